Context: an optimization exercise on an open-source flow, tuned for a short achievable clock period and few clock cycles per item. The choices shown serve that exercise and are no tape-out recipe.
At most, simulation tests tie the RTL to the original design; equivalence was not proved.
Order is by start time. A run may have started before the one above it ended, and the first run may already hold edits.
The series may have gaps, and a smaller design here may also do less where the tests do not look.
Function not checked in run 1: the RTL went through the layout flow alone.
Power figures rest on the tool's default switching activity, not on a simulated workload.

`flow/config.mk`:
```
export PLATFORM = sky130hd
export DESIGN_NAME = vliwTop
export DESIGN_NICKNAME = vliwTop
export VERILOG_FILES = /design/flow/design.v
export SDC_FILE = /design/flow/constraint.sdc
export NUM_CORES = 4
export LEC_CHECK = 0
export CAP_MARGIN = 20
export CORE_MARGIN = 2
export CORE_UTILIZATION = 40
export SETUP_SLACK_MARGIN = 2.5
export SLEW_MARGIN = 20
```
`flow/constraint.sdc`:
```
create_clock -name core_clock -period 4.5 [get_ports {clock_i}]
set_input_delay 0.9000 -clock core_clock [delete_from_list [all_inputs] [get_ports {clock_i}]]
set_output_delay 0.9000 -clock core_clock [all_outputs]
set_load 0.01 [all_outputs]
```
`flow/design.v`:
```
package vliwPkg;
	localparam int dataWidth = 16;
	localparam int regCount = 32;
	localparam int regAddrWidth = 5;
	localparam logic [1:0] respOkay = 2'b00;
	localparam logic [1:0] respSlverr = 2'b10;
	localparam logic [7:0] slotAOffset = 8'h00;
	localparam logic [7:0] slotBOffset = 8'h04;
	typedef enum logic [3:0] {
		opAdd = 4'h0,
		opSub = 4'h1,
		opAnd = 4'h2,
		opOr  = 4'h3,
		opXor = 4'h4,
		opShl = 4'h5,
		opShr = 4'h6,
		opMov = 4'h7,
		opNop = 4'h8
	} opcode_e;
	typedef struct packed {
		logic regImm;
		opcode_e opcode;
		logic [regAddrWidth-1:0] dest;
		logic [regAddrWidth-1:0] src;
		logic [dataWidth-1:0] imm;
		logic spare;
	} instr_t;
	typedef struct packed {
		logic awvalid;
		logic [7:0] awaddr;
		logic wvalid;
		logic [31:0] wdata;
		logic [3:0] wstrb;
		logic bready;
	} axiLiteReq_t;
	typedef struct packed {
		logic awready;
		logic wready;
		logic bvalid;
		logic [1:0] bresp;
	} axiLiteRsp_t;
	typedef struct packed {
		logic valid;
		logic [regAddrWidth-1:0] dest;
		logic [regCount-1:0] destHot;
		logic opArith;
		logic opAnd;
		logic opOr;
		logic opXor;
		logic opShl;
		logic opShr;
		logic opMov;
		logic sub;
	} laneOp_t;
	typedef struct packed {
		logic [regCount-1:0] sel;
		logic fwdA;
		logic fwdB;
		logic useImm;
	} readSel_t;
	typedef struct packed {
		laneOp_t op;
		readSel_t prim;
		readSel_t sec;
		logic [dataWidth-1:0] imm;
	} readSlot_t;
	typedef struct packed {
		laneOp_t op;
		logic [dataWidth-1:0] primVal;
		logic [dataWidth-1:0] secVal;
		logic [dataWidth-1:0] prop;
		logic [dataWidth-1:0] gen;
	} execSlot_t;
	typedef struct packed {
		logic valid;
		logic [regAddrWidth-1:0] dest;
		logic [dataWidth-1:0] data;
	} wbLane_t;
endpackage
module bundleFetch
(
	input  logic        clock_i,
	input  logic        reset_i,
	input  logic        resetLate_i,
	input  vliwPkg::axiLiteReq_t axiReq_i,
	output vliwPkg::axiLiteRsp_t axiRsp_o,
	output logic        issue_o,
	output vliwPkg::instr_t slotA_o,
	output vliwPkg::instr_t slotB_o
);
	logic awRdy;
	logic wRdy;
	logic awGot;
	logic wGot;
	logic bValid;
	logic [1:0] bResp;
	logic heldSlotA;
	logic heldSlotB;
	logic [31:0] wData;
	logic [3:0] wStrb;
	logic isSlotA;
	logic isSlotB;
	logic [31:0] curData;
	logic [3:0] curStrb;
	vliwPkg::instr_t slotA;
	vliwPkg::instr_t slotB;
	vliwPkg::instr_t mergedA;
	vliwPkg::instr_t mergedB;
	logic awFire;
	logic wFire;
	logic awHas;
	logic wHas;
	logic done;
	logic bNext;
	function automatic logic [31:0] mergeStrobe(
		input logic [31:0] oldWord,
		input logic [31:0] newWord,
		input logic [3:0] strb
	);
		logic [31:0] merged;
		merged = oldWord;
		for (int i = 0; i < 4; i++)
		begin
			if (strb[i])
				merged[8*i +: 8] = newWord[8*i +: 8];
		end
		mergeStrobe = merged;
	endfunction
	assign awFire = axiReq_i.awvalid && awRdy;
	assign wFire = axiReq_i.wvalid && wRdy;
	assign awHas = awGot || awFire;
	assign wHas = wGot || wFire;
	assign done = awHas && wHas;
	assign bNext = done || (bValid && !axiReq_i.bready);
	always_ff @(posedge clock_i)
	begin
		if (reset_i)
		begin
			awRdy <= 1'b1;
			wRdy <= 1'b1;
			awGot <= 1'b0;
			wGot <= 1'b0;
			bValid <= 1'b0;
		end
		else
		begin
			awGot <= awHas && !wHas;
			wGot <= wHas && !awHas;
			bValid <= bNext;
			awRdy <= !(awHas && !wHas) && !bNext;
			wRdy <= !(wHas && !awHas) && !bNext;
		end
	end
	always_ff @(posedge clock_i)
	begin
		if (awRdy)
		begin
			heldSlotA <= (axiReq_i.awaddr == vliwPkg::slotAOffset);
			heldSlotB <= (axiReq_i.awaddr == vliwPkg::slotBOffset);
			bResp <= (axiReq_i.awaddr == vliwPkg::slotAOffset || axiReq_i.awaddr == vliwPkg::slotBOffset)
				? vliwPkg::respOkay : vliwPkg::respSlverr;
		end
		if (wRdy)
		begin
			wData <= axiReq_i.wdata;
			wStrb <= axiReq_i.wstrb;
		end
	end
	assign isSlotA = awGot ? heldSlotA : (axiReq_i.awaddr == vliwPkg::slotAOffset);
	assign isSlotB = awGot ? heldSlotB : (axiReq_i.awaddr == vliwPkg::slotBOffset);
	assign curData = wGot ? wData : axiReq_i.wdata;
	assign curStrb = wGot ? wStrb : axiReq_i.wstrb;
	assign mergedA = vliwPkg::instr_t'(mergeStrobe(slotA, curData, curStrb));
	assign mergedB = vliwPkg::instr_t'(mergeStrobe(slotB, curData, curStrb));
	always_ff @(posedge clock_i)
	begin
		if (resetLate_i)
		begin
			slotA <= '0;
			slotB <= '0;
		end
		else if (done)
		begin
			if (isSlotA)
				slotA <= mergedA;
			if (isSlotB)
				slotB <= mergedB;
		end
	end
	assign axiRsp_o.awready = awRdy;
	assign axiRsp_o.wready = wRdy;
	assign axiRsp_o.bvalid = bValid;
	assign axiRsp_o.bresp = bResp;
	assign issue_o = done && isSlotB;
	assign slotA_o = slotA;
	assign slotB_o = mergedB;
endmodule
module slotDecode
(
	input  logic                  issue_i,
	input  vliwPkg::instr_t       instr_i,
	input  logic [vliwPkg::regCount-1:0] busyA_i,
	input  logic [vliwPkg::regCount-1:0] busyB_i,
	input  vliwPkg::laneOp_t      execA_i,
	input  vliwPkg::laneOp_t      execB_i,
	output vliwPkg::readSlot_t    read_o
);
	logic [3:0] op;
	assign op = instr_i.opcode;
	always_comb
	begin
		read_o.op.valid = issue_i && !op[3];
		read_o.op.dest = instr_i.dest;
		read_o.op.destHot = '0;
		read_o.op.destHot[instr_i.dest] = 1'b1;
		read_o.op.opArith = (op == vliwPkg::opAdd) || (op == vliwPkg::opSub);
		read_o.op.opAnd = (op == vliwPkg::opAnd);
		read_o.op.opOr = (op == vliwPkg::opOr);
		read_o.op.opXor = (op == vliwPkg::opXor);
		read_o.op.opShl = (op == vliwPkg::opShl);
		read_o.op.opShr = (op == vliwPkg::opShr);
		read_o.op.opMov = (op == vliwPkg::opMov);
		read_o.op.sub = (op == vliwPkg::opSub);
		read_o.imm = instr_i.imm;
	end
	hazardCheck primSel (
		.addr_i  (instr_i.dest),
		.useImm_i(1'b0),
		.busyA_i (busyA_i),
		.busyB_i (busyB_i),
		.execAValid_i(execA_i.valid),
		.execADest_i (execA_i.dest),
		.execBValid_i(execB_i.valid),
		.execBDest_i (execB_i.dest),
		.sel_o   (read_o.prim)
	);
	hazardCheck secSel (
		.addr_i  (instr_i.src),
		.useImm_i(instr_i.regImm),
		.busyA_i (busyA_i),
		.busyB_i (busyB_i),
		.execAValid_i(execA_i.valid),
		.execADest_i (execA_i.dest),
		.execBValid_i(execB_i.valid),
		.execBDest_i (execB_i.dest),
		.sel_o   (read_o.sec)
	);
endmodule
module hazardCheck
(
	input  logic [vliwPkg::regAddrWidth-1:0] addr_i,
	input  logic useImm_i,
	input  logic [vliwPkg::regCount-1:0] busyA_i,
	input  logic [vliwPkg::regCount-1:0] busyB_i,
	input  logic execAValid_i,
	input  logic [vliwPkg::regAddrWidth-1:0] execADest_i,
	input  logic execBValid_i,
	input  logic [vliwPkg::regAddrWidth-1:0] execBDest_i,
	output vliwPkg::readSel_t sel_o
);
	logic [vliwPkg::regCount-1:0] hot;
	always_comb
	begin
		hot = '0;
		if (!useImm_i)
			hot[addr_i] = 1'b1;
	end
	assign sel_o.sel = hot & ~busyA_i & ~busyB_i;
	assign sel_o.fwdB = !useImm_i && execBValid_i && execBDest_i == addr_i;
	assign sel_o.fwdA = !useImm_i && execAValid_i && execADest_i == addr_i
		&& !(execBValid_i && execBDest_i == addr_i);
	assign sel_o.useImm = useImm_i;
endmodule
module registerFile
(
	input  logic         clock_i,
	input  logic         resetLate_i,
	input  logic [vliwPkg::regCount-1:0] weA_i,
	input  logic [vliwPkg::regCount-1:0] weB_i,
	input  logic [vliwPkg::dataWidth-1:0] dataA_i,
	input  logic [vliwPkg::dataWidth-1:0] dataB_i,
	input  vliwPkg::readSel_t primA_i,
	input  vliwPkg::readSel_t secA_i,
	input  vliwPkg::readSel_t primB_i,
	input  vliwPkg::readSel_t secB_i,
	input  logic [vliwPkg::dataWidth-1:0] immA_i,
	input  logic [vliwPkg::dataWidth-1:0] immB_i,
	output logic [vliwPkg::dataWidth-1:0] primA_o,
	output logic [vliwPkg::dataWidth-1:0] secA_o,
	output logic [vliwPkg::dataWidth-1:0] primB_o,
	output logic [vliwPkg::dataWidth-1:0] secB_o
);
	logic [vliwPkg::dataWidth-1:0] regs [vliwPkg::regCount];
	always_ff @(posedge clock_i)
	begin
		for (int i = 0; i < vliwPkg::regCount; i++)
		begin
			if (resetLate_i)
				regs[i] <= '0;
			else if (weB_i[i])
				regs[i] <= dataB_i;
			else if (weA_i[i])
				regs[i] <= dataA_i;
		end
	end
	function automatic logic [vliwPkg::dataWidth-1:0] readPort(
		input vliwPkg::readSel_t sel,
		input logic [vliwPkg::dataWidth-1:0] imm
	);
		logic [vliwPkg::dataWidth-1:0] val;
		val = ({vliwPkg::dataWidth{sel.fwdA}} & dataA_i)
			| ({vliwPkg::dataWidth{sel.fwdB}} & dataB_i)
			| ({vliwPkg::dataWidth{sel.useImm}} & imm);
		for (int i = 0; i < vliwPkg::regCount; i++)
			val = val | ({vliwPkg::dataWidth{sel.sel[i]}} & regs[i]);
		readPort = val;
	endfunction
	assign primA_o = readPort(primA_i, immA_i);
	assign secA_o = readPort(secA_i, immA_i);
	assign primB_o = readPort(primB_i, immB_i);
	assign secB_o = readPort(secB_i, immB_i);
endmodule
module arithmeticUnit
(
	input  logic      clock_i,
	input  logic      reset_i,
	input  vliwPkg::execSlot_t exec_i,
	output vliwPkg::wbLane_t   wb_o,
	output logic [vliwPkg::dataWidth-1:0] data_o,
	output logic [vliwPkg::regCount-1:0] we_o
);
	logic [vliwPkg::dataWidth-1:0] sum;
	logic [vliwPkg::dataWidth-1:0] result;
	function automatic logic [vliwPkg::dataWidth-1:0] prefixCarry(
		input logic [vliwPkg::dataWidth-1:0] prop,
		input logic [vliwPkg::dataWidth-1:0] gen,
		input logic cin
	);
		logic [vliwPkg::dataWidth-1:0] p;
		logic [vliwPkg::dataWidth-1:0] g;
		logic [vliwPkg::dataWidth-1:0] gn;
		logic [vliwPkg::dataWidth-1:0] pn;
		p = prop;
		g = gen;
		for (int d = 1; d < vliwPkg::dataWidth; d = d * 2)
		begin
			gn = g;
			pn = p;
			for (int i = d; i < vliwPkg::dataWidth; i++)
			begin
				gn[i] = g[i] | (p[i] & g[i-d]);
				pn[i] = p[i] & p[i-d];
			end
			g = gn;
			p = pn;
		end
		prefixCarry = {g[vliwPkg::dataWidth-2:0], cin};
	endfunction
	assign sum = exec_i.prop ^ prefixCarry(exec_i.prop, exec_i.gen, exec_i.op.sub);
	always_comb
	begin
		result = ({vliwPkg::dataWidth{exec_i.op.opArith}} & sum)
			| ({vliwPkg::dataWidth{exec_i.op.opAnd}} & exec_i.gen)
			| ({vliwPkg::dataWidth{exec_i.op.opOr}} & (exec_i.prop | exec_i.gen))
			| ({vliwPkg::dataWidth{exec_i.op.opXor}} & exec_i.prop)
			| ({vliwPkg::dataWidth{exec_i.op.opShl}} & (exec_i.primVal << exec_i.secVal[3:0]))
			| ({vliwPkg::dataWidth{exec_i.op.opShr}} & (exec_i.primVal >> exec_i.secVal[3:0]))
			| ({vliwPkg::dataWidth{exec_i.op.opMov}} & exec_i.secVal);
	end
	always_ff @(posedge clock_i)
	begin
		wb_o.dest <= exec_i.op.dest;
		wb_o.data <= result;
		if (exec_i.op.valid)
			data_o <= result;
		if (reset_i)
		begin
			wb_o.valid <= 1'b0;
			we_o <= '0;
		end
		else
		begin
			wb_o.valid <= exec_i.op.valid;
			we_o <= exec_i.op.valid ? exec_i.op.destHot : '0;
		end
	end
endmodule
module vliwCore
(
	input  logic        clock_i,
	input  logic        reset_i,
	input  vliwPkg::axiLiteReq_t axiReq_i,
	output vliwPkg::axiLiteRsp_t axiRsp_o,
	output vliwPkg::wbLane_t     wbA_o,
	output vliwPkg::wbLane_t     wbB_o
);
	logic resetLate;
	logic issue;
	vliwPkg::instr_t slotA;
	vliwPkg::instr_t slotB;
	vliwPkg::readSlot_t nextA;
	vliwPkg::readSlot_t nextB;
	vliwPkg::readSlot_t readA;
	vliwPkg::readSlot_t readB;
	logic [vliwPkg::dataWidth-1:0] primA;
	logic [vliwPkg::dataWidth-1:0] secA;
	logic [vliwPkg::dataWidth-1:0] primB;
	logic [vliwPkg::dataWidth-1:0] secB;
	vliwPkg::execSlot_t execA;
	vliwPkg::execSlot_t execB;
	logic [vliwPkg::dataWidth-1:0] dataA;
	logic [vliwPkg::dataWidth-1:0] dataB;
	logic [vliwPkg::regCount-1:0] busyA;
	logic [vliwPkg::regCount-1:0] busyB;
	logic [vliwPkg::regCount-1:0] weA;
	logic [vliwPkg::regCount-1:0] weB;
	always_ff @(posedge clock_i)
		resetLate <= reset_i;
	bundleFetch fetch (
		.clock_i    (clock_i),
		.reset_i    (reset_i),
		.resetLate_i(resetLate),
		.axiReq_i   (axiReq_i),
		.axiRsp_o   (axiRsp_o),
		.issue_o    (issue),
		.slotA_o    (slotA),
		.slotB_o    (slotB)
	);
	slotDecode decodeA (
		.issue_i(issue),
		.instr_i(slotA),
		.busyA_i(busyA),
		.busyB_i(busyB),
		.execA_i(execA.op),
		.execB_i(execB.op),
		.read_o (nextA)
	);
	slotDecode decodeB (
		.issue_i(issue),
		.instr_i(slotB),
		.busyA_i(busyA),
		.busyB_i(busyB),
		.execA_i(execA.op),
		.execB_i(execB.op),
		.read_o (nextB)
	);
	always_ff @(posedge clock_i)
	begin
		readA <= nextA;
		readB <= nextB;
		if (reset_i)
		begin
			readA.op.valid <= 1'b0;
			readB.op.valid <= 1'b0;
		end
	end
	registerFile registers (
		.clock_i    (clock_i),
		.resetLate_i(resetLate),
		.weA_i      (weA),
		.weB_i      (weB),
		.dataA_i    (dataA),
		.dataB_i    (dataB),
		.primA_i    (readA.prim),
		.secA_i     (readA.sec),
		.primB_i    (readB.prim),
		.secB_i     (readB.sec),
		.immA_i     (readA.imm),
		.immB_i     (readB.imm),
		.primA_o    (primA),
		.secA_o     (secA),
		.primB_o    (primB),
		.secB_o     (secB)
	);
	function automatic logic [2*vliwPkg::dataWidth-1:0] adderTerms(
		input logic [vliwPkg::dataWidth-1:0] a,
		input logic [vliwPkg::dataWidth-1:0] b,
		input logic sub
	);
		logic [vliwPkg::dataWidth-1:0] bb;
		logic [vliwPkg::dataWidth-1:0] p;
		logic [vliwPkg::dataWidth-1:0] g;
		bb = sub ? ~b : b;
		p = a ^ bb;
		g = a & bb;
		g[0] = g[0] | (p[0] & sub);
		adderTerms = {p, g};
	endfunction
	always_ff @(posedge clock_i)
	begin
		execA.op <= readA.op;
		execA.primVal <= primA;
		execA.secVal <= secA;
		{execA.prop, execA.gen} <= adderTerms(primA, secA, readA.op.sub);
		execB.op <= readB.op;
		execB.primVal <= primB;
		execB.secVal <= secB;
		{execB.prop, execB.gen} <= adderTerms(primB, secB, readB.op.sub);
		if (reset_i)
		begin
			execA.op.valid <= 1'b0;
			execB.op.valid <= 1'b0;
			busyA <= '0;
			busyB <= '0;
		end
		else
		begin
			busyA <= readA.op.valid ? readA.op.destHot : '0;
			busyB <= readB.op.valid ? readB.op.destHot : '0;
		end
	end
	arithmeticUnit laneA (
		.clock_i(clock_i),
		.reset_i(reset_i),
		.exec_i (execA),
		.wb_o   (wbA_o),
		.data_o (dataA),
		.we_o   (weA)
	);
	arithmeticUnit laneB (
		.clock_i(clock_i),
		.reset_i(reset_i),
		.exec_i (execB),
		.wb_o   (wbB_o),
		.data_o (dataB),
		.we_o   (weB)
	);
endmodule
module vliwTop
(
	input  logic        clock_i,
	input  logic        reset_i,
	input  logic        awvalid_i,
	input  logic [7:0]  awaddr_i,
	input  logic        wvalid_i,
	input  logic [31:0] wdata_i,
	input  logic [3:0]  wstrb_i,
	input  logic        bready_i,
	output logic        awready_o,
	output logic        wready_o,
	output logic        bvalid_o,
	output logic [1:0]  bresp_o,
	output logic        wbAValid_o,
	output logic [4:0]  wbADest_o,
	output logic [15:0] wbAData_o,
	output logic        wbBValid_o,
	output logic [4:0]  wbBDest_o,
	output logic [15:0] wbBData_o
);
	vliwPkg::axiLiteReq_t axiReq;
	vliwPkg::axiLiteRsp_t axiRsp;
	vliwPkg::wbLane_t wbA;
	vliwPkg::wbLane_t wbB;
	assign axiReq.awvalid = awvalid_i;
	assign axiReq.awaddr = awaddr_i;
	assign axiReq.wvalid = wvalid_i;
	assign axiReq.wdata = wdata_i;
	assign axiReq.wstrb = wstrb_i;
	assign axiReq.bready = bready_i;
	vliwCore core (
		.clock_i (clock_i),
		.reset_i (reset_i),
		.axiReq_i(axiReq),
		.axiRsp_o(axiRsp),
		.wbA_o   (wbA),
		.wbB_o   (wbB)
	);
	assign awready_o = axiRsp.awready;
	assign wready_o = axiRsp.wready;
	assign bvalid_o = axiRsp.bvalid;
	assign bresp_o = axiRsp.bresp;
	assign wbAValid_o = wbA.valid;
	assign wbADest_o = wbA.dest;
	assign wbAData_o = wbA.data;
	assign wbBValid_o = wbB.valid;
	assign wbBDest_o = wbB.dest;
	assign wbBData_o = wbB.data;
endmodule
```
`flow/flow/run.sh`:
```
#!/bin/bash
# Standard synthesis, then the standard layout steps with delay cells kept
# out of port buffering and repair, and sizing not held to cell footprints.
set -euo pipefail
DONT_USE="$(cat flow/dontuse.txt)"
bash standard.sh synth > synth.log 2>&1
bash standard.sh MATCH_CELL_FOOTPRINT=0 "DONT_USE_CELLS=$DONT_USE" finish > layout.log 2>&1
```
`flow/flow/dontuse.txt`:
```
sky130_fd_sc_hd__probe_p_8 sky130_fd_sc_hd__probec_p_8 sky130_fd_sc_hd__lpflow_bleeder_1 sky130_fd_sc_hd__lpflow_clkbufkapwr_1 sky130_fd_sc_hd__lpflow_clkbufkapwr_16 sky130_fd_sc_hd__lpflow_clkbufkapwr_2 sky130_fd_sc_hd__lpflow_clkbufkapwr_4 sky130_fd_sc_hd__lpflow_clkbufkapwr_8 sky130_fd_sc_hd__lpflow_clkinvkapwr_1 sky130_fd_sc_hd__lpflow_clkinvkapwr_16 sky130_fd_sc_hd__lpflow_clkinvkapwr_2 sky130_fd_sc_hd__lpflow_clkinvkapwr_4 sky130_fd_sc_hd__lpflow_clkinvkapwr_8 sky130_fd_sc_hd__lpflow_decapkapwr_12 sky130_fd_sc_hd__lpflow_decapkapwr_3 sky130_fd_sc_hd__lpflow_decapkapwr_4 sky130_fd_sc_hd__lpflow_decapkapwr_6 sky130_fd_sc_hd__lpflow_decapkapwr_8 sky130_fd_sc_hd__lpflow_inputiso0n_1 sky130_fd_sc_hd__lpflow_inputiso0p_1 sky130_fd_sc_hd__lpflow_inputiso1n_1 sky130_fd_sc_hd__lpflow_inputiso1p_1 sky130_fd_sc_hd__lpflow_inputisolatch_1 sky130_fd_sc_hd__lpflow_isobufsrc_1 sky130_fd_sc_hd__lpflow_isobufsrc_16 sky130_fd_sc_hd__lpflow_isobufsrc_2 sky130_fd_sc_hd__lpflow_isobufsrc_4 sky130_fd_sc_hd__lpflow_isobufsrc_8 sky130_fd_sc_hd__lpflow_isobufsrckapwr_16 sky130_fd_sc_hd__lpflow_lsbuf_lh_hl_isowell_tap_1 sky130_fd_sc_hd__lpflow_lsbuf_lh_hl_isowell_tap_2 sky130_fd_sc_hd__lpflow_lsbuf_lh_hl_isowell_tap_4 sky130_fd_sc_hd__lpflow_lsbuf_lh_isowell_4 sky130_fd_sc_hd__lpflow_lsbuf_lh_isowell_tap_1 sky130_fd_sc_hd__lpflow_lsbuf_lh_isowell_tap_2 sky130_fd_sc_hd__lpflow_lsbuf_lh_isowell_tap_4 sky130_fd_sc_hd__dlygate4sd1_1 sky130_fd_sc_hd__dlygate4sd2_1 sky130_fd_sc_hd__dlygate4sd3_1 sky130_fd_sc_hd__clkdlybuf4s15_1 sky130_fd_sc_hd__clkdlybuf4s15_2 sky130_fd_sc_hd__clkdlybuf4s18_1 sky130_fd_sc_hd__clkdlybuf4s18_2 sky130_fd_sc_hd__clkdlybuf4s25_1 sky130_fd_sc_hd__clkdlybuf4s25_2 sky130_fd_sc_hd__clkdlybuf4s50_1 sky130_fd_sc_hd__clkdlybuf4s50_2 sky130_fd_sc_hd__dlymetal6s2s_1 sky130_fd_sc_hd__dlymetal6s4s_1 sky130_fd_sc_hd__dlymetal6s6s_1
```
`flow/standard.sh`:
```
#!/bin/bash
# synth_recipe.tcl (not shown) runs the flow's synth.tcl, then flattens the netlist and writes it again
# the make line also repeats each setting of config.mk as NAME=value (left out here)
make -C /OpenROAD-flow-scripts/flow DESIGN_CONFIG=/design/flow/config.mk WORK_HOME=/design/flow/orfs CLKGATE_MAP_FILE= SYNTH_SCRIPT=/design/flow/synth_recipe.tcl "${@:-finish}"
```
==> results.rst, run 1 <==
.. list-table::
   :header-rows: 1

   * - Metric
     - Value
   * - Number of buffers inserted during clock tree synthesis
     - between 100 and 150
   * - Async S/R FF share, synth
     - 0%
   * - Buffer depth of the longest clock path
     - 3
   * - Summed instance area of the synthesized netlist
     - roughly 62000 um2
   * - Net count of the mapped netlist
     - around 7k
   * - Syn_area_per_cell
     - around 8.8 um2
   * - Gate count after technology mapping
     - 7077
   * - Count of input and output buffers
     - 95
   * - Total placed cells including tap cells
     - between 8k and 9k
   * - Buffer type at the clock tree root
     - sky130_fd_sc_hd__clkbuf_16
   * - Fraction of post-synthesis cell area in the top cell type by area
     - 39.7%
   * - Vertical die dimension
     - roughly 400 um
   * - Initial Util
     - between 40% and 50%
   * - Top_reg_cell synth
     - sky130_fd_sc_hd__dfxtp_1
   * - Total grt overflow
     - 9
   * - Number of sinks handled by clock tree synthesis
     - 1304
   * - Error msg
     - [ERROR GRT-0232] Routing congestion too high. Check the congestion heatmap in the GUI.
   * - Cell with the most instances after synthesis
     - sky130_fd_sc_hd__nor2_1
   * - Top cells by area, synth
     - sky130_fd_sc_hd__dfxtp_1 (40%), sky130_fd_sc_hd__mux2i_1 (10%), sky130_fd_sc_hd__a22oi_1 (9.4%)
   * - Weighted congestion at the end of routability-driven global placement
     - around 1.2
   * - Status
     - aborted with a tool error
   * - Library cell with the largest summed area after synthesis
     - sky130_fd_sc_hd__dfxtp_1
   * - Count of distinct cell types in the synthesized netlist
     - 81
   * - Total cell area at the placement stage
     - 64300 um2
   * - Number of standard-cell rows in the floorplan
     - 144
   * - DPL Wire Length
     - 276000 um
   * - Yosys synthesis warning count
     - 7
   * - Number of flip-flops and latches in the synthesized netlist
     - approximately 1.3k
   * - Global Route Usage Sum
     - 58.5%
   * - Die Width
     - 398 um
   * - Hold-fix buffers, CTS
     - 0
   * - Halt Stage
     - global routing (5_1_grt)
   * - Largest net degree at the start of global routing
     - around 100
   * - Most used standard cells in the synthesized netlist
     - sky130_fd_sc_hd__nor2_1 (1255), sky130_fd_sc_hd__dfxtp_1 (1234), sky130_fd_sc_hd__a22oi_1 (780)
   * - Ports
     - 98
   * - Clock H-tree levels
     - 4
   * - Number of flops mapped to enable cells by yosys
     - 70
   * - Post-synthesis sequential area ratio
     - a little over two fifths
[routing by layer]
metal / track usage [%] / GRT overflow
met5: 23.3 / 4
met4: 49.6 / 1
met3: 44.6 / 3
met2: 70.8 / 1
met1: 63.3 / 0
[power groups by stage]
stage	sequential [mW]	clock [mW]	combinational, mW
2_1_floorplan	12.2	0	0.909
3_3_place_gp	12.8	0	1.26
3_5_place_dp	12.8	0	1.26
4_1_cts	12.2	12.7	2.26
[cell families after synthesis]
family | share of synthesized area, %
other | 0.00603
AND/OR/NAND/NOR | 16.4
adder cells (fa/ha/maj) | 1.11
multiplexers | 11.1
AO/OA/AOI/OAI | 22.1
flip-flops | 43.1
XOR/XNOR | 1.46
buffers and inverters | 4.81
[timing repair]
item | in CTS
gates cloned | 11
pin swaps | 322
setup buffers | 691
resized for setup | 1685
setup endpoints to repair | 687
[per-stage QoR]
stage          utilization (%)  worst slack (ns)
2_1_floorplan                -              1.73
4_1_cts                   51.3              2.00
3_3_place_gp              41.6             0.884
3_5_place_dp              41.7             0.815
[how the worst max path moves through the flow]
stage / from / to / cells after the start
2_1_floorplan: awaddr_i[5] / core.fetch.slotA[17] / 8
3_3_place_gp: wstrb_i[3] / core.readB[73] / 8
3_5_place_dp: wstrb_i[3] / core.readB[73] / 8
4_1_cts: core.execB[20] / core.laneB.data_o[11] / 6
==> inputs of run 2 (changes only) <==
==> flow/design.v (replaced) <==
package vliwPkg;
	localparam int dataWidth = 16;
	localparam int regCount = 32;
	localparam int regAddrWidth = 5;
	localparam logic [1:0] respOkay = 2'b00;
	localparam logic [1:0] respSlverr = 2'b10;
	localparam logic [7:0] slotAOffset = 8'h00;
	localparam logic [7:0] slotBOffset = 8'h04;
	typedef enum logic [3:0] {
		opAdd = 4'h0,
		opSub = 4'h1,
		opAnd = 4'h2,
		opOr  = 4'h3,
		opXor = 4'h4,
		opShl = 4'h5,
		opShr = 4'h6,
		opMov = 4'h7,
		opNop = 4'h8
	} opcode_e;
	typedef struct packed {
		logic regImm;
		opcode_e opcode;
		logic [regAddrWidth-1:0] dest;
		logic [regAddrWidth-1:0] src;
		logic [dataWidth-1:0] imm;
		logic spare;
	} instr_t;
	typedef struct packed {
		logic awvalid;
		logic [7:0] awaddr;
		logic wvalid;
		logic [31:0] wdata;
		logic [3:0] wstrb;
		logic bready;
	} axiLiteReq_t;
	typedef struct packed {
		logic awready;
		logic wready;
		logic bvalid;
		logic [1:0] bresp;
	} axiLiteRsp_t;
	typedef struct packed {
		logic valid;
		logic [regAddrWidth-1:0] dest;
		logic opArith;
		logic opAnd;
		logic opOr;
		logic opXor;
		logic opShl;
		logic opShr;
		logic opMov;
		logic sub;
	} laneOp_t;
	typedef struct packed {
		logic useRead;
		logic useNewA;
		logic useNewB;
		logic useOldA;
		logic useOldB;
	} fwdSel_t;
	typedef struct packed {
		logic newA;
		logic newB;
		logic oldA;
		logic oldB;
	} fwdHit_t;
	typedef struct packed {
		laneOp_t op;
		logic [regCount-1:0] primSel;
		logic [regCount-1:0] secSel;
		logic secImm;
		logic [dataWidth-1:0] imm;
		fwdHit_t primHit;
		fwdHit_t secHit;
	} readSlot_t;
	typedef struct packed {
		laneOp_t op;
		logic [dataWidth-1:0] prim;
		logic [dataWidth-1:0] sec;
		fwdSel_t primFwd;
		fwdSel_t secFwd;
	} opndSlot_t;
	typedef struct packed {
		laneOp_t op;
		logic [2:0] resSel;
		logic [2:0] resSelLive;
		logic [dataWidth-1:0] prop;
		logic [dataWidth-1:0] groupProp;
		logic [dataWidth-1:0] groupGen;
		logic [dataWidth-1:0] other;
		logic [dataWidth-1:0] shlPart;
		logic [dataWidth-1:0] shrPart;
		logic [3:0] shiftHi;
	} execSlot_t;
	typedef struct packed {
		logic valid;
		logic [regAddrWidth-1:0] dest;
		logic [dataWidth-1:0] data;
	} wbLane_t;
endpackage
module bundleFetch
(
	input  logic        clock_i,
	input  logic        reset_i,
	input  logic        resetLate_i,
	input  vliwPkg::axiLiteReq_t axiReq_i,
	output vliwPkg::axiLiteRsp_t axiRsp_o,
	output logic        issue_o,
	output vliwPkg::instr_t slotA_o,
	output vliwPkg::instr_t slotB_o
);
	logic awRdy;
	logic wRdy;
	logic awGot;
	logic wGot;
	logic bValid;
	logic [1:0] bResp;
	logic heldSlotA;
	logic heldSlotB;
	logic [31:0] wData;
	logic [3:0] wStrb;
	logic isSlotA;
	logic isSlotB;
	logic [31:0] curData;
	logic [3:0] curStrb;
	vliwPkg::instr_t slotA;
	vliwPkg::instr_t slotB;
	vliwPkg::instr_t mergedA;
	vliwPkg::instr_t mergedB;
	vliwPkg::instr_t takenA;
	vliwPkg::instr_t takenB;
	logic takenIsA;
	logic takenIsB;
	logic awFire;
	logic wFire;
	logic awHas;
	logic wHas;
	logic done;
	logic bNext;
	function automatic logic [31:0] mergeStrobe(
		input logic [31:0] oldWord,
		input logic [31:0] newWord,
		input logic [3:0] strb
	);
		logic [31:0] merged;
		merged = oldWord;
		for (int i = 0; i < 4; i++)
		begin
			if (strb[i])
				merged[8*i +: 8] = newWord[8*i +: 8];
		end
		mergeStrobe = merged;
	endfunction
	assign awFire = axiReq_i.awvalid && !awGot && !bValid;
	assign wFire = axiReq_i.wvalid && !wGot && !bValid;
	assign awHas = awGot || awFire;
	assign wHas = wGot || wFire;
	assign done = awHas && wHas;
	assign bNext = done || (bValid && !axiReq_i.bready);
	always_ff @(posedge clock_i)
	begin
		if (reset_i)
		begin
			awRdy <= 1'b1;
			wRdy <= 1'b1;
			awGot <= 1'b0;
			wGot <= 1'b0;
			bValid <= 1'b0;
			takenIsA <= 1'b0;
			takenIsB <= 1'b0;
		end
		else
		begin
			awGot <= awHas && !wHas;
			wGot <= wHas && !awHas;
			bValid <= bNext;
			awRdy <= !(awHas && !wHas) && !bNext;
			wRdy <= !(wHas && !awHas) && !bNext;
			takenIsA <= done && isSlotA;
			takenIsB <= done && isSlotB;
		end
	end
	always_ff @(posedge clock_i)
	begin
		if (!awGot && !bValid)
		begin
			heldSlotA <= (axiReq_i.awaddr == vliwPkg::slotAOffset);
			heldSlotB <= (axiReq_i.awaddr == vliwPkg::slotBOffset);
			bResp <= (axiReq_i.awaddr == vliwPkg::slotAOffset || axiReq_i.awaddr == vliwPkg::slotBOffset)
				? vliwPkg::respOkay : vliwPkg::respSlverr;
		end
		if (!wGot && !bValid)
		begin
			wData <= axiReq_i.wdata;
			wStrb <= axiReq_i.wstrb;
		end
		takenA <= mergedA;
		takenB <= mergedB;
	end
	assign isSlotA = awGot ? heldSlotA : (axiReq_i.awaddr == vliwPkg::slotAOffset);
	assign isSlotB = awGot ? heldSlotB : (axiReq_i.awaddr == vliwPkg::slotBOffset);
	assign curData = wGot ? wData : axiReq_i.wdata;
	assign curStrb = wGot ? wStrb : axiReq_i.wstrb;
	assign mergedA = vliwPkg::instr_t'(mergeStrobe(slotA, curData, curStrb));
	assign mergedB = vliwPkg::instr_t'(mergeStrobe(slotB, curData, curStrb));
	always_ff @(posedge clock_i)
	begin
		if (resetLate_i)
		begin
			slotA <= '0;
			slotB <= '0;
		end
		else
		begin
			if (takenIsA)
				slotA <= takenA;
			if (takenIsB)
				slotB <= takenB;
		end
	end
	assign axiRsp_o.awready = awRdy;
	assign axiRsp_o.wready = wRdy;
	assign axiRsp_o.bvalid = bValid;
	assign axiRsp_o.bresp = bResp;
	assign issue_o = done && isSlotB;
	assign slotA_o = slotA;
	assign slotB_o = mergedB;
endmodule
module slotDecode
(
	input  logic                  issue_i,
	input  vliwPkg::instr_t       instr_i,
	input  vliwPkg::laneOp_t      newA_i,
	input  vliwPkg::laneOp_t      newB_i,
	input  vliwPkg::laneOp_t      oldA_i,
	input  vliwPkg::laneOp_t      oldB_i,
	output vliwPkg::readSlot_t    read_o
);
	logic [3:0] op;
	assign op = instr_i.opcode;
	always_comb
	begin
		read_o.op.valid = issue_i && !op[3];
		read_o.op.dest = instr_i.dest;
		read_o.op.opArith = (op == vliwPkg::opAdd) || (op == vliwPkg::opSub);
		read_o.op.opAnd = (op == vliwPkg::opAnd);
		read_o.op.opOr = (op == vliwPkg::opOr);
		read_o.op.opXor = (op == vliwPkg::opXor);
		read_o.op.opShl = (op == vliwPkg::opShl);
		read_o.op.opShr = (op == vliwPkg::opShr);
		read_o.op.opMov = (op == vliwPkg::opMov);
		read_o.op.sub = (op == vliwPkg::opSub);
		read_o.primSel = '0;
		read_o.primSel[instr_i.dest] = 1'b1;
		read_o.secSel = '0;
		if (!instr_i.regImm)
			read_o.secSel[instr_i.src] = 1'b1;
		read_o.secImm = instr_i.regImm;
		read_o.imm = instr_i.imm;
	end
	hazardCheck primFwd (
		.addr_i  (instr_i.dest),
		.useImm_i(1'b0),
		.newA_i  (newA_i),
		.newB_i  (newB_i),
		.oldA_i  (oldA_i),
		.oldB_i  (oldB_i),
		.hit_o   (read_o.primHit)
	);
	hazardCheck secFwd (
		.addr_i  (instr_i.src),
		.useImm_i(instr_i.regImm),
		.newA_i  (newA_i),
		.newB_i  (newB_i),
		.oldA_i  (oldA_i),
		.oldB_i  (oldB_i),
		.hit_o   (read_o.secHit)
	);
endmodule
module hazardCheck
(
	input  logic [vliwPkg::regAddrWidth-1:0] addr_i,
	input  logic useImm_i,
	input  vliwPkg::laneOp_t newA_i,
	input  vliwPkg::laneOp_t newB_i,
	input  vliwPkg::laneOp_t oldA_i,
	input  vliwPkg::laneOp_t oldB_i,
	output vliwPkg::fwdHit_t hit_o
);
	assign hit_o.newA = !useImm_i && newA_i.valid && newA_i.dest == addr_i;
	assign hit_o.newB = !useImm_i && newB_i.valid && newB_i.dest == addr_i;
	assign hit_o.oldA = !useImm_i && oldA_i.valid && oldA_i.dest == addr_i;
	assign hit_o.oldB = !useImm_i && oldB_i.valid && oldB_i.dest == addr_i;
endmodule
module fwdPick
(
	input  vliwPkg::fwdHit_t hit_i,
	output vliwPkg::fwdSel_t fwd_o
);
	assign fwd_o.useRead = !hit_i.newA && !hit_i.newB && !hit_i.oldA && !hit_i.oldB;
	assign fwd_o.useNewB = hit_i.newB;
	assign fwd_o.useNewA = hit_i.newA && !hit_i.newB;
	assign fwd_o.useOldB = hit_i.oldB && !hit_i.newA && !hit_i.newB;
	assign fwd_o.useOldA = hit_i.oldA && !hit_i.oldB && !hit_i.newA && !hit_i.newB;
endmodule
module registerFile
(
	input  logic         clock_i,
	input  logic         resetLate_i,
	input  logic [vliwPkg::regCount-1:0] weA_i,
	input  logic [vliwPkg::regCount-1:0] weB_i,
	input  logic [vliwPkg::dataWidth-1:0] dataA_i,
	input  logic [vliwPkg::dataWidth-1:0] dataB_i,
	input  logic [3:0][vliwPkg::regCount-1:0] sel_i,
	output logic [3:0][vliwPkg::dataWidth-1:0] val_o
);
	logic [vliwPkg::dataWidth-1:0] regs [vliwPkg::regCount];
	logic [vliwPkg::regCount-1:0] enable;
	logic [vliwPkg::regCount-1:0] takeB;
	logic [vliwPkg::dataWidth-1:0] dataA;
	assign enable = weA_i | weB_i | {vliwPkg::regCount{resetLate_i}};
	assign takeB = weB_i & ~{vliwPkg::regCount{resetLate_i}};
	assign dataA = resetLate_i ? '0 : dataA_i;
	always_ff @(posedge clock_i)
	begin
		for (int i = 0; i < vliwPkg::regCount; i++)
		begin
			if (enable[i])
				regs[i] <= takeB[i] ? dataB_i : dataA;
		end
	end
	always_comb
	begin
		for (int p = 0; p < 4; p++)
		begin
			val_o[p] = '0;
			for (int i = 0; i < vliwPkg::regCount; i++)
				val_o[p] = val_o[p] | ({vliwPkg::dataWidth{sel_i[p][i]}} & regs[i]);
		end
	end
endmodule
module arithmeticUnit
(
	input  logic      clock_i,
	input  logic      reset_i,
	input  vliwPkg::execSlot_t exec_i,
	output vliwPkg::wbLane_t   wb_o,
	output logic [vliwPkg::dataWidth-1:0] data_o,
	output logic [vliwPkg::regCount-1:0] we_o
);
	logic [vliwPkg::dataWidth-1:0] sum;
	logic [vliwPkg::dataWidth-1:0] shl;
	logic [vliwPkg::dataWidth-1:0] shr;
	logic [vliwPkg::dataWidth-1:0] result;
	logic [vliwPkg::dataWidth-1:0] resultLive;
	function automatic logic [vliwPkg::dataWidth-1:0] prefixCarry(
		input logic [vliwPkg::dataWidth-1:0] prop,
		input logic [vliwPkg::dataWidth-1:0] gen,
		input logic cin
	);
		logic [vliwPkg::dataWidth-1:0] p;
		logic [vliwPkg::dataWidth-1:0] g;
		logic [vliwPkg::dataWidth-1:0] gn;
		logic [vliwPkg::dataWidth-1:0] pn;
		p = prop;
		g = gen;
		for (int d = 4; d < vliwPkg::dataWidth; d = d * 2)
		begin
			gn = g;
			pn = p;
			for (int i = d; i < vliwPkg::dataWidth; i++)
			begin
				gn[i] = g[i] | (p[i] & g[i-d]);
				pn[i] = p[i] & p[i-d];
			end
			g = gn;
			p = pn;
		end
		prefixCarry = {g[vliwPkg::dataWidth-2:0], cin};
	endfunction
	assign sum = exec_i.prop ^ prefixCarry(exec_i.groupProp, exec_i.groupGen, exec_i.op.sub);
	always_comb
	begin
		shl = '0;
		shr = '0;
		for (int k = 0; k < 4; k++)
		begin
			shl = shl | ({vliwPkg::dataWidth{exec_i.shiftHi[k]}} & (exec_i.shlPart << (4 * k)));
			shr = shr | ({vliwPkg::dataWidth{exec_i.shiftHi[k]}} & (exec_i.shrPart >> (4 * k)));
		end
	end
	function automatic logic [vliwPkg::dataWidth-1:0] pickResult(input logic [2:0] sel);
		if (sel[0])
			pickResult = sum;
		else if (sel[1])
			pickResult = shl;
		else if (sel[2])
			pickResult = shr;
		else
			pickResult = exec_i.other;
	endfunction
	assign result = pickResult(exec_i.resSel);
	assign resultLive = pickResult(exec_i.resSelLive);
	always_ff @(posedge clock_i)
	begin
		wb_o.dest <= exec_i.op.dest;
		wb_o.data <= result;
		data_o <= resultLive;
		we_o <= '0;
		we_o[exec_i.op.dest] <= exec_i.op.valid;
		if (reset_i)
			wb_o.valid <= 1'b0;
		else
			wb_o.valid <= exec_i.op.valid;
	end
endmodule
module vliwCore
(
	input  logic        clock_i,
	input  logic        reset_i,
	input  vliwPkg::axiLiteReq_t axiReq_i,
	output vliwPkg::axiLiteRsp_t axiRsp_o,
	output vliwPkg::wbLane_t     wbA_o,
	output vliwPkg::wbLane_t     wbB_o
);
	logic resetLate;
	logic issue;
	vliwPkg::instr_t slotA;
	vliwPkg::instr_t slotB;
	vliwPkg::readSlot_t nextA;
	vliwPkg::readSlot_t nextB;
	vliwPkg::readSlot_t readA;
	vliwPkg::readSlot_t readB;
	logic [3:0][vliwPkg::regCount-1:0] rdSel;
	logic [3:0][vliwPkg::dataWidth-1:0] rdVal;
	vliwPkg::fwdSel_t primFwdA;
	vliwPkg::fwdSel_t secFwdA;
	vliwPkg::fwdSel_t primFwdB;
	vliwPkg::fwdSel_t secFwdB;
	vliwPkg::opndSlot_t opndA;
	vliwPkg::opndSlot_t opndB;
	logic [vliwPkg::dataWidth-1:0] primA;
	logic [vliwPkg::dataWidth-1:0] secA;
	logic [vliwPkg::dataWidth-1:0] primB;
	logic [vliwPkg::dataWidth-1:0] secB;
	vliwPkg::execSlot_t execA;
	vliwPkg::execSlot_t execB;
	logic [vliwPkg::dataWidth-1:0] dataA;
	logic [vliwPkg::dataWidth-1:0] dataB;
	logic [vliwPkg::regCount-1:0] weA;
	logic [vliwPkg::regCount-1:0] weB;
	logic [vliwPkg::dataWidth-1:0] oldA;
	logic [vliwPkg::dataWidth-1:0] oldB;
	always_ff @(posedge clock_i)
		resetLate <= reset_i;
	bundleFetch fetch (
		.clock_i    (clock_i),
		.reset_i    (reset_i),
		.resetLate_i(resetLate),
		.axiReq_i   (axiReq_i),
		.axiRsp_o   (axiRsp_o),
		.issue_o    (issue),
		.slotA_o    (slotA),
		.slotB_o    (slotB)
	);
	slotDecode decodeA (
		.issue_i(issue),
		.instr_i(slotA),
		.newA_i (opndA.op),
		.newB_i (opndB.op),
		.oldA_i (execA.op),
		.oldB_i (execB.op),
		.read_o (nextA)
	);
	slotDecode decodeB (
		.issue_i(issue),
		.instr_i(slotB),
		.newA_i (opndA.op),
		.newB_i (opndB.op),
		.oldA_i (execA.op),
		.oldB_i (execB.op),
		.read_o (nextB)
	);
	always_ff @(posedge clock_i)
	begin
		readA <= nextA;
		readB <= nextB;
		if (reset_i)
		begin
			readA.op.valid <= 1'b0;
			readB.op.valid <= 1'b0;
		end
	end
	assign rdSel[0] = readA.primSel;
	assign rdSel[1] = readA.secSel;
	assign rdSel[2] = readB.primSel;
	assign rdSel[3] = readB.secSel;
	registerFile registers (
		.clock_i    (clock_i),
		.resetLate_i(resetLate),
		.weA_i      (weA),
		.weB_i      (weB),
		.dataA_i    (dataA),
		.dataB_i    (dataB),
		.sel_i      (rdSel),
		.val_o      (rdVal)
	);
	fwdPick pickPrimA (.hit_i(readA.primHit), .fwd_o(primFwdA));
	fwdPick pickSecA (.hit_i(readA.secHit), .fwd_o(secFwdA));
	fwdPick pickPrimB (.hit_i(readB.primHit), .fwd_o(primFwdB));
	fwdPick pickSecB (.hit_i(readB.secHit), .fwd_o(secFwdB));
	always_ff @(posedge clock_i)
	begin
		opndA.op <= readA.op;
		opndA.prim <= rdVal[0];
		opndA.sec <= rdVal[1] | ({vliwPkg::dataWidth{readA.secImm}} & readA.imm);
		opndA.primFwd <= primFwdA;
		opndA.secFwd <= secFwdA;
		opndB.op <= readB.op;
		opndB.prim <= rdVal[2];
		opndB.sec <= rdVal[3] | ({vliwPkg::dataWidth{readB.secImm}} & readB.imm);
		opndB.primFwd <= primFwdB;
		opndB.secFwd <= secFwdB;
		if (reset_i)
		begin
			opndA.op.valid <= 1'b0;
			opndB.op.valid <= 1'b0;
		end
	end
	function automatic logic [vliwPkg::dataWidth-1:0] forward(
		input vliwPkg::fwdSel_t fwd,
		input logic [vliwPkg::dataWidth-1:0] readVal,
		input logic [vliwPkg::dataWidth-1:0] newA,
		input logic [vliwPkg::dataWidth-1:0] newB,
		input logic [vliwPkg::dataWidth-1:0] oldA,
		input logic [vliwPkg::dataWidth-1:0] oldB
	);
		forward = ({vliwPkg::dataWidth{fwd.useRead}} & readVal)
			| ({vliwPkg::dataWidth{fwd.useNewA}} & newA)
			| ({vliwPkg::dataWidth{fwd.useNewB}} & newB)
			| ({vliwPkg::dataWidth{fwd.useOldA}} & oldA)
			| ({vliwPkg::dataWidth{fwd.useOldB}} & oldB);
	endfunction
	assign primA = forward(opndA.primFwd, opndA.prim, dataA, dataB, oldA, oldB);
	assign secA = forward(opndA.secFwd, opndA.sec, dataA, dataB, oldA, oldB);
	assign primB = forward(opndB.primFwd, opndB.prim, dataA, dataB, oldA, oldB);
	assign secB = forward(opndB.secFwd, opndB.sec, dataA, dataB, oldA, oldB);
	function automatic logic [3*vliwPkg::dataWidth-1:0] adderTerms(
		input logic [vliwPkg::dataWidth-1:0] a,
		input logic [vliwPkg::dataWidth-1:0] b,
		input logic sub
	);
		logic [vliwPkg::dataWidth-1:0] bb;
		logic [vliwPkg::dataWidth-1:0] p;
		logic [vliwPkg::dataWidth-1:0] g;
		logic [vliwPkg::dataWidth-1:0] gp;
		logic [vliwPkg::dataWidth-1:0] gg;
		logic [vliwPkg::dataWidth-1:0] gn;
		logic [vliwPkg::dataWidth-1:0] pn;
		bb = sub ? ~b : b;
		p = a ^ bb;
		g = a & bb;
		g[0] = g[0] | (p[0] & sub);
		gp = p;
		gg = g;
		for (int d = 1; d < 4; d = d * 2)
		begin
			gn = gg;
			pn = gp;
			for (int i = d; i < vliwPkg::dataWidth; i++)
			begin
				gn[i] = gg[i] | (gp[i] & gg[i-d]);
				pn[i] = gp[i] & gp[i-d];
			end
			gg = gn;
			gp = pn;
		end
		adderTerms = {p, gp, gg};
	endfunction
	function automatic logic [vliwPkg::dataWidth-1:0] otherResult(
		input vliwPkg::laneOp_t op,
		input logic [vliwPkg::dataWidth-1:0] a,
		input logic [vliwPkg::dataWidth-1:0] b
	);
		otherResult = ({vliwPkg::dataWidth{op.opAnd}} & (a & b))
			| ({vliwPkg::dataWidth{op.opOr}} & (a | b))
			| ({vliwPkg::dataWidth{op.opXor}} & (a ^ b))
			| ({vliwPkg::dataWidth{op.opMov}} & b);
	endfunction
	function automatic logic [2*vliwPkg::dataWidth-1:0] shiftPart(
		input logic [vliwPkg::dataWidth-1:0] a,
		input logic [1:0] amount
	);
		logic [vliwPkg::dataWidth-1:0] l;
		logic [vliwPkg::dataWidth-1:0] r;
		l = '0;
		r = '0;
		for (int k = 0; k < 4; k++)
		begin
			l = l | ({vliwPkg::dataWidth{amount == k}} & (a << k));
			r = r | ({vliwPkg::dataWidth{amount == k}} & (a >> k));
		end
		shiftPart = {l, r};
	endfunction
	function automatic logic [3:0] hot2(input logic [1:0] v);
		hot2 = 4'b0001 << v;
	endfunction
	function automatic logic [2:0] resultSel(input vliwPkg::laneOp_t op);
		resultSel = {op.opShr, op.opShl, op.opArith};
	endfunction
	always_ff @(posedge clock_i)
	begin
		execA.op <= opndA.op;
		execA.resSel <= resultSel(opndA.op);
		execA.resSelLive <= opndA.op.valid ? resultSel(opndA.op) : '0;
		{execA.prop, execA.groupProp, execA.groupGen} <= adderTerms(primA, secA, opndA.op.sub);
		execA.other <= otherResult(opndA.op, primA, secA);
		{execA.shlPart, execA.shrPart} <= shiftPart(primA, secA[1:0]);
		execA.shiftHi <= hot2(secA[3:2]);
		execB.op <= opndB.op;
		execB.resSel <= resultSel(opndB.op);
		execB.resSelLive <= opndB.op.valid ? resultSel(opndB.op) : '0;
		{execB.prop, execB.groupProp, execB.groupGen} <= adderTerms(primB, secB, opndB.op.sub);
		execB.other <= otherResult(opndB.op, primB, secB);
		{execB.shlPart, execB.shrPart} <= shiftPart(primB, secB[1:0]);
		execB.shiftHi <= hot2(secB[3:2]);
		if (reset_i)
		begin
			execA.op.valid <= 1'b0;
			execB.op.valid <= 1'b0;
		end
	end
	arithmeticUnit laneA (
		.clock_i(clock_i),
		.reset_i(reset_i),
		.exec_i (execA),
		.wb_o   (wbA_o),
		.data_o (dataA),
		.we_o   (weA)
	);
	arithmeticUnit laneB (
		.clock_i(clock_i),
		.reset_i(reset_i),
		.exec_i (execB),
		.wb_o   (wbB_o),
		.data_o (dataB),
		.we_o   (weB)
	);
	always_ff @(posedge clock_i)
	begin
		oldA <= dataA;
		oldB <= dataB;
	end
endmodule
module vliwTop
(
	input  logic        clock_i,
	input  logic        reset_i,
	input  logic        awvalid_i,
	input  logic [7:0]  awaddr_i,
	input  logic        wvalid_i,
	input  logic [31:0] wdata_i,
	input  logic [3:0]  wstrb_i,
	input  logic        bready_i,
	output logic        awready_o,
	output logic        wready_o,
	output logic        bvalid_o,
	output logic [1:0]  bresp_o,
	output logic        wbAValid_o,
	output logic [4:0]  wbADest_o,
	output logic [15:0] wbAData_o,
	output logic        wbBValid_o,
	output logic [4:0]  wbBDest_o,
	output logic [15:0] wbBData_o
);
	vliwPkg::axiLiteReq_t axiReq;
	vliwPkg::axiLiteRsp_t axiRsp;
	vliwPkg::wbLane_t wbA;
	vliwPkg::wbLane_t wbB;
	assign axiReq.awvalid = awvalid_i;
	assign axiReq.awaddr = awaddr_i;
	assign axiReq.wvalid = wvalid_i;
	assign axiReq.wdata = wdata_i;
	assign axiReq.wstrb = wstrb_i;
	assign axiReq.bready = bready_i;
	vliwCore core (
		.clock_i (clock_i),
		.reset_i (reset_i),
		.axiReq_i(axiReq),
		.axiRsp_o(axiRsp),
		.wbA_o   (wbA),
		.wbB_o   (wbB)
	);
	assign awready_o = axiRsp.awready;
	assign wready_o = axiRsp.wready;
	assign bvalid_o = axiRsp.bvalid;
	assign bresp_o = axiRsp.bresp;
	assign wbAValid_o = wbA.valid;
	assign wbADest_o = wbA.dest;
	assign wbAData_o = wbA.data;
	assign wbBValid_o = wbB.valid;
	assign wbBDest_o = wbB.dest;
	assign wbBData_o = wbB.data;
endmodule
==> flow/flow/run.sh (replaced) <==
#!/bin/bash
# The standard flow, with a narrower cell set: delay cells are kept out of
# port buffering and repair, and adders and slow wide or stacked cells out of
# technology mapping (no register cell is affected); sizing is not held to
# cell footprints. Each step's output goes to a log of its own here.
set -euo pipefail
DONT_USE="$(cat flow/dontuse.txt)"
bash standard.sh "DONT_USE_CELLS=$DONT_USE" synth > synth.log 2>&1
bash standard.sh MATCH_CELL_FOOTPRINT=0 "DONT_USE_CELLS=$DONT_USE" finish > layout.log 2>&1
==> flow/flow/dontuse.txt (replaced) <==
sky130_fd_sc_hd__probe_p_8 sky130_fd_sc_hd__probec_p_8 sky130_fd_sc_hd__lpflow_bleeder_1 sky130_fd_sc_hd__lpflow_clkbufkapwr_1 sky130_fd_sc_hd__lpflow_clkbufkapwr_16 sky130_fd_sc_hd__lpflow_clkbufkapwr_2 sky130_fd_sc_hd__lpflow_clkbufkapwr_4 sky130_fd_sc_hd__lpflow_clkbufkapwr_8 sky130_fd_sc_hd__lpflow_clkinvkapwr_1 sky130_fd_sc_hd__lpflow_clkinvkapwr_16 sky130_fd_sc_hd__lpflow_clkinvkapwr_2 sky130_fd_sc_hd__lpflow_clkinvkapwr_4 sky130_fd_sc_hd__lpflow_clkinvkapwr_8 sky130_fd_sc_hd__lpflow_decapkapwr_12 sky130_fd_sc_hd__lpflow_decapkapwr_3 sky130_fd_sc_hd__lpflow_decapkapwr_4 sky130_fd_sc_hd__lpflow_decapkapwr_6 sky130_fd_sc_hd__lpflow_decapkapwr_8 sky130_fd_sc_hd__lpflow_inputiso0n_1 sky130_fd_sc_hd__lpflow_inputiso0p_1 sky130_fd_sc_hd__lpflow_inputiso1n_1 sky130_fd_sc_hd__lpflow_inputiso1p_1 sky130_fd_sc_hd__lpflow_inputisolatch_1 sky130_fd_sc_hd__lpflow_isobufsrc_1 sky130_fd_sc_hd__lpflow_isobufsrc_16 sky130_fd_sc_hd__lpflow_isobufsrc_2 sky130_fd_sc_hd__lpflow_isobufsrc_4 sky130_fd_sc_hd__lpflow_isobufsrc_8 sky130_fd_sc_hd__lpflow_isobufsrckapwr_16 sky130_fd_sc_hd__lpflow_lsbuf_lh_hl_isowell_tap_1 sky130_fd_sc_hd__lpflow_lsbuf_lh_hl_isowell_tap_2 sky130_fd_sc_hd__lpflow_lsbuf_lh_hl_isowell_tap_4 sky130_fd_sc_hd__lpflow_lsbuf_lh_isowell_4 sky130_fd_sc_hd__lpflow_lsbuf_lh_isowell_tap_1 sky130_fd_sc_hd__lpflow_lsbuf_lh_isowell_tap_2 sky130_fd_sc_hd__lpflow_lsbuf_lh_isowell_tap_4 sky130_fd_sc_hd__dlygate4sd1_1 sky130_fd_sc_hd__dlygate4sd2_1 sky130_fd_sc_hd__dlygate4sd3_1 sky130_fd_sc_hd__clkdlybuf4s15_1 sky130_fd_sc_hd__clkdlybuf4s15_2 sky130_fd_sc_hd__clkdlybuf4s18_1 sky130_fd_sc_hd__clkdlybuf4s18_2 sky130_fd_sc_hd__clkdlybuf4s25_1 sky130_fd_sc_hd__clkdlybuf4s25_2 sky130_fd_sc_hd__clkdlybuf4s50_1 sky130_fd_sc_hd__clkdlybuf4s50_2 sky130_fd_sc_hd__dlymetal6s2s_1 sky130_fd_sc_hd__dlymetal6s4s_1 sky130_fd_sc_hd__dlymetal6s6s_1 sky130_fd_sc_hd__fa_1 sky130_fd_sc_hd__fa_2 sky130_fd_sc_hd__fa_4 sky130_fd_sc_hd__fah_1 sky130_fd_sc_hd__fahcin_1 sky130_fd_sc_hd__fahcon_1 sky130_fd_sc_hd__ha_1 sky130_fd_sc_hd__ha_2 sky130_fd_sc_hd__ha_4 sky130_fd_sc_hd__a2111o_1 sky130_fd_sc_hd__a2111o_2 sky130_fd_sc_hd__a2111o_4 sky130_fd_sc_hd__a2111oi_0 sky130_fd_sc_hd__a2111oi_1 sky130_fd_sc_hd__a2111oi_2 sky130_fd_sc_hd__a2111oi_4 sky130_fd_sc_hd__nor3_1 sky130_fd_sc_hd__nor3_2 sky130_fd_sc_hd__nor3_4 sky130_fd_sc_hd__nor3b_1 sky130_fd_sc_hd__nor3b_2 sky130_fd_sc_hd__nor3b_4 sky130_fd_sc_hd__nor4_1 sky130_fd_sc_hd__nor4_2 sky130_fd_sc_hd__nor4_4 sky130_fd_sc_hd__nor4b_1 sky130_fd_sc_hd__nor4b_2 sky130_fd_sc_hd__nor4b_4 sky130_fd_sc_hd__nor4bb_1 sky130_fd_sc_hd__nor4bb_2 sky130_fd_sc_hd__nor4bb_4 sky130_fd_sc_hd__o2111a_1 sky130_fd_sc_hd__o2111a_2 sky130_fd_sc_hd__o2111a_4 sky130_fd_sc_hd__o2111ai_1 sky130_fd_sc_hd__o2111ai_2 sky130_fd_sc_hd__o2111ai_4 sky130_fd_sc_hd__or3_1 sky130_fd_sc_hd__or3_2 sky130_fd_sc_hd__or3_4 sky130_fd_sc_hd__or3b_1 sky130_fd_sc_hd__or3b_2 sky130_fd_sc_hd__or3b_4 sky130_fd_sc_hd__or4_1 sky130_fd_sc_hd__or4_2 sky130_fd_sc_hd__or4_4 sky130_fd_sc_hd__or4b_1 sky130_fd_sc_hd__or4b_2 sky130_fd_sc_hd__or4b_4 sky130_fd_sc_hd__or4bb_1 sky130_fd_sc_hd__or4bb_2 sky130_fd_sc_hd__or4bb_4  sky130_fd_sc_hd__a222oi_1 sky130_fd_sc_hd__a311o_1 sky130_fd_sc_hd__a311o_2 sky130_fd_sc_hd__a311o_4 sky130_fd_sc_hd__a311oi_1 sky130_fd_sc_hd__a311oi_2 sky130_fd_sc_hd__a311oi_4 sky130_fd_sc_hd__a32o_1 sky130_fd_sc_hd__a32o_2 sky130_fd_sc_hd__a32o_4 sky130_fd_sc_hd__a32oi_1 sky130_fd_sc_hd__a32oi_2 sky130_fd_sc_hd__a32oi_4 sky130_fd_sc_hd__a41o_1 sky130_fd_sc_hd__a41o_2 sky130_fd_sc_hd__a41o_4 sky130_fd_sc_hd__a41oi_1 sky130_fd_sc_hd__a41oi_2 sky130_fd_sc_hd__a41oi_4 sky130_fd_sc_hd__and4_1 sky130_fd_sc_hd__and4_2 sky130_fd_sc_hd__and4_4 sky130_fd_sc_hd__and4b_1 sky130_fd_sc_hd__and4b_2 sky130_fd_sc_hd__and4b_4 sky130_fd_sc_hd__and4bb_1 sky130_fd_sc_hd__and4bb_2 sky130_fd_sc_hd__and4bb_4 sky130_fd_sc_hd__maj3_1 sky130_fd_sc_hd__maj3_2 sky130_fd_sc_hd__maj3_4 sky130_fd_sc_hd__nand4_1 sky130_fd_sc_hd__nand4_2 sky130_fd_sc_hd__nand4_4 sky130_fd_sc_hd__nand4b_1 sky130_fd_sc_hd__nand4b_2 sky130_fd_sc_hd__nand4b_4 sky130_fd_sc_hd__nand4bb_1 sky130_fd_sc_hd__nand4bb_2 sky130_fd_sc_hd__nand4bb_4 sky130_fd_sc_hd__o311a_1 sky130_fd_sc_hd__o311a_2 sky130_fd_sc_hd__o311a_4 sky130_fd_sc_hd__o311ai_0 sky130_fd_sc_hd__o311ai_1 sky130_fd_sc_hd__o311ai_2 sky130_fd_sc_hd__o311ai_4 sky130_fd_sc_hd__o32a_1 sky130_fd_sc_hd__o32a_2 sky130_fd_sc_hd__o32a_4 sky130_fd_sc_hd__o32ai_1 sky130_fd_sc_hd__o32ai_2 sky130_fd_sc_hd__o32ai_4 sky130_fd_sc_hd__o41a_1 sky130_fd_sc_hd__o41a_2 sky130_fd_sc_hd__o41a_4 sky130_fd_sc_hd__o41ai_1 sky130_fd_sc_hd__o41ai_2 sky130_fd_sc_hd__o41ai_4 
--- a/flow/config.mk
+++ b/flow/config.mk
@@ -7,6 +7,7 @@
 export LEC_CHECK = 0
 export CAP_MARGIN = 20
 export CORE_MARGIN = 2
-export CORE_UTILIZATION = 40
-export SETUP_SLACK_MARGIN = 2.5
+export CORE_UTILIZATION = 30
+export PLACE_DENSITY = 0.35
+export SETUP_SLACK_MARGIN = 2.6
 export SLEW_MARGIN = 20
==> results.rst, run 2 <==
.. list-table::
   :header-rows: 1

   * - Metric
     - Value
   * - Status
     - no timing/DRC/antenna violations
   * - Library cell with the largest summed area after synthesis
     - sky130_fd_sc_hd__edfxtp_1
   * - Static power due to leakage
     - around 31 nW
   * - Worst endpoint required time
     - roughly 3.6 ns
   * - Unrepaired setup endpoints after global routing
     - true
   * - Clock insertion delay at the later pin of the skew report
     - a little over 0.9 ns
   * - Buffer type at the clock tree root
     - sky130_fd_sc_hd__clkbuf_16
   * - Async S/R FF share, synth
     - 0% (unchanged)
   * - Total grt overflow
     - 0
   * - Commonest cells after routing, fill and taps aside
     - sky130_fd_sc_hd__nor2_1 (1035), sky130_fd_sc_hd__mux2i_1 (600), sky130_fd_sc_hd__a22oi_1 (583), sky130_fd_sc_hd__dfxtp_1 (560), sky130_fd_sc_hd__edfxtp_1 (550)
   * - Slew of the pin with the lowest slew margin
     - ~1.2 ns
   * - Final routed wirelength across all metal layers
     - ~530000 um
   * - Top_reg_cell synth
     - sky130_fd_sc_hd__dfxtp_1
   * - Total setup violations reported at the end of the flow
     - 0
   * - Critical-path cell list
     - buf_1
   * - Cell with the most instances after synthesis
     - sky130_fd_sc_hd__nor2_1
   * - Maximum operating frequency
     - around 440 MHz
   * - Initial Util
     - 30.1% (-10 points)
   * - Buffers & Inverters on Critical Path
     - 1
   * - Yosys synthesis warning count
     - 6 (-1)
   * - Critical path data arrival time
     - about 1.4 ns
   * - Type of element capturing the critical path
     - output pin
   * - Top cells by area, synth
     - sky130_fd_sc_hd__edfxtp_1 (24%), sky130_fd_sc_hd__dfxtp_1 (24%), sky130_fd_sc_hd__mux2i_1 (9.0%)
   * - Net count of the mapped netlist
     - 7071 (-1.5%)
   * - Number of flops mapped to enable cells by yosys
     - 550 (+690%)
   * - Number of cells in the finished layout apart from fillers
     - 10.7k
   * - Category of the most critical setup path
     - reg2out
   * - Fraction of post-synthesis cell area in the top cell type by area
     - 24.5% (-15 points)
   * - Post-synthesis sequential area ratio
     - 48.6% (+5.5 points)
   * - Count of input and output buffers
     - 95 (unchanged)
   * - Max-slew violation count
     - 0
   * - ANT nets after route
     - 0
   * - Max VDD drop
     - between 0.3 and 0.4 mV
   * - Total number of vias
     - ~70k
   * - Buffer depth of the longest clock path
     - 3 (unchanged)
   * - Layout-stage area growth over the synthesis result
     - 27.9%
   * - Type of element launching the critical path
     - register
   * - Weighted congestion at the end of routability-driven global placement
     - 1.04 (-10%)
   * - Vias per Instance
     - about 6.6
   * - Cell Pwr Density
     - ~440 nW/um2
   * - Post-route setup TNS
     - 0 ns
   * - Syn_area_per_cell
     - 9.61 um2 (+9.3%)
   * - Class of the most critical hold timing path
     - in2reg
   * - Antenna violations before repair
     - 80
   * - Summed instance area of the synthesized netlist
     - 67500 um2 (+8.5%)
   * - Share of post-route cells with drive strength above 1
     - approximately a quarter
   * - Core Box Area
     - 224000 um2
   * - Clock H-tree levels
     - 4 (unchanged)
   * - Gate count after technology mapping
     - 7022 (-0.78%)
   * - Drt pass-1 iters
     - 12
   * - Number of sinks handled by clock tree synthesis
     - 1364 (+4.6%)
   * - Ports
     - 98 (unchanged)
   * - Setup Skew
     - 0.0598 ns
   * - Count of nets after finishing
     - about 7.5k
   * - Final count of hold timing violations
     - 0
   * - Average routed wire per standard cell
     - ~50 um
   * - Flip-flop count of the largest register, all copies and words added
     - 512
   * - DPL Wire Length
     - 323000 um (+17%)
   * - Number of standard-cell rows in the floorplan
     - 174 (+21%)
   * - Largest net degree at the start of global routing
     - between 150 and 200
   * - Most common cell after layout, fill and taps aside
     - sky130_fd_sc_hd__nor2_1
   * - Worst-path fanout max
     - 1
   * - Biggest registers after layout
     - core.registers.regs: 512 flops, core.execA: 107 flops, core.execB: 107 flops
   * - Count of distinct cell types in the synthesized netlist
     - 67 (-17%)
   * - Max-cap violations
     - 0
   * - Vias in the first global route
     - ~63k
   * - Period utilisation layout
     - 50.4%
   * - Total placed cells including tap cells
     - 9655 (+10%)
   * - Most used standard cells in the synthesized netlist
     - sky130_fd_sc_hd__nor2_1 (1143), sky130_fd_sc_hd__dfxtp_1 (814), sky130_fd_sc_hd__a22oi_1 (669)
   * - Final min period
     - roughly 2.3 ns
   * - Number of buffers inserted during clock tree synthesis
     - 165 (+15%)
   * - Gate family responsible for the most delay along the worst path
     - flip-flops
   * - Worst slew margin relative to its limit
     - approximately a fifth
   * - Global Route Usage Sum
     - between 40% and 50%
   * - First DRT Iteration DRCs
     - roughly 11k
   * - CP max-delay cell
     - sky130_fd_sc_hd__edfxtp_1
   * - Number of flip-flops and latches in the synthesized netlist
     - 1364 (+4.6%)
   * - Die Width
     - 478 um (+20%)
   * - DRC errors left
     - 0
   * - TritonCTS clock tree
     - built
   * - Full die area
     - 229000 um2
   * - Worst path max stage delay
     - 0.36 ns
   * - Vertical die dimension
     - 478 um (+20%)
   * - Largest reg by FF count
     - core.registers.regs
   * - Reg clk slew, reported paths
     - approximately 0.06 ns
   * - Global-route wire length before repair
     - between 600000 and 700000 um
## run 2: timing repair
action / in CTS / in global routing
pin swaps: 126 / 285
endpoints found under the setup margin: 1536 / 661
resized for setup: 1103 / 774
endpoints found under the hold margin: 0 / 0
setup buffers: 345 / 309
cloned: 11 / 2
hold buffers: 0 / 0
## run 2: final timing paths
kind	startpoint	end	slack (ns)	cells past startpoint
worst max-delay path	core.fetch.bResp[1]	bresp_o[1]	2.23	1
worst min-delay path	wstrb_i[0]	core.fetch.wStrb[0]	0.22	1
worst max register to register	core.opndB[8]	core.execB[54]	2.35	10
worst min register to register	core.readB[91]	core.opndB[44]	0.32	0
## run 2: per-stage QoR
stage	util (%)	instance area (um2)	total power, mW	setup slack, ns	hold WS [ns]
6_report	38.5	86300	37.6	2.23	0.217
5_1_grt	38.4	86200	38.4	2.19	0.209
4_1_cts	36.5	81900	36.5	2.18	0.187
3_5_place_dp	31.4	70400	21.3	1.35	0.313
3_3_place_gp	31.4	70400	21.4	1.39	0.311
2_1_floorplan	-	67600	18.3	2.49	0.310
## run 2: cell type report
class / instances / area [um2]
fillers: 22300 / 138000
multi-input cells: 4886 / 35300
flip-flops and latches: 1364 / 33600
repair buffers: 1049 / 7700
clock buffers: 234 / 4740
well taps: 2992 / 3740
clock inverters: 73 / 877
inverters: 32 / 144
diodes: 53 / 133
## run 2: cell families after synthesis
kind of cell,Yosys count,share of synthesized area (%)
xor gates and xnor gates,176,2.36
muxes,608,9.04
other,1,0.00556
buffers and inverters,780,4.82
and+or+nand+nor,2200,14.1
DFF,1364,48.6
AOI/OAI and AO/OA,1893,21.1
## run 2: power by group
group          total (mW)  switching (mW)  leakage (nW)  internal [mW]
sequential           15.5            1.61          12.5           13.9
clock                14.1            6.05          2.75           8.05
combinational        7.93            5.20          15.5           2.73
## run 2: layer usage
layer  vias to the layer above  wire length (um)  track usage, %  part of all wire [%]
met5                         -               552            2.61                  0.10
met4                        44             52900            33.2                    10
met1                     35200            196000            52.8                    37
li1                      26900                 -               -                     -
met3                      2146             69100            20.5                    13
met2                      5986            210000            62.1                    40
Testbench counts for the RTL of run 2, summed over its fixed seeds: cycles 14,510, bundles 4,800.
==> inputs of run 3 (changes only) <==
--- a/flow/design.v
+++ b/flow/design.v
@@ -364,7 +364,7 @@
 		logic [vliwPkg::dataWidth-1:0] pn;
 		p = prop;
 		g = gen;
-		for (int d = 4; d < vliwPkg::dataWidth; d = d * 2)
+		for (int d = 2; d < vliwPkg::dataWidth; d = d * 2)
 		begin
 			gn = g;
 			pn = p;
@@ -563,7 +563,7 @@
 		g[0] = g[0] | (p[0] & sub);
 		gp = p;
 		gg = g;
-		for (int d = 1; d < 4; d = d * 2)
+		for (int d = 1; d < 2; d = d * 2)
 		begin
 			gn = gg;
 			pn = gp;
==> results.rst, run 3 <==
.. list-table::
   :header-rows: 1

   * - Metric
     - Value
   * - Buffers & Inverters on Critical Path
     - 1 (unchanged)
   * - Worst path max stage delay
     - 0.36 ns (about the same)
   * - Drt pass-1 iters
     - 11 (-1)
   * - Number of buffers inserted during clock tree synthesis
     - 164 (-0.61%)
   * - Top_reg_cell synth
     - sky130_fd_sc_hd__dfxtp_1
   * - Global-route wire length before repair
     - 605000 um (-9.4%)
   * - ANT nets after route
     - 0 (unchanged)
   * - Maximum operating frequency
     - 445 MHz (+0.85%)
   * - Category of the most critical setup path
     - reg2out
   * - Total number of vias
     - 67.5k (-4.1%)
   * - Total of fill cells in the finished design
     - 22.5k (+0.87%)
   * - Type of element launching the critical path
     - register
   * - Count of input and output buffers
     - 95 (unchanged)
   * - Buffer depth of the longest clock path
     - 3 (unchanged)
   * - Setup Skew
     - 0.0465 ns (-0.0133 ns)
   * - Top cells by area, synth
     - sky130_fd_sc_hd__edfxtp_1 (25%), sky130_fd_sc_hd__dfxtp_1 (24%), sky130_fd_sc_hd__mux2i_1 (9.7%)
   * - Largest reg by FF count
     - core.registers.regs
   * - Most used standard cells in the synthesized netlist
     - sky130_fd_sc_hd__nor2_1 (1144), sky130_fd_sc_hd__dfxtp_1 (818), sky130_fd_sc_hd__clkbuf_1 (690)
   * - Weighted congestion at the end of routability-driven global placement
     - 1.12 (+8.0%)
   * - Total setup violations reported at the end of the flow
     - 0 (unchanged)
   * - Post-synthesis sequential area ratio
     - 49.1% (+0.47 points)
   * - Largest net degree at the start of global routing
     - 104 (-35%)
   * - Worst-path fanout max
     - 1 (unchanged)
   * - Max-cap violations
     - 0 (unchanged)
   * - Gate count after technology mapping
     - 6887 (-1.9%)
   * - Flip-flop count of the largest register, all copies and words added
     - 512 (unchanged)
   * - Cell Pwr Density
     - 437 nW/um2 (+0.30%)
   * - DPL Wire Length
     - 319000 um (-1.3%)
   * - Number of sinks handled by clock tree synthesis
     - 1368 (+0.29%)
   * - Final routed wirelength across all metal layers
     - 471000 um (-11%)
   * - Period utilisation layout
     - 50.0% (-0.43 points)
   * - Slew of the pin with the lowest slew margin
     - 1.24 ns (+0.0319 ns)
   * - Gate family responsible for the most delay along the worst path
     - flip-flops
   * - Vertical die dimension
     - 477 um (-0.36%)
   * - Worst endpoint required time
     - 3.60 ns (about the same)
   * - Max VDD drop
     - 0.359 mV (+12%)
   * - Layout-stage area growth over the synthesis result
     - 23.5%
   * - Area of all sequential standard cells
     - 33600 um2 (about the same)
   * - Vias in the first global route
     - 60.5k (-3.4%)
   * - Total grt overflow
     - 0 (unchanged)
   * - Critical path data arrival time
     - 1.35 ns (-0.02 ns)
   * - Post-route setup TNS
     - 0 ns (unchanged)
   * - Library cell with the largest summed area after synthesis
     - sky130_fd_sc_hd__edfxtp_1
   * - Total power consumption of the routed design
     - 36.1 mW (-3.8%)
   * - Type of element capturing the critical path
     - output pin
   * - Syn_area_per_cell
     - 9.73 um2 (+1.2%)
   * - DRC errors left
     - 0 (unchanged)
   * - Vias per Instance
     - 6.58 (about the same)
   * - Static power due to leakage
     - 29.3 nW (-4.6%)
   * - Commonest cells after routing, fill and taps aside
     - sky130_fd_sc_hd__nor2_1 (1073), sky130_fd_sc_hd__mux2i_1 (637), sky130_fd_sc_hd__a22oi_1 (622), sky130_fd_sc_hd__dfxtp_1 (572), sky130_fd_sc_hd__edfxtp_1 (550)
   * - Hold-critical path depth
     - 1 (unchanged)
   * - Final min period
     - 2.25 ns (-0.0192 ns)
   * - Share of post-route cells with drive strength above 1
     - 21.0% (-3.7 points)
   * - Capturing point of the worst reg2reg path
     - core.opndA[23]
   * - Number of flip-flops and latches in the synthesized netlist
     - 1368 (+0.29%)
   * - Reg clk slew, reported paths
     - 0.06 ns (about the same)
   * - Worst slew margin relative to its limit
     - 17.1% (-2.1 points)
   * - Number of standard-cell rows in the floorplan
     - 173 (-0.57%)
   * - Area of the multi-input gates
     - 34100 um2 (-3.6%)
   * - Average routed wire per standard cell
     - 46.0 um (-7.1%)
   * - Depth of the worst register-to-register path
     - 5 (-5)
   * - Status
     - no timing/DRC/antenna violations
   * - Max-slew violation count
     - 0 (unchanged)
   * - Hold Crit Endpoint
     - core.fetch.wData[15]
   * - Worst min-delay path startpoint
     - wdata_i[15]
   * - Global Route Usage Sum
     - 39.7% (-4.8 points)
   * - Most common cell after layout, fill and taps aside
     - sky130_fd_sc_hd__nor2_1
   * - Critical-path cell list
     - clkbuf_2
   * - Antenna violations before repair
     - 46 (-43%)
   * - Die Width
     - 477 um (-0.36%)
   * - Ports
     - 98 (unchanged)
   * - Cell with the most instances after synthesis
     - sky130_fd_sc_hd__nor2_1
   * - Count of distinct cell types in the synthesized netlist
     - 53 (-21%)
   * - Number of flops mapped to enable cells by yosys
     - 550 (unchanged)
   * - Initial Util
     - 30.2% (+0.072 points)
   * - Full die area
     - 227000 um2 (-0.72%)
   * - Net count of the mapped netlist
     - 6936 (-1.9%)
   * - Buffer type at the clock tree root
     - sky130_fd_sc_hd__clkbuf_16
   * - Core Box Area
     - 222000 um2 (-0.96%)
   * - Worst reg2reg startpoint
     - core.readA[24]
   * - TritonCTS clock tree
     - built
   * - CP max-delay cell
     - sky130_fd_sc_hd__edfxtp_1
   * - First DRT Iteration DRCs
     - 10.6k (-4.8%)
   * - Unrepaired setup endpoints after global routing
     - true
   * - Class of the most critical hold timing path
     - in2reg
   * - Async S/R FF share, synth
     - 0% (unchanged)
   * - Register-to-register path setup slack
     - 2.37 ns (+0.02 ns)
   * - Fraction of post-synthesis cell area in the top cell type by area
     - 24.7% (+0.18 points)
   * - Yosys synthesis warning count
     - 6 (unchanged)
   * - Final count of hold timing violations
     - 0 (unchanged)
   * - Clock H-tree levels
     - 4 (unchanged)
   * - Summed instance area of the synthesized netlist
     - 67000 um2 (-0.73%)
   * - Clock insertion delay at the later pin of the skew report
     - 0.86 ns (-0.05 ns)
   * - Count of nets after finishing
     - 7136 (-5.4%)
   * - Biggest registers after layout
     - core.registers.regs: 512 flops, core.execA: 109 flops, core.execB: 109 flops
## run 3: cell count changes after synthesis, moves of 28 or more
cell / change
sky130_fd_sc_hd__a21oi_1: -42
sky130_fd_sc_hd__buf_2: -91
sky130_fd_sc_hd__clkbuf_1: +127
sky130_fd_sc_hd__nand2_1: -136
sky130_fd_sc_hd__xnor2_1: +32
sky130_fd_sc_hd__a211oi_1: +40
sky130_fd_sc_hd__a221oi_1: +28
sky130_fd_sc_hd__o21ai_0: -43
sky130_fd_sc_hd__mux2i_1: +44
## run 3: metrics by stage
step	hold WS, ns	cells	cell area, um2	worst slack, ns	util [%]
6_report	0.249	10200	82700	2.25	37.3
5_1_grt	0.212	10200	82600	2.18	37.2
4_1_cts	0.180	9953	79600	2.17	35.8
3_5_place_dp	0.312	9482	69800	1.53	31.5
3_3_place_gp	0.311	9481	69800	1.55	31.4
2_1_floorplan	0.310	6887	67100	2.37	-
## run 3: worst max path at each step
stage,endpoint,startpoint,cells after the start
2_1_floorplan,core.readB[42],wstrb_i[2],7
3_3_place_gp,core.readB[48],wstrb_i[2],6
3_5_place_dp,core.readB[32],wstrb_i[2],6
4_1_cts,bresp_o[1],core.fetch.bResp[1],1
5_1_grt,bresp_o[1],core.fetch.bResp[1],1
6_report,bresp_o[1],core.fetch.bResp[1],1
## run 3: layer usage
metal / GRT usage, % / up-vias / wire [um]
li1: - / 26000 / -
met1: 49.6 / 33800 / 186000
met2: 56.2 / 5780 / 190000
met3: 18.1 / 1904 / 59600
met4: 22.2 / 27 / 34900
met5: 1.43 / - / 965
## run 3: cells by family (layout without fill, tap and decap cells)
| group | after synthesis | in the layout | synth area share [%] |
|---|---|---|---|
| flops | 1368 | 1368 | 49.1 |
| xor+xnor | 184 | 184 | 2.41 |
| other cells | 1 | 51 | 0.00560 |
| mux | 654 | 655 | 9.79 |
| buf+inv | 786 | 1117 | 4.48 |
| compound gates | 1807 | 1808 | 20.7 |
| simple gates | 2087 | 2090 | 13.5 |
## run 3: timing repair
item | in CTS | in global routing
setup buffers | 160 | 242
endpoints found under the hold margin | 0 | 0
gates cloned | 9 | 3
hold buffers | 0 | 0
setup endpoints to repair | 1516 | 443
gates resized for setup | 980 | 431
pin swaps | 100 | 86
## run 3: power breakdown
group          switching, mW  internal, mW  leakage, nW
Clock                   5.97          7.98         2.74
Sequential              1.98          14.0         12.5
Combinational           3.94          2.28         14.1
Total                   11.9          24.2         29.3
## run 3: cell type report
class	count	area share, %
well taps	2975	4.50
flip-flops and latches	1368	40.7
diodes	50	0.151
inverters	41	0.197
clock inverters	78	1.18
repair buffers	774	6.51
clock buffers	224	5.63
multi-input cells	4738	41.2
Testbench counts for the RTL of run 3, summed over its fixed seeds: cycles 14,510, bundles 4,800.
==> inputs of run 4 (changes only) <==
==> flow/run.sh (new file) <==
#!/bin/bash
# synth_recipe.tcl (not shown) runs the flow's synth.tcl, then flattens the netlist and writes it again
# the make line also repeats each setting of config.mk as NAME=value (left out here)
make -C /OpenROAD-flow-scripts/flow DESIGN_CONFIG=/design/flow/config.mk WORK_HOME=/design/flow/orfs CLKGATE_MAP_FILE= SYNTH_SCRIPT=/design/flow/synth_recipe.tcl finish
removed: flow/flow/run.sh
removed: flow/flow/dontuse.txt
removed: flow/standard.sh
==> results.rst, run 4 <==
.. list-table::
   :header-rows: 1

   * - Metric
     - Value
   * - Number of sinks handled by clock tree synthesis
     - 1368 (unchanged)
   * - Worst Hold Slack
     - 0.327 ns (+0.0779 ns)
   * - Adder and majority gate portion of the synthesized area
     - 1.78% (+1.8 points)
   * - Cell Pwr Density
     - 423 nW/um2 (-3.2%)
   * - Net count of the mapped netlist
     - 6658 (-4.0%)
   * - Number of flops mapped to enable cells by yosys
     - 550 (unchanged)
   * - Library cell with the largest summed area after synthesis
     - sky130_fd_sc_hd__edfxtp_1
   * - Most common cell after layout, fill and taps aside
     - sky130_fd_sc_hd__a22oi_1
   * - Count of distinct cell types in the synthesized netlist
     - 71 (+34%)
   * - Number of cells on the critical path
     - 1 (unchanged)
   * - ANT nets after route
     - 0 (unchanged)
   * - Gate count after technology mapping
     - 6515 (-5.4%)
   * - Average routed wire per standard cell
     - 50.6 um (+10%)
   * - Critical-path cell list
     - buf_2
   * - Number of cells in the finished layout apart from fillers
     - 9761 (-4.8%)
   * - Buffers & Inverters on Critical Path
     - 1 (unchanged)
   * - Multiplexer share of the synthesized area
     - 9.74% (-0.057 points)
   * - Vertical die dimension
     - 473 um (-0.73%)
   * - Vias in the first global route
     - 60.5k (-0.12%)
   * - Core Box Area
     - 219000 um2 (-1.3%)
   * - Xor/xnor cell area share of the yosys netlist
     - 1.90% (-0.51 points)
   * - Final min period
     - 2.26 ns (+0.0115 ns)
   * - Count of input and output buffers
     - 95 (unchanged)
   * - Smallest setup slack after layout
     - 2.24 ns (-0.0115 ns)
   * - Largest net degree at the start of global routing
     - 144 (+38%)
   * - Weighted congestion at the end of routability-driven global placement
     - 0.979 (-13%)
   * - Summed instance area of the synthesized netlist
     - 66000 um2 (-1.5%)
   * - Clock insertion delay at the later pin of the skew report
     - 0.85 ns (about the same)
   * - Number of standard-cell rows in the floorplan
     - 172 (-0.58%)
   * - Syn_area_per_cell
     - 10.1 um2 (+4.2%)
   * - Depth of the worst register-to-register path
     - 8 (+3)
   * - Max-cap violations
     - 0 (unchanged)
   * - Buffer depth of the longest clock path
     - 3 (unchanged)
   * - Total number of vias
     - 68.0k (+0.79%)
   * - Type of element capturing the critical path
     - output pin
   * - Max VDD drop
     - 0.365 mV (+1.5%)
   * - CP max-delay cell
     - sky130_fd_sc_hd__edfxtp_1
   * - Worst endpoint required time
     - 3.60 ns (about the same)
   * - Final instance area
     - 84500 um2 (+2.2%)
   * - Fraction of post-synthesis cell area in the top cell type by area
     - 25.0% (+0.37 points)
   * - Largest reg by FF count
     - core.registers.regs
   * - Worst slew margin relative to its limit
     - 33.1% (+16 points)
   * - Setup Skew
     - 0.0342 ns (-0.0123 ns)
   * - Commonest cells after routing, fill and taps aside
     - sky130_fd_sc_hd__a22oi_1 (1031), sky130_fd_sc_hd__nor2_1 (819), sky130_fd_sc_hd__mux2i_1 (636), sky130_fd_sc_hd__dfxtp_1 (578), sky130_fd_sc_hd__edfxtp_1 (550)
   * - Worst-path fanout max
     - 1 (unchanged)
   * - Max-slew violation count
     - 0 (unchanged)
   * - Critical path data arrival time
     - 1.36 ns (about the same)
   * - Status
     - no timing/DRC/antenna violations
   * - Count of nets after finishing
     - 6800 (-4.7%)
   * - Final count of hold timing violations
     - 0 (unchanged)
   * - Static power due to leakage
     - 29.3 nW (about the same)
   * - Share of post-route cells with drive strength above 1
     - 25.0% (+4.0 points)
   * - Initial Util
     - 30.1% (-0.066 points)
   * - Async S/R FF share, synth
     - 0% (unchanged)
   * - Class of the most critical hold timing path
     - reg2reg
   * - Period utilisation layout
     - 50.2% (+0.26 points)
   * - Total setup violations reported at the end of the flow
     - 0 (unchanged)
   * - Hold-critical path depth
     - 0 (-1)
   * - Top cells by area, synth
     - sky130_fd_sc_hd__edfxtp_1 (25%), sky130_fd_sc_hd__dfxtp_1 (25%), sky130_fd_sc_hd__a22oi_1 (12%)
   * - DRC errors left
     - 0 (unchanged)
   * - Largest family of logic cells by synthesized area
     - compound AO/OA/AOI/OAI gates
   * - Most used standard cells in the synthesized netlist
     - sky130_fd_sc_hd__a22oi_1 (1073), sky130_fd_sc_hd__nor2_1 (867), sky130_fd_sc_hd__dfxtp_1 (818)
   * - Buffer type at the clock tree root
     - sky130_fd_sc_hd__clkbuf_16
   * - Cell with the most instances after synthesis
     - sky130_fd_sc_hd__a22oi_1
   * - Post-synthesis sequential area ratio
     - 49.8% (+0.73 points)
   * - Global Route Usage Sum
     - 42.5% (+2.8 points)
   * - Vias per Instance
     - 6.97 (+5.8%)
   * - Fraction of the mapped netlist area in compound gates
     - 19.6% (-1.1 points)
   * - Full die area
     - 224000 um2 (-1.5%)
   * - Type of element launching the critical path
     - register
   * - Biggest registers after layout
     - core.registers.regs: 512 flops, core.execA: 109 flops, core.execB: 109 flops
   * - Ports
     - 98 (unchanged)
   * - Final routed wirelength across all metal layers
     - 494000 um (+4.7%)
   * - DPL Wire Length
     - 278000 um (-13%)
   * - TritonCTS clock tree
     - built
   * - Top_reg_cell synth
     - sky130_fd_sc_hd__dfxtp_1
   * - Reg clk slew, reported paths
     - 0.06 ns (about the same)
   * - Total of fill cells in the finished design
     - 21.6k (-4.2%)
   * - Simple-Gate Fraction of Synth Area
     - 12.3% (-1.2 points)
   * - Flip-flop count of the largest register, all copies and words added
     - 512 (unchanged)
   * - Total placed cells including tap cells
     - 9028 (-4.8%)
   * - Yosys synthesis warning count
     - 6 (unchanged)
   * - Slew of the pin with the lowest slew margin
     - 1.00 ns (-0.241 ns)
   * - Total cell area at the placement stage
     - 70200 um2 (+0.44%)
   * - Antenna violations before repair
     - 93 (+100%)
   * - Pre-CTS worst setup slack
     - 1.23 ns (-0.308 ns)
   * - Gate family responsible for the most delay along the worst path
     - flip-flops
   * - Category of the most critical setup path
     - reg2out
   * - Unrepaired setup endpoints after global routing
     - true
   * - Post-route setup TNS
     - 0 ns (unchanged)
   * - Worst path max stage delay
     - 0.35 ns (about the same)
   * - Maximum operating frequency
     - 442 MHz (-0.51%)
   * - Global-route wire length before repair
     - 627000 um (+3.5%)
   * - Hold-fix buffers, CTS
     - 0 (unchanged)
   * - Drt pass-1 iters
     - 13 (+2)
   * - Clock H-tree levels
     - 4 (unchanged)
   * - Layout-stage area growth over the synthesis result
     - 28.0%
   * - Number of buffers inserted during clock tree synthesis
     - 168 (+2.4%)
   * - Number of flip-flops and latches in the synthesized netlist
     - 1368 (unchanged)
   * - Total grt overflow
     - 0 (unchanged)
   * - First DRT Iteration DRCs
     - 12.8k (+20%)
   * - Die Width
     - 473 um (-0.73%)
## run 4: kinds of logic after synthesis
| logic type | count (synthesis) |
|---|---|
| compound gates | 1694 |
| xor+xnor | 143 |
| fa+ha+maj | 94 |
| flops | 1368 |
| other cells | 1 |
| mux | 640 |
| buf+inv | 832 |
| simple gates | 1743 |
## run 4: where the power goes
part           leakage (nW)  total, mW  switching, mW  internal [mW]
Clock                  2.82       14.3           6.09           8.20
Sequential             12.5       15.0           1.20           13.8
Combinational          14.0       6.39           3.98           2.41
Total                  29.3       35.7           11.3           24.4
## run 4: final cells by class
cell class | instances | area [um2] | share of cell area (%)
Tap cell | 2871 | 3590 | 4.25
Antenna cell | 100 | 250 | 0.296
Clock buffer | 231 | 4850 | 5.74
Inverter | 127 | 582 | 0.688
Clock inverter | 72 | 930 | 1.10
Timing Repair Buffer | 669 | 7500 | 8.87
Multi-Input combinational cell | 4323 | 33400 | 39.6
Sequential cell | 1368 | 33400 | 39.5
## run 4: path summary, 6_finish.rpt
check                           start        endpoint  slack [ns]
hold reg to reg        core.readA[98]  core.opndA[51]        0.33
setup / recovery  core.fetch.bResp[1]      bresp_o[1]        2.24
hold / removal         core.readA[98]  core.opndA[51]        0.33
setup reg to reg        core.opndB[3]  core.execB[78]        2.25
## run 4: worst register-to-register path, stage by stage, from the launching register on
cell and delay (ns):
sky130_fd_sc_hd__dfxtp_4 0.37, sky130_fd_sc_hd__buf_6 0.12, sky130_fd_sc_hd__buf_8 0.14, sky130_fd_sc_hd__a222oi_1 0.60, sky130_fd_sc_hd__nand2_2 0.10, sky130_fd_sc_hd__buf_6 0.17, sky130_fd_sc_hd__xor2_1 0.15, sky130_fd_sc_hd__ha_1 0.35
sky130_fd_sc_hd__and2_1 0.17
## run 4: through the flow
step	total power, mW	utilization [%]
final	35.7	38.5
after global routing	36.6	38.4
after CTS	34.8	36.7
after detailed placement	19.7	32.0
after global placement	19.8	32.0
after floorplan	17.1	-
## run 4: per-layer routing
layer  GRT usage, %  part of all wire, %  vias up
met2           58.6                   40     6498
met1           49.9                   37    34000
met3           21.3                   13     2431
met4           31.2                   10       52
met5           4.56                 0.30        -
li1               -                    -    25100
## run 4: repair_timing
action                     in CTS  in global routing
setup buffers                 215                 87
pin swaps                     233                220
gates cloned                   17                 11
setup endpoints to repair    1069                722
resized for setup             756                609
==> inputs of run 5 (changes only) <==
==> flow/flow/run.sh (new file) <==
#!/bin/bash
# The standard flow, with a narrower cell set: delay cells are kept out of
# port buffering and repair, and adders and slow wide or stacked cells out of
# technology mapping (no register cell is affected); sizing is not held to
# cell footprints. Each step's output goes to a log of its own here.
set -euo pipefail
DONT_USE="$(cat flow/dontuse.txt)"
bash standard.sh "DONT_USE_CELLS=$DONT_USE" synth > synth.log 2>&1
bash standard.sh MATCH_CELL_FOOTPRINT=0 "DONT_USE_CELLS=$DONT_USE" finish > layout.log 2>&1
==> flow/flow/dontuse.txt: back to that of run 2 <==
==> flow/standard.sh (new file) <==
#!/bin/bash
# synth_recipe.tcl (not shown) runs the flow's synth.tcl, then flattens the netlist and writes it again
# the make line also repeats each setting of config.mk as NAME=value (left out here)
make -C /OpenROAD-flow-scripts/flow DESIGN_CONFIG=/design/flow/config.mk WORK_HOME=/design/flow/orfs CLKGATE_MAP_FILE= SYNTH_SCRIPT=/design/flow/synth_recipe.tcl "${@:-finish}"
--- a/flow/config.mk
+++ b/flow/config.mk
@@ -8,6 +8,8 @@
 export CAP_MARGIN = 20
 export CORE_MARGIN = 2
 export CORE_UTILIZATION = 30
+export CTS_CLUSTER_DIAMETER = 80
+export CTS_CLUSTER_SIZE = 30
 export PLACE_DENSITY = 0.35
 export SETUP_SLACK_MARGIN = 2.6
 export SLEW_MARGIN = 20
removed: flow/run.sh
==> results.rst, run 5 <==
.. list-table::
   :header-rows: 1

   * - Metric
     - Value
   * - Maximum operating frequency
     - 451 MHz (+1.9%)
   * - Number of flops mapped to enable cells by yosys
     - 550 (unchanged)
   * - Fraction of post-synthesis cell area in the top cell type by area
     - 24.7% (-0.37 points)
   * - Multiplexer share of the synthesized area
     - 9.79% (+0.057 points)
   * - Count of distinct cell types in the synthesized netlist
     - 53 (-25%)
   * - Class of the most critical hold timing path
     - in2reg
   * - Worst-path fanout max
     - 1 (unchanged)
   * - CP max-delay cell
     - sky130_fd_sc_hd__edfxtp_1
   * - Fraction of met3 tracks used by global routing
     - 17.8% (-3.6 points)
   * - Largest reg by FF count
     - core.registers.regs
   * - Smallest setup slack after layout
     - 2.28 ns (+0.0431 ns)
   * - Total grt overflow
     - 0 (unchanged)
   * - Global route hottest layer
     - met2
   * - Max VDD drop
     - 0.330 mV (-9.6%)
   * - Vias per Instance
     - 6.56 (-5.8%)
   * - Slew of the pin with the lowest slew margin
     - 1.28 ns (+0.283 ns)
   * - Total setup violations reported at the end of the flow
     - 0 (unchanged)
   * - Max-cap violations
     - 0 (unchanged)
   * - Status
     - no timing/DRC/antenna violations
   * - Ports
     - 98 (unchanged)
   * - Total power consumption of the routed design
     - 33.8 mW (-5.4%)
   * - Gate family responsible for the most delay along the worst path
     - flip-flops
   * - Simple-Gate Fraction of Synth Area
     - 13.5% (+1.2 points)
   * - Drt pass-1 iters
     - 11 (-2)
   * - Source of the critical timing path
     - core.fetch.bResp[1]
   * - Final instance area
     - 81400 um2 (-3.7%)
   * - Weighted congestion at the end of routability-driven global placement
     - 1.12 (+14%)
   * - Worst reg2reg startpoint
     - core.readB[35]
   * - Gate count after technology mapping
     - 6887 (+5.7%)
   * - Clock H-tree levels
     - 3 (-1)
   * - Buffer type at the clock tree root
     - sky130_fd_sc_hd__clkbuf_16
   * - Number of flip-flops and latches in the synthesized netlist
     - 1368 (unchanged)
   * - Count of input and output buffers
     - 95 (unchanged)
   * - Unrepaired setup endpoints after global routing
     - true
   * - Total number of vias
     - 66.5k (-2.2%)
   * - Layout Utilization
     - 36.7% (-1.9 points)
   * - Commonest cells after routing, fill and taps aside
     - sky130_fd_sc_hd__nor2_1 (1057), sky130_fd_sc_hd__mux2i_1 (632), sky130_fd_sc_hd__a22oi_1 (627), sky130_fd_sc_hd__dfxtp_1 (572), sky130_fd_sc_hd__edfxtp_1 (550)
   * - Top cells by area, synth
     - sky130_fd_sc_hd__edfxtp_1 (25%), sky130_fd_sc_hd__dfxtp_1 (24%), sky130_fd_sc_hd__mux2i_1 (9.7%)
   * - Flip-flop count of the largest register, all copies and words added
     - 512 (unchanged)
   * - Worst endpoint required time
     - 3.60 ns (about the same)
   * - Critical path data arrival time
     - 1.32 ns (-0.04 ns)
   * - Async S/R FF share, synth
     - 0% (unchanged)
   * - Type of element launching the critical path
     - register
   * - Number of cells on the critical path
     - 1 (unchanged)
   * - Average routed wire per standard cell
     - 46.4 um (-8.2%)
   * - Buffer depth of the longest clock path
     - 3 (unchanged)
   * - Summed instance area of the synthesized netlist
     - 67000 um2 (+1.5%)
   * - Cell with the most instances after synthesis
     - sky130_fd_sc_hd__nor2_1
   * - Adder and majority gate portion of the synthesized area
     - 0% (-1.8 points)
   * - Number of sinks handled by clock tree synthesis
     - 1368 (unchanged)
   * - Type of element capturing the critical path
     - output pin
   * - Die Width
     - 477 um (+0.74%)
   * - Total of fill cells in the finished design
     - 22.6k (+4.7%)
   * - Top_reg_cell synth
     - sky130_fd_sc_hd__dfxtp_1
   * - First DRT Iteration DRCs
     - 10.4k (-18%)
   * - DRC errors left
     - 0 (unchanged)
   * - Capturing point of the worst reg2reg path
     - core.opndB[17]
   * - Library cell with the largest summed area after synthesis
     - sky130_fd_sc_hd__edfxtp_1
   * - Number of buffers inserted during clock tree synthesis
     - 108 (-36%)
   * - Fraction of the mapped netlist area in compound gates
     - 20.7% (+1.1 points)
   * - Reg clk slew, reported paths
     - 0.10 ns (+0.04 ns)
   * - Max-slew violation count
     - 0 (unchanged)
   * - Met2 track demand over resource in global routing
     - 55.8% (-2.8 points)
   * - Largest net degree at the start of global routing
     - 104 (-28%)
   * - Layout-stage area growth over the synthesis result
     - 21.5%
   * - DPL Wire Length
     - 319000 um (+15%)
   * - Clock insertion delay at the later pin of the skew report
     - 0.83 ns (-0.02 ns)
   * - ANT nets after route
     - 0 (unchanged)
   * - Initial Util
     - 30.2% (+0.066 points)
   * - Post-route setup TNS
     - 0 ns (unchanged)
   * - Total cell area at the placement stage
     - 69800 um2 (-0.44%)
   * - Xor/xnor cell area share of the yosys netlist
     - 2.41% (+0.51 points)
   * - Number of standard-cell rows in the floorplan
     - 173 (+0.58%)
   * - TritonCTS clock tree
     - built
   * - Full die area
     - 227000 um2 (+1.5%)
   * - Capture point of the worst path
     - bresp_o[1]
   * - Most used standard cells in the synthesized netlist
     - sky130_fd_sc_hd__nor2_1 (1144), sky130_fd_sc_hd__dfxtp_1 (818), sky130_fd_sc_hd__clkbuf_1 (690)
   * - Cell Pwr Density
     - 415 nW/um2 (-1.8%)
   * - Pre-CTS worst setup slack
     - 1.53 ns (+0.308 ns)
   * - Biggest registers after layout
     - core.registers.regs: 512 flops, core.execA: 109 flops, core.execB: 109 flops
   * - Worst slew margin relative to its limit
     - 14.4% (-19 points)
   * - Share of post-route cells with drive strength above 1
     - 20.8% (-4.1 points)
   * - Period utilisation layout
     - 49.3% (-0.96 points)
   * - Net count of the mapped netlist
     - 6936 (+4.2%)
   * - Final min period
     - 2.22 ns (-0.0431 ns)
   * - Worst path max stage delay
     - 0.37 ns (+0.02 ns)
   * - Critical-path cell list
     - clkbuf_2
   * - Buffers & Inverters on Critical Path
     - 1 (unchanged)
   * - Global-route wire length before repair
     - 603000 um (-3.7%)
   * - Syn_area_per_cell
     - 9.73 um2 (-4.0%)
   * - Hold-fix buffers, CTS
     - 0 (unchanged)
   * - Most common cell after layout, fill and taps aside
     - sky130_fd_sc_hd__nor2_1
   * - Antenna violations before repair
     - 41 (-56%)
   * - Category of the most critical setup path
     - reg2out
   * - Core Box Area
     - 222000 um2 (+1.3%)
   * - Depth of the worst register-to-register path
     - 5 (-3)
   * - Met1 Usage GRT
     - 49.3% (-0.65 points)
   * - Static power due to leakage
     - 28.6 nW (-2.4%)
   * - Largest family of logic cells by synthesized area
     - compound AO/OA/AOI/OAI gates
   * - Final count of hold timing violations
     - 0 (unchanged)
   * - Final routed wirelength across all metal layers
     - 471000 um (-4.7%)
   * - Setup Skew
     - 0.0478 ns (+0.0136 ns)
   * - Register-to-register path setup slack
     - 2.40 ns (+0.15 ns)
   * - Count of nets after finishing
     - 7068 (+3.9%)
   * - Yosys synthesis warning count
     - 6 (unchanged)
   * - Vertical die dimension
     - 477 um (+0.74%)
   * - Post-synthesis sequential area ratio
     - 49.1% (-0.73 points)
   * - Vias in the first global route
     - 60.1k (-0.66%)
   * - Global Route Usage Sum
     - 39.6% (-2.9 points)
## run 5: cell count changes after synthesis, moves of 94 or more
| cell | delta |
|---|---|
| sky130_fd_sc_hd__nand3_1 | +354 |
| sky130_fd_sc_hd__a22o_1 | +263 |
| sky130_fd_sc_hd__a221oi_1 | +277 |
| sky130_fd_sc_hd__ha_1 | -94 |
| sky130_fd_sc_hd__nand4_1 | -239 |
| sky130_fd_sc_hd__a222oi_1 | -133 |
| sky130_fd_sc_hd__a22oi_1 | -415 |
| sky130_fd_sc_hd__nor2_1 | +277 |
## run 5: how the worst min path moves through the flow
stage / cells past startpoint / startpoint / slack, ns / endpoint
floorplan: 0 / core.readA[89] / 0.31 / core.opndA[42]
global placement: 0 / core.readA[98] / 0.31 / core.opndA[51]
detailed placement: 0 / core.readA[97] / 0.31 / core.opndA[50]
CTS: 1 / wstrb_i[0] / 0.23 / core.fetch.wStrb[0]
global route: 1 / wdata_i[7] / 0.28 / core.fetch.wData[7]
finish: 1 / wdata_i[1] / 0.28 / core.fetch.wData[1]
## run 5: repair_timing
item	4_1_cts	5_1_grt
pin swaps	99	113
setup buffers	165	224
gates cloned	9	4
resized for setup	934	492
endpoints found under the setup margin	1510	747
endpoints found under the hold margin	0	0
## run 5: area by class of cell
class                           count  area, um2  area share, %
Inverter                           41        165          0.203
Antenna cell                       46        115          0.141
Tap cell                         2975       3720           4.57
Multi-Input combinational cell   4737      34300           42.1
Clock buffer                      120       2920           3.58
Timing Repair Buffer              763       5360           6.58
Clock inverter                     86       1260           1.54
Sequential cell                  1368      33600           41.3
## run 5: cell families (layout without fill, tap and decap cells)
kind of cell,after synthesis,count (layout)
compound gates,1807,1808
simple gates,2087,2090
xor+xnor,184,184
mux,654,654
other cells,1,47
buf+inv,786,1010
flops,1368,1368
## run 5: metal layers
metal,wire length (um),vias up,part of all wire [%]
li1,-,25800,-
met1,186000,33200,39
met2,189000,5601,40
met3,59600,1843,13
met4,35600,24,7.6
met5,533,-,0.11
## run 5: power by group
part	internal [mW]	total, mW	leakage [nW]	switching (mW)
Sequential	14.0	15.9	12.5	1.97
Combinational	2.45	6.54	14.1	4.09
Clock	5.27	11.3	2.00	6.03
Total	21.7	33.8	28.6	12.1
## run 5: stage by stage
step / instances / hold WS, ns
global placement: 9481 / 0.311
floorplan: 6887 / 0.310
finish: 10100 / 0.281
CTS: 9862 / 0.234
detailed placement: 9482 / 0.312
global route: 10100 / 0.279
## run 5: worst reg2reg max path: stages (launching register included)
cell and delay (ns):
sky130_fd_sc_hd__dfxtp_2 0.63, sky130_fd_sc_hd__a22o_1 0.40, sky130_fd_sc_hd__a221oi_1 0.26, sky130_fd_sc_hd__nand3_1 0.12, sky130_fd_sc_hd__nor2_1 0.15, sky130_fd_sc_hd__nand3_2 0.30
==> inputs of run 6 (changes only) <==
--- a/flow/design.v
+++ b/flow/design.v
@@ -186,14 +186,15 @@
 		begin
 			heldSlotA <= (axiReq_i.awaddr == vliwPkg::slotAOffset);
 			heldSlotB <= (axiReq_i.awaddr == vliwPkg::slotBOffset);
-			bResp <= (axiReq_i.awaddr == vliwPkg::slotAOffset || axiReq_i.awaddr == vliwPkg::slotBOffset)
-				? vliwPkg::respOkay : vliwPkg::respSlverr;
 		end
 		if (!wGot && !bValid)
 		begin
 			wData <= axiReq_i.wdata;
 			wStrb <= axiReq_i.wstrb;
 		end
+		bResp <= (awGot || bValid) ? ((heldSlotA || heldSlotB) ? vliwPkg::respOkay : vliwPkg::respSlverr)
+			: ((axiReq_i.awaddr == vliwPkg::slotAOffset || axiReq_i.awaddr == vliwPkg::slotBOffset)
+				? vliwPkg::respOkay : vliwPkg::respSlverr);
 		takenA <= mergedA;
 		takenB <= mergedB;
 	end
==> results.rst, run 6 <==
.. list-table::
   :header-rows: 1

   * - Metric
     - Value
   * - Status
     - no timing/DRC/antenna violations
   * - Largest net degree at the start of global routing
     - 98 (-5.8%)
   * - Final min period
     - 2.21 ns (-0.00870 ns)
   * - Depth of the worst register-to-register path
     - 5 (unchanged)
   * - Count of distinct cell types in the synthesized netlist
     - 54 (+1.9%)
   * - Hold-fix buffers, CTS
     - 0 (unchanged)
   * - Global Route Usage Sum
     - 42.5% (+2.9 points)
   * - Buffers & Inverters on Critical Path
     - 1 (unchanged)
   * - Max VDD drop
     - 0.322 mV (-2.5%)
   * - Number of flip-flops and latches in the synthesized netlist
     - 1368 (unchanged)
   * - Summed instance area of the synthesized netlist
     - 67000 um2 (about the same)
   * - Core Box Area
     - 222000 um2 (unchanged)
   * - Number of flops mapped to enable cells by yosys
     - 549 (-0.18%)
   * - Type of element launching the critical path
     - register
   * - Antenna violations before repair
     - 67 (+63%)
   * - Class of the most critical hold timing path
     - in2reg
   * - Most used standard cells in the synthesized netlist
     - sky130_fd_sc_hd__nor2_1 (1144), sky130_fd_sc_hd__dfxtp_1 (819), sky130_fd_sc_hd__clkbuf_1 (672)
   * - Critical-path cell list
     - buf_1, a22oi_1, nand3_1, nor2_2, nand2_2
   * - Initial Util
     - 30.2% (about the same)
   * - Drt pass-1 iters
     - 8 (-3)
   * - Max-cap violations
     - 0 (unchanged)
   * - Cell Pwr Density
     - 407 nW/um2 (-1.9%)
   * - Number of cells on the critical path
     - 5 (+4)
   * - Final count of hold timing violations
     - 0 (unchanged)
   * - Final routed wirelength across all metal layers
     - 502000 um (+6.6%)
   * - Number of cells in the finished layout apart from fillers
     - 10.2k (+0.23%)
   * - Period utilisation layout
     - 49.1% (-0.19 points)
   * - Hold-critical path depth
     - 1 (unchanged)
   * - Total setup violations reported at the end of the flow
     - 0 (unchanged)
   * - Worst-path fanout max
     - 6 (+5)
   * - DRC errors left
     - 0 (unchanged)
   * - Max-slew violation count
     - 0 (unchanged)
   * - Biggest registers after layout
     - core.registers.regs: 512 flops, core.execA: 109 flops, core.execB: 109 flops
   * - ANT nets after route
     - 0 (unchanged)
   * - Cell with the most instances after synthesis
     - sky130_fd_sc_hd__nor2_1
   * - Setup Skew
     - 0.0502 ns (+0.00238 ns)
   * - Critical path data arrival time
     - 2.95 ns (+1.63 ns)
   * - Top cells by area, synth
     - sky130_fd_sc_hd__edfxtp_1 (25%), sky130_fd_sc_hd__dfxtp_1 (24%), sky130_fd_sc_hd__mux2i_1 (9.7%)
   * - Static power due to leakage
     - 28.6 nW (-0.28%)
   * - Total of fill cells in the finished design
     - 22.7k (+0.34%)
   * - Total grt overflow
     - 0 (unchanged)
   * - Total number of vias
     - 67.6k (+1.7%)
   * - Syn_area_per_cell
     - 9.73 um2 (about the same)
   * - Commonest cells after routing, fill and taps aside
     - sky130_fd_sc_hd__nor2_1 (1095), sky130_fd_sc_hd__mux2i_1 (644), sky130_fd_sc_hd__a22oi_1 (630), sky130_fd_sc_hd__dfxtp_1 (557), sky130_fd_sc_hd__edfxtp_1 (549)
   * - Vias per Instance
     - 6.66 (+1.4%)
   * - Buffer type at the clock tree root
     - sky130_fd_sc_hd__clkbuf_16
   * - Global-route wire length before repair
     - 638000 um (+5.7%)
   * - Count of input and output buffers
     - 95 (unchanged)
   * - Count of nets after finishing
     - 7099 (+0.44%)
   * - Flip-flop count of the largest register, all copies and words added
     - 512 (unchanged)
   * - Clock insertion delay at the later pin of the skew report
     - 0.85 ns (+0.02 ns)
   * - Xor/xnor cell area share of the yosys netlist
     - 2.41% (about the same)
   * - Maximum operating frequency
     - 453 MHz (+0.39%)
   * - Largest reg by FF count
     - core.registers.regs
   * - Number of standard-cell rows in the floorplan
     - 173 (unchanged)
   * - Fraction of the mapped netlist area in compound gates
     - 20.7% (+0.035 points)
   * - Post-route setup TNS
     - 0 ns (unchanged)
   * - Worst slew margin relative to its limit
     - 10.4% (-4.0 points)
   * - Library cell with the largest summed area after synthesis
     - sky130_fd_sc_hd__edfxtp_1
   * - Ports
     - 98 (unchanged)
   * - Share of post-route cells with drive strength above 1
     - 20.3% (-0.56 points)
   * - Async S/R FF share, synth
     - 0% (unchanged)
   * - Type of element capturing the critical path
     - register
   * - Yosys synthesis warning count
     - 6 (unchanged)
   * - Total placed cells including tap cells
     - 9525 (+0.45%)
   * - Top_reg_cell synth
     - sky130_fd_sc_hd__dfxtp_1
   * - Post-synthesis sequential area ratio
     - 49.1% (about the same)
   * - Total power consumption of the routed design
     - 32.9 mW (-2.4%)
   * - Slew of the pin with the lowest slew margin
     - 1.34 ns (+0.0597 ns)
   * - Largest family of logic cells by synthesized area
     - compound AO/OA/AOI/OAI gates
   * - Worst Hold Slack
     - 0.275 ns (-0.00541 ns)
   * - Full die area
     - 227000 um2 (about the same)
   * - Average routed wire per standard cell
     - 49.4 um (+6.4%)
   * - TritonCTS clock tree
     - built
   * - CP max-delay cell
     - sky130_fd_sc_hd__buf_1
   * - Multiplexer share of the synthesized area
     - 9.79% (about the same)
   * - Layout-stage area growth over the synthesis result
     - 20.9%
   * - Vias in the first global route
     - 60.2k (+0.15%)
   * - Gate family responsible for the most delay along the worst path
     - buffers and inverters
   * - Category of the most critical setup path
     - reg2reg
   * - Area of the multi-input gates
     - 33700 um2 (-1.7%)
   * - Clock H-tree levels
     - 3 (unchanged)
   * - Weighted congestion at the end of routability-driven global placement
     - 1.05 (-6.3%)
   * - Reg clk slew, reported paths
     - 0.10 ns (about the same)
   * - Gate count after technology mapping
     - 6887 (unchanged)
   * - Simple-Gate Fraction of Synth Area
     - 13.5% (about the same)
   * - First DRT Iteration DRCs
     - 11.0k (+4.9%)
   * - Worst path max stage delay
     - 0.99 ns (+0.62 ns)
   * - Net count of the mapped netlist
     - 6936 (unchanged)
   * - Adder and majority gate portion of the synthesized area
     - 0% (unchanged)
   * - Unrepaired setup endpoints after global routing
     - true
   * - Number of sinks handled by clock tree synthesis
     - 1368 (unchanged)
   * - Most common cell after layout, fill and taps aside
     - sky130_fd_sc_hd__nor2_1
   * - Area of all sequential standard cells
     - 33700 um2 (+0.16%)
   * - Buffer depth of the longest clock path
     - 3 (unchanged)
   * - Fraction of post-synthesis cell area in the top cell type by area
     - 24.6% (-0.048 points)
   * - Vertical die dimension
     - 477 um (about the same)
   * - Die Width
     - 477 um (about the same)
   * - DPL Wire Length
     - 323000 um (+1.1%)
   * - Worst endpoint required time
     - 5.24 ns (+1.64 ns)
   * - Number of buffers inserted during clock tree synthesis
     - 105 (-2.8%)
[run 6: cell types whose count changed in the layout (fill, tap and decap cells not counted), sizes merged, moves of 3 or more]
cell and delta:
clkinv -9, inv +9, clkbuf -20, buf +44, diode -5, clkinvlp +3
[run 6: worst paths after layout]
| path | from | end | slack, ns |
|---|---|---|---|
| hold reg to reg | core.readA[89] | core.opndA[42] | 0.33 |
| setup / recovery | core.readA[57] | core.opndA[31] | 2.29 |
| hold / removal | wdata_i[8] | core.fetch.wData[8] | 0.28 |
| setup reg to reg | core.readA[57] | core.opndA[31] | 2.29 |
[run 6: cell families after synthesis]
family                    after synthesis
buffers and inverters                 784
DFF                                  1368
AOI/OAI and AO/OA                    1808
other                                   1
xor gates and xnor gates              184
and+or+nand+nor                      2088
muxes                                 654
[run 6: repair_timing]
| action | in CTS | in global routing |
|---|---|---|
| setup endpoints to repair | 1534 | 467 |
| pin swaps | 61 | 109 |
| hold endpoints to repair | 0 | 0 |
| gates cloned | 5 | 1 |
| resized for setup | 933 | 395 |
| setup buffers | 160 | 227 |
[run 6: power by group]
part	switching (mW)	total, mW	internal [mW]
clock network	5.98	10.9	4.95
registers	1.67	15.6	13.9
logic	4.22	6.41	2.19
total	11.9	32.9	21.1
[run 6: per-layer routing]
| layer | share of wire [%] | vias up | GRT usage (%) |
|---|---|---|---|
| met5 | 0.13 | - | 0.861 |
| met4 | 9.9 | 40 | 32.3 |
| met3 | 12 | 2016 | 17.2 |
| met2 | 41 | 5730 | 60.6 |
| met1 | 37 | 33900 | 50.8 |
| li1 | - | 25900 | - |
[run 6: stage by stage]
| stage | util (%) | setup slack (ns) | cell area (um2) |
|---|---|---|---|
| 6_report | 36.5 | 2.29 | 81000 |
| 5_1_grt | 36.4 | 2.25 | 80900 |
| 4_1_cts | 35.2 | 2.27 | 78100 |
| 3_5_place_dp | 31.6 | 1.48 | 70300 |
| 3_3_place_gp | 31.6 | 1.54 | 70200 |
| 2_1_floorplan | - | 2.35 | 67200 |
[run 6: area by class of cell]
cell class | count | area share, %
timing repair buffer | 796 | 7.11
clock inverter | 89 | 1.46
multi-input combinational | 4738 | 41.6
inverter | 41 | 0.227
sequential | 1368 | 41.6
antenna | 41 | 0.127
clock buffer | 111 | 3.34
tap | 2975 | 4.60
Testbench counts for the RTL of run 6, summed over its fixed seeds: cycles 14,510, bundles 4,800.

==> what the ideal ports hide <==
No port has a modelled driver above. Below, the same layouts with a new extraction and two added sets of constraints.
Step 1 assumes that a clkbuf_16 drives the clock port and a buf_2 every other input.
Step 2, shift: input delay + t, output delay - t, t = (earliest + latest rising clock arrival at the registers) / 2. This alone moves slack from input paths to output paths.
Slacks: ideal ports / drivers / drivers and shift; pairs: ideal ports / drivers.
run	t (ns)	slack for setup (ns)	worst slew at a driven data input, ns
run 2	0.978	2.231 / 2.132 / 1.910	0.11
run 3	0.947	2.250 / 2.140 / 2.018	0.06
run 4	0.936	2.239 / 2.141 / 1.791	0.08
run 5	0.902	2.282 / 2.191 / 2.029	0.07
run 6	0.921	2.291 / 2.220 / 1.990	0.04
After both steps every run listed still meets setup and hold. For run 4, which loses most, drivers alone change the setup slack by -0.098 ns; drivers and shift together by -0.448 ns.
